This design comes from an exercise in tuning for small area on the open sky130 flow, not from production work.
In this exercise RTL edits were held to simulation tests only and were not proved equivalent to the original.
Order is by start time. A run may have started before the one above it ended, and the first run may already hold edits.
The series may have gaps, and a smaller design here may also do less where the tests do not look.
No driver is modelled on the clock port, so clocking that relies on it looks cheaper here than on a real chip.
No activity file was given, so power comes from the tool's default toggle rates.

<file path="flow/design.v">
module regfile_2r1w_dbg #(
  parameter int unsigned DATA_W = 32,
  parameter int unsigned CNT_W  = 16
) (
  input  logic              clk,
  input  logic              rst_n,
  input  logic              we,
  input  logic [4:0]        waddr,
  input  logic [DATA_W-1:0] wdata,
  input  logic [4:0]        raddr1,
  input  logic [4:0]        raddr2,
  output logic [DATA_W-1:0] rdata1,
  output logic [DATA_W-1:0] rdata2,
  input  logic              dbg_step,
  output logic [4:0]        dbg_idx,
  output logic [DATA_W-1:0] dbg_data,
  output logic [CNT_W-1:0]  wr_cnt
);
  localparam int unsigned AW    = 5;
  localparam int unsigned NREGS = 32;
  logic [DATA_W-1:0] regs_q [NREGS];
  logic [DATA_W-1:0] regs_d [NREGS];
  logic              step_q;
  logic              step_d;
  logic [AW-1:0]     dbg_idx_q;
  logic [AW-1:0]     dbg_idx_d;
  logic [CNT_W-1:0]  wr_cnt_q;
  logic [CNT_W-1:0]  wr_cnt_d;
  logic              wr_en_c;
  logic              step_rise_c;
  assign wr_en_c     = we && (waddr != '0);
  assign step_rise_c = dbg_step && !step_q;
  always_comb begin
    for (int i = 0; i < NREGS; i++) begin
      regs_d[i] = regs_q[i];
      if (wr_en_c && (waddr == AW'(i))) begin
        regs_d[i] = wdata;
      end
    end
    regs_d[0] = '0;
  end
  always_comb begin
    step_d    = dbg_step;
    dbg_idx_d = dbg_idx_q + AW'(step_rise_c);
  end
  always_comb begin
    wr_cnt_d = wr_cnt_q;
    if (wr_en_c && (wr_cnt_q != '1)) begin
      wr_cnt_d = wr_cnt_q + CNT_W'(1);
    end
  end
  always_ff @(posedge clk or negedge rst_n) begin
    if (!rst_n) begin
      for (int i = 0; i < NREGS; i++) begin
        regs_q[i] <= '0;
      end
      step_q    <= 1'b0;
      dbg_idx_q <= '0;
      wr_cnt_q  <= '0;
    end else begin
      for (int i = 0; i < NREGS; i++) begin
        regs_q[i] <= regs_d[i];
      end
      step_q    <= step_d;
      dbg_idx_q <= dbg_idx_d;
      wr_cnt_q  <= wr_cnt_d;
    end
  end
  always_comb begin
    rdata1 = regs_q[raddr1];
    if (raddr1 == '0) begin
      rdata1 = '0;
    end else if (wr_en_c && (waddr == raddr1)) begin
      rdata1 = wdata;
    end
  end
  always_comb begin
    rdata2 = regs_q[raddr2];
    if (raddr2 == '0) begin
      rdata2 = '0;
    end else if (wr_en_c && (waddr == raddr2)) begin
      rdata2 = wdata;
    end
  end
  assign dbg_data = regs_q[dbg_idx_q];
  assign dbg_idx  = dbg_idx_q;
  assign wr_cnt   = wr_cnt_q;
endmodule
</file>
<file path="flow/run.sh">
#!/bin/bash
# synth_recipe.tcl (not shown) runs the flow's synth.tcl, then flattens the netlist and writes it again
# the make line also repeats each setting of config.mk as NAME=value (left out here)
make -C /OpenROAD-flow-scripts/flow DESIGN_CONFIG=/design/flow/config.mk WORK_HOME=/design/flow/orfs CLKGATE_MAP_FILE= SYNTH_SCRIPT=/design/flow/synth_recipe.tcl finish
</file>
<file path="flow/config.mk">
export PLATFORM = sky130hd
export DESIGN_NAME = regfile_2r1w_dbg
export DESIGN_NICKNAME = regfile_2r1w_dbg
export VERILOG_FILES = /design/flow/design.v
export SDC_FILE = /design/flow/constraint.sdc
export NUM_CORES = 8
export LEC_CHECK = 0
export CAP_MARGIN = 20
export CORE_MARGIN = 2
export CORE_UTILIZATION = 30
export SETUP_SLACK_MARGIN = 0.3
export SLEW_MARGIN = 20
</file>
<file path="flow/constraint.sdc">
create_clock -name core_clock -period 7.0 [get_ports {clk}]
set_input_delay 1.4000 -clock core_clock [delete_from_list [all_inputs] [get_ports {clk}]]
set_output_delay 1.4000 -clock core_clock [all_outputs]
set_load 0.01 [all_outputs]
</file>
==> run notes, run 1 <==
* Ys flop type: dfrtp_1
* CP endpoint: rdata1[24]
* Initial antenna violation count at 84
* Gate Count Post-Synth at 5507
* I/O pins at 168
* DRC at 0
* CTS buffer count at 119
* Critical path's most frequent cell: buf_4
* All-layer global routing usage at 0.438
* Crit end category: primary output
* Detail Placement HPWL at 290000 um
* WHS at 0.498 ns
* Initial drt markers at 13700
* Setup CP Type: in -> out
* Die area at 0.198 mm2
* Drt via density at 7.63
* Crit path launch: raddr1[3]
* Fraction of registers with async set/reset at 1.00
* Via count at 64100
* HP Class: reg -> reg
* Die height at 444 um
* FF-to-FF End: wr_cnt_q[12]
* Final ANT Viol Nets at 0
* Final Hold Viols at 0
* Critical path required time at 5.60 ns
* Startpoint types: input pin
* Reg2reg path depth at 6
* Setup TNS at 0 ns
* CP Depth at 10
* Power, Total at 22.0 mW
* Port bufs at 167
* Clk_skew at 0.00708 ns
* RR Startpoint: wr_cnt_q[3]
* Gr ovfl total at 0
* CP bufs+invs at 4
* CP max-delay cell: nor4_2
* CTS hold repair buffers at 0
* Number of synthesized flops with an enable pin at 0
* Routed WL at 448000 um
* Finish-stage setup viols at 0
* Core area at 0.193 mm2
* R2R Setup Slk at 4.62 ns
* Cells along the critical path: buf_2 -> buf_4 -> and3b_2 -> and3_1 -> a2111oi_1 -> nand4_1 -> nor4_2 -> buf_4 -> o21ai_1 -> clkdlybuf4s50_1
* Area Overhead vs Synth at 20.6%
* Seq cells post-synth at 1014
* CTS Buffer Depth at 3
* Share of layout cells above drive strength 1 at 0.319
* First-pass GRT wire length at 580000 um
* Vias in the first global route at 58800
* Design Area, Final at 0.0702 mm2
* Largest cells by area after synthesis: dfrtp_1 44%, mux2_2 19%, a22oi_1 13%
* Final nets at 5747
* Status: no timing/DRC/antenna violations
* Fin. max-slew vios at 0
* Rows at 161
* Clock tree sinks at 1014
* GPL Wtd Cong at 1.06
* Worst skew pair latency at 0.79 ns
* Clock Pin Slew Worst Setup and Hold Paths at 0.05 ns
* Synth top area share at 0.436
* CP max FO at 19
* Peak supply drop at 224 uV
* Fmax at 0.147 GHz
* Die X at 444 um
* Post-synthesis sequential area ratio at 0.436
* Largest net degree at the start of global routing at 166
* Worst-margin pin slew at 1.34 ns
* Synth cell types at 84
* Leakage Power at 30.3 nW
* Unrepaired setup endpoints after global routing: false
* Slowest stage delay, CP at 0.70 ns
* Initial Utilization at 0.302
* Fillers at 19200
* Yosys warns at 3
* Root Buffer Master: clkbuf_16
* Top Family by Delay on Critical Path: simple AND/OR/NAND/NOR gates
* Synth area leader: dfrtp_1
* Final period util at 0.970
* Arr. time, crit path at 5.39 ns
* Syn_area_per_cell at 10.6 um2
* Crit path time final at 6.79 ns
* Max cap viols at 0
* WL/cell at 53.3 um
* H-tree depth at 3
* Netlist Area Pre-Place at 0.0582 mm2
* Max-slew headroom at 0.106
* Cell Pwr Density at 313 mW/mm2
* CTS tree: done
* Pre-antenna DRT Iters at 17
* Dpl cell area at 0.0656 mm2
cells in the final DEF (no fill, tap or decap), types with 18 or more instances in the layout:
| cell type | instances |
|---|---|
| nand4_1 | 167 |
| a21oi_1 | 59 |
| buf_12 | 59 |
| clkbuf_8 | 25 |
| buf_4 | 400 |
| a2111oi_0 | 115 |
| nor2_4 | 99 |
| clkbuf_16 | 122 |
| a222oi_1 | 26 |
| diode_2 | 77 |
| bufinv_16 | 18 |
| o21ai_1 | 41 |
| mux2_2 | 974 |
| and3_1 | 361 |
| xnor2_1 | 20 |
| a221oi_1 | 29 |
| nor3_1 | 37 |
| nand2_1 | 285 |
| nand3_1 | 158 |
| clkdlybuf4s50_1 | 141 |
| nor2_1 | 36 |
| dfrtp_1 | 1014 |
| o21ai_0 | 89 |
| buf_2 | 24 |
| a22oi_1 | 1031 |
| nor4_1 | 70 |
routing by layer:
metal | vias to the layer above | GRT usage | wire length (um)
met5 | - | 0.00513 | 289
met1 | 32300 | 0.532 | 161000
met3 | 2561 | 0.200 | 65900
li1 | 22000 | - | -
met2 | 7145 | 0.584 | 173000
met4 | 38 | 0.365 | 46700
logic make-up (layout without fill, tap and decap cells):
logic type	after synthesis	after routing	synth area share
other	0	77	0
buffers and inverters	581	868	0.0438
XOR/XNOR	28	28	0.00421
AND/OR/NAND/NOR	1395	1395	0.132
flip-flops	1014	1014	0.436
multiplexers	1001	1001	0.193
AO/OA/AOI/OAI	1485	1485	0.190
adder cells (fa/ha/maj)	3	3	0.000645
power by group:
part | internal [mW] | leakage (nW) | total [mW] | switching, mW
sequential | 7.01 | 13.0 | 8.98 | 1.97
clock | 4.12 | 2.09 | 7.03 | 2.92
combinational | 2.26 | 15.2 | 5.96 | 3.70
how the worst min path moves through the flow:
stage | start | end | cells after the start
after floorplan | regs_q[20][28] | regs_q[20][28] | 2
after global placement | wr_cnt_q[12] | wr_cnt_q[12] | 1
after detailed placement | wr_cnt_q[12] | wr_cnt_q[12] | 1
after CTS | wr_cnt_q[12] | wr_cnt_q[12] | 1
after global routing | wr_cnt_q[12] | wr_cnt_q[12] | 1
final | wr_cnt_q[12] | wr_cnt_q[12] | 1
flip-flops by register name, summed over array words and instances, names as in the netlist:
register   cells
wr_cnt_q      16
regs_q       992
dbg_idx_q      5
step_q         1
stage by stage:
step	cells	setup slack, ns	util
floorplan	5507	2.54	-
CTS	8307	0.253	0.363
global route	8328	0.311	0.364
finish	8397	0.207	0.364
detailed placement	8082	0.0424	0.340
global placement	8077	0.103	0.340
timing repair:
| action | in CTS | in global routing |
|---|---|---|
| setup endpoints to repair | 2 | 3 |
| pin swaps | 1 | 3 |
| resized for setup | 1 | 2 |
| setup buffers | 3 | 10 |
worst register-to-register path, cell delays in order, from the launching register on:
cell and delay, ns:
dfrtp_1 0.46, nand4_1 0.21, nor4_1 0.75, a31oi_1 0.31, nand3_1 0.27, nor3_1 0.09, xor2_1 0.15
synth_stat cells, types with 41 or more instances:
cell,n
nand3_1,159
mux2_2,974
a22oi_1,1031
o21ai_0,89
dfrtp_1,1014
nor3_1,44
a2111oi_0,115
nor2_1,117
a21oi_1,59
o21ai_1,41
buf_2,186
nor4_1,74
nand4_1,167
and3_1,364
clkbuf_1,312
nand2_1,297
final cells by class:
cell class | instances | area, um2 | share of cell area
repair buffers | 632 | 5910 | 0.0842
well taps | 2526 | 3160 | 0.0450
flip-flops and latches | 1014 | 25400 | 0.362
multi-input cells | 3912 | 31200 | 0.444
clock inverters | 58 | 840 | 0.0120
clock buffers | 164 | 3460 | 0.0493
diodes | 77 | 193 | 0.00275
inverters | 14 | 52.6 | 0.000749
==> inputs of run 2 (changes only) <==
==> flow/design.v (replaced) <==
module rf_ao22 (
  input  logic a1, a2, b1, b2,
  output logic y
);
  assign y = (a1 & a2) | (b1 & b2);
endmodule
module rf_aoi222 (
  input  logic a1, a2, b1, b2, c1, c2,
  output logic y
);
  assign y = ~((a1 & a2) | (b1 & b2) | (c1 & c2));
endmodule
module rf_aoi22 (
  input  logic a1, a2, b1, b2,
  output logic y
);
  assign y = ~((a1 & a2) | (b1 & b2));
endmodule
module rf_or11n (
  input  logic [10:0] n,
  output logic        y
);
  assign y = ~(&n);
endmodule
module rf_rdbit (
  input  logic [31:0] sel,
  input  logic [31:0] d,
  output logic        y
);
  logic [10:0] n;
  for (genvar k = 0; k < 10; k++) begin : g_t
    rf_aoi222 u_t (
      .a1(sel[3*k]),   .a2(d[3*k]),
      .b1(sel[3*k+1]), .b2(d[3*k+1]),
      .c1(sel[3*k+2]), .c2(d[3*k+2]),
      .y(n[k])
    );
  end
  rf_aoi22 u_t10 (.a1(sel[30]), .a2(d[30]), .b1(sel[31]), .b2(d[31]), .y(n[10]));
  rf_or11n u_or (.n(n), .y(y));
endmodule
module regfile_2r1w_dbg #(
  parameter int unsigned DATA_W = 32,
  parameter int unsigned CNT_W  = 16
) (
  input  logic              clk,
  input  logic              rst_n,
  input  logic              we,
  input  logic [4:0]        waddr,
  input  logic [DATA_W-1:0] wdata,
  input  logic [4:0]        raddr1,
  input  logic [4:0]        raddr2,
  output logic [DATA_W-1:0] rdata1,
  output logic [DATA_W-1:0] rdata2,
  input  logic              dbg_step,
  output logic [4:0]        dbg_idx,
  output logic [DATA_W-1:0] dbg_data,
  output logic [CNT_W-1:0]  wr_cnt
);
  localparam int unsigned AW    = 5;
  localparam int unsigned NREGS = 32;
  logic [DATA_W-1:0] data_q [NREGS];
  logic [DATA_W-1:0] data_d [NREGS];
  logic [NREGS-1:0]  valid_q;
  logic              step_q;
  logic [AW-1:0]     dbg_idx_q;
  logic [CNT_W-1:0]  wr_cnt_q;
  logic              wr_en_c;
  logic [NREGS-1:0]  wsel_c;
  logic [NREGS-1:0]  wseln_c;
  logic [NREGS-1:0]  r1sel_c;
  logic [NREGS-1:0]  r2sel_c;
  logic [NREGS-1:0]  dsel_c;
  logic              byp1_c;
  logic              byp2_c;
  assign wr_en_c = we && (waddr != '0);
  always_comb begin
    for (int i = 0; i < NREGS; i++) begin
      wsel_c[i]  = we && (waddr == AW'(i)) && (i != 0);
      wseln_c[i] = !wsel_c[i];
    end
  end
  for (genvar i = 1; i < NREGS; i++) begin : g_reg
    for (genvar b = 0; b < DATA_W; b++) begin : g_bit
      rf_ao22 u_hold (
        .a1(wsel_c[i]),  .a2(wdata[b]),
        .b1(wseln_c[i]), .b2(data_q[i][b]),
        .y(data_d[i][b])
      );
    end
    always_ff @(posedge clk) begin
      data_q[i] <= data_d[i];
    end
  end
  assign data_q[0] = '0;
  always_ff @(posedge clk or negedge rst_n) begin
    if (!rst_n) begin
      valid_q <= '0;
    end else begin
      valid_q <= valid_q | wsel_c;
    end
  end
  always_ff @(posedge clk or negedge rst_n) begin
    if (!rst_n) begin
      step_q    <= 1'b0;
      dbg_idx_q <= '0;
      wr_cnt_q  <= '0;
    end else begin
      step_q    <= dbg_step;
      dbg_idx_q <= dbg_idx_q + AW'(dbg_step && !step_q);
      if (wr_en_c && (wr_cnt_q != '1)) begin
        wr_cnt_q <= wr_cnt_q + CNT_W'(1);
      end
    end
  end
  assign byp1_c = we && (waddr == raddr1) && (raddr1 != '0);
  assign byp2_c = we && (waddr == raddr2) && (raddr2 != '0);
  always_comb begin
    r1sel_c[0] = byp1_c;
    r2sel_c[0] = byp2_c;
    dsel_c[0]  = 1'b0;
    for (int i = 1; i < NREGS; i++) begin
      r1sel_c[i] = (raddr1 == AW'(i)) && valid_q[i] && !byp1_c;
      r2sel_c[i] = (raddr2 == AW'(i)) && valid_q[i] && !byp2_c;
      dsel_c[i]  = (dbg_idx_q == AW'(i)) && valid_q[i];
    end
  end
  for (genvar b = 0; b < DATA_W; b++) begin : g_rd
    logic [NREGS-1:0] col;
    logic [NREGS-1:0] dcol;
    always_comb begin
      col[0]  = wdata[b];
      dcol[0] = 1'b0;
      for (int i = 1; i < NREGS; i++) begin
        col[i]  = data_q[i][b];
        dcol[i] = data_q[i][b];
      end
    end
    rf_rdbit u_r1 (.sel(r1sel_c), .d(col),  .y(rdata1[b]));
    rf_rdbit u_r2 (.sel(r2sel_c), .d(col),  .y(rdata2[b]));
    rf_rdbit u_dbg (.sel(dsel_c), .d(dcol), .y(dbg_data[b]));
  end
  assign dbg_idx = dbg_idx_q;
  assign wr_cnt  = wr_cnt_q;
endmodule
--- a/flow/config.mk
+++ b/flow/config.mk
@@ -7,6 +7,8 @@
 export LEC_CHECK = 0
 export CAP_MARGIN = 20
 export CORE_MARGIN = 2
-export CORE_UTILIZATION = 30
+export CORE_UTILIZATION = 50
 export SETUP_SLACK_MARGIN = 0.3
 export SLEW_MARGIN = 20
+export SYNTH_HIERARCHICAL = 1
+export SYNTH_MINIMUM_KEEP_SIZE = 0
==> run notes, run 2 <==
* Gate Count Post-Synth at 3879 (-30%)
* Worst-margin pin slew at 1.59 ns (+0.246 ns)
* Biggest register: data_q
* Final Hold Viols at 0 (unchanged)
* Crit path time final at 6.93 ns (+0.134 ns)
* Vias in the first global route at 48000 (-18%)
* CTS Buffer Depth at 3 (unchanged)
* CP max FO at 18 (-1)
* Share of layout cells above drive strength 1 at 0.140 (-0.179)
* Routed WL at 261000 um (-42%)
* Peak supply drop at 214 uV (-4.5%)
* HP Class: reg -> reg
* Post-Layout Cell Count at 5701 (-32%)
* Startpoint types: input pin
* Root Buffer Master: clkbuf_16
* Max-slew headroom at -0.0594 (-0.165)
* Finish-stage setup viols at 0 (unchanged)
* Max reg flops at 992 (unchanged)
* Die height at 305 um (-31%)
* Rows at 110 (-32%)
* Post-synthesis sequential area ratio at 0.469 (+0.0327)
* Largest cells by area after synthesis: dfxtp_1 44%, a222oi_1 21%, a22o_1 19%
* Critical path's most frequent cell: clkdlybuf4s50_1
* Synth cell types at 41 (-51%)
* Critical path required time at 5.60 ns (about the same)
* CP max-delay cell: nor2_2
* Detail Placement HPWL at 149000 um (-49%)
* SO Viols: capacitance limit, slew limit
* Post-synth top cells: 992 x a22o_1, 992 x dfxtp_1, 960 x a222oi_1, 198 x nand4_1, 137 x nand3_1
* Fin. max-slew vios at 14 (+14)
* WL/cell at 45.8 um (-14%)
* Top Usage Layer GRT: met2
* Final nets at 4474 (-22%)
* WHS at 0.516 ns (+0.0187 ns)
* Setup CP Type: in -> out
* Cells along the critical path: clkdlybuf4s50_1 -> buf_4 -> nand3_1 -> nor2_2 -> a222oi_1 -> nand4_1 -> or3_1 -> clkdlybuf4s50_1
* CTS buffer count at 112 (-5.9%)
* Final ANT Viol Nets at 0 (unchanged)
* Fillers at 7499 (-61%)
* Fmax at 0.144 GHz (-1.9%)
* Place WS at -0.00933 ns (-0.0517 ns)
* Synth area leader: dfxtp_1
* GPL Wtd Cong at 1.01 (-5.1%)
* Most frequent cells in the layout: 992 x a22o_1, 992 x dfxtp_1, 960 x a222oi_1, 198 x nand4_1, 184 x buf_4
* Die area at 0.0928 mm2 (-53%)
* Fraction of registers with async set/reset at 0.0507 (-0.949)
* Core area at 0.0899 mm2 (-53%)
* Pre-antenna DRT Iters at 28 (+11)
* Cell Pwr Density at 331 mW/mm2 (+5.8%)
* Global-route met1 utilization at 0.644 (+0.111)
* Area Overhead vs Synth at 21.4%
* Post-route setup slack at 0.0730 ns (-0.134 ns)
* Port bufs at 167 (unchanged)
* Yosys warns at 12 (+9)
* Gr ovfl total at 0 (unchanged)
* Unrepaired setup endpoints after global routing: true
* Initial drt markers at 15400 (+12%)
* Die X at 305 um (-31%)
* Clock tree sinks at 1045 (+3.1%)
* Footprint of the multi-input gates at 0.0246 mm2 (-21%)
* Seq cells post-synth at 1045 (+3.1%)
* Initial Utilization at 0.503 (+0.201)
* Initial antenna violation count at 18 (-79%)
* Finished Core Util at 0.611 (+0.246)
* CTS tree: done
* Number of synthesized flops with an enable pin at 0 (unchanged)
* Grt met2 use at 0.700 (+0.116)
* Clock Pin Slew Worst Setup and Hold Paths at 0.06 ns (about the same)
* Final period util at 0.990 (+0.0191)
* Met3 Use GR at 0.277 (+0.0770)
* Arr. time, crit path at 5.53 ns (+0.14 ns)
* Netlist Area Pre-Place at 0.0452 mm2 (-22%)
* Leakage Power at 21.6 nW (-28%)
* All-layer global routing usage at 0.534 (+0.0956)
* Slowest stage delay, CP at 1.36 ns (+0.66 ns)
* Via count at 51700 (-19%)
* Storage cell area at 0.0212 mm2 (-17%)
* Synth top area share at 0.439 (+0.00332)
* Max cap viols at 1 (+1)
* H-tree depth at 3 (unchanged)
* Drt via density at 9.07 (+19%)
* DRC at 0 (unchanged)
* First-pass GRT wire length at 359000 um (-38%)
* Crit end category: primary output
* CTS hold repair buffers at 0 (unchanged)
* Syn_area_per_cell at 11.7 um2 (+10%)
* Status: failed layout checks
* Power, Total at 18.2 mW (-17%)
* Ys flop type: dfxtp_1
* Largest net degree at the start of global routing at 54 (-67%)
* Clk_skew at 0.00652 ns (-0.000559 ns)
* Biggest regs: data_q x992, valid_q x31, wr_cnt_q x16
* Worst skew pair latency at 0.70 ns (-0.09 ns)
* Post-placement cell count at 5473 (-32%)
* I/O pins at 168 (unchanged)
[run 2: final timing paths]
| path | slack (ns) | depth (start not counted) | end | startpoint |
|---|---|---|---|---|
| max in group asynchronous | 5.61 | 2 | valid_q[29] | rst_n |
| worst max-delay path | 0.07 | 8 | rdata1[14] | raddr1[4] |
| worst min register to register | 0.52 | 1 | wr_cnt_q[0] | wr_cnt_q[0] |
| min in group asynchronous | 0.86 | 2 | step_q | rst_n |
| worst max register to register | 4.98 | 5 | wr_cnt_q[1] | wr_cnt_q[0] |
| worst min-delay path | 0.52 | 1 | wr_cnt_q[0] | wr_cnt_q[0] |
[run 2: area by class of cell]
type | count | area share
multi-input cells | 2848 | 0.448
flip-flops and latches | 1045 | 0.386
repair buffers | 382 | 0.0670
clock buffers | 171 | 0.0609
well taps | 1176 | 0.0268
clock inverters | 32 | 0.00903
inverters | 31 | 0.00212
diodes | 16 | 0.000729
[run 2: through the flow]
stage	TNS (ns)	cell area (um2)
2_1_floorplan	0	45500
3_3_place_gp	0	50800
3_5_place_dp	-0.00933	50800
4_1_cts	0	54700
5_1_grt	0	54900
6_report	0	54900
[run 2: logic make-up (layout without fill, tap and decap cells)]
family / count (synthesis) / in the layout / share of synthesized area
AND/OR/NAND/NOR: 695 / 696 / 0.0874
AO/OA/AOI/OAI: 2058 / 2058 / 0.433
multiplexers: 2 / 2 / 0.000664
XOR/XNOR: 25 / 25 / 0.00484
adder cells (fa/ha/maj): 3 / 3 / 0.000830
buffers and inverters: 50 / 616 / 0.00432
other: 1 / 80 / 0.0000829
flip-flops: 1045 / 1045 / 0.469
[run 2: where the power goes]
part	leakage, nW	internal (mW)	switching, mW
registers	8.89	7.16	1.39
clock network	1.87	3.71	2.59
logic	10.9	1.54	1.78
[run 2: modules after synthesis, one instance, submodules excluded, a selection]
module            flip-flops and latches  cells inside  copies in the design
regfile_2r1w_dbg                    1045          1447                     1
rf_ao22                                0             1                   992
rf_aoi22                               0             1                    96
rf_aoi222                              0             1                   960
rf_or11n                               0             4                    96
[run 2: layer usage]
metal	vias to the layer above	wire length, um
met2	5892	96200
met3	1618	48700
met4	23	29000
li1	19600	-
met1	24500	86600
met5	-	606
[run 2: repair_timing]
item	4_1_cts	5_1_grt
resized for setup	2	19
gates cloned	0	1
pin swaps	3	17
setup endpoints to repair	29	58
setup buffers	2	3
[run 2: worst max-delay path, delay by kind of cell]
| family | cells | cell delay [ns] |
|---|---|---|
| buf+inv | 3 | 1.35 |
| simple gates | 4 | 2.41 |
| compound gates | 1 | 0.36 |
==> inputs of run 3 (changes only) <==
==> flow/design.v (replaced) <==
module rf_ao22 (
  input  logic a1, a2, b1, b2,
  output logic y
);
  assign y = (a1 & a2) | (b1 & b2);
endmodule
module rf_aoi222 (
  input  logic a1, a2, b1, b2, c1, c2,
  output logic y
);
  assign y = ~((a1 & a2) | (b1 & b2) | (c1 & c2));
endmodule
module rf_nand2 (
  input  logic a1, a2,
  output logic y
);
  assign y = ~(a1 & a2);
endmodule
module rf_or12n (
  input  logic [11:0] n,
  output logic        y
);
  assign y = ~(&n);
endmodule
module rf_rdbit (
  input  logic [31:0] sel,
  input  logic [31:0] d,
  output logic        y
);
  logic [11:0] n;
  for (genvar k = 0; k < 10; k++) begin : g_t
    rf_aoi222 u_t (
      .a1(sel[3*k+1]), .a2(d[3*k+1]),
      .b1(sel[3*k+2]), .b2(d[3*k+2]),
      .c1(sel[3*k+3]), .c2(d[3*k+3]),
      .y(n[k])
    );
  end
  rf_nand2 u_t10 (.a1(sel[31]), .a2(d[31]), .y(n[10]));
  rf_nand2 u_t11 (.a1(sel[0]),  .a2(d[0]),  .y(n[11]));
  rf_or12n u_or (.n(n), .y(y));
endmodule
module rf_or11n (
  input  logic [10:0] n,
  output logic        y
);
  assign y = ~(&n);
endmodule
module rf_dbgbit (
  input  logic [30:0] sel,
  input  logic [30:0] d,
  output logic        y
);
  logic [10:0] n;
  for (genvar k = 0; k < 10; k++) begin : g_t
    rf_aoi222 u_t (
      .a1(sel[3*k]),   .a2(d[3*k]),
      .b1(sel[3*k+1]), .b2(d[3*k+1]),
      .c1(sel[3*k+2]), .c2(d[3*k+2]),
      .y(n[k])
    );
  end
  rf_nand2 u_t10 (.a1(sel[30]), .a2(d[30]), .y(n[10]));
  rf_or11n u_or (.n(n), .y(y));
endmodule
module rf_and3 (
  input  logic a, b, c,
  output logic y
);
  assign y = a & b & c;
endmodule
module rf_wdec (
  input  logic a, b, an, bn,
  output logic y, yn
);
  assign y  = ~(an | bn);
  assign yn = ~(a & b);
endmodule
module rf_or2 (
  input  logic a, b,
  output logic y
);
  assign y = a | b;
endmodule
module regfile_2r1w_dbg #(
  parameter int unsigned DATA_W = 32,
  parameter int unsigned CNT_W  = 16
) (
  input  logic              clk,
  input  logic              rst_n,
  input  logic              we,
  input  logic [4:0]        waddr,
  input  logic [DATA_W-1:0] wdata,
  input  logic [4:0]        raddr1,
  input  logic [4:0]        raddr2,
  output logic [DATA_W-1:0] rdata1,
  output logic [DATA_W-1:0] rdata2,
  input  logic              dbg_step,
  output logic [4:0]        dbg_idx,
  output logic [DATA_W-1:0] dbg_data,
  output logic [CNT_W-1:0]  wr_cnt
);
  localparam int unsigned AW    = 5;
  localparam int unsigned NREGS = 32;
  logic [DATA_W-1:0] data_q [NREGS];
  logic [DATA_W-1:0] data_d [NREGS];
  logic [NREGS-1:0]  valid_q;
  logic              step_q;
  logic [AW-1:0]     dbg_idx_q;
  logic [CNT_W-1:0]  wr_cnt_q;
  logic              wr_en_c;
  logic [NREGS-1:0]  wsel_c;
  logic [NREGS-1:0]  wseln_c;
  logic [NREGS-1:0]  valid_d;
  logic [NREGS-1:0]  r1sel_c;
  logic [NREGS-1:0]  r2sel_c;
  logic [NREGS-1:0]  dsel_c;
  logic              byp1_c;
  logic              byp2_c;
  logic [3:0]        wlo_c, wlon_c, r1lo_c, r2lo_c, dlo_c;
  logic [7:0]        whi_c, whin_c, r1hi_c, r2hi_c, dhi_c;
  assign wr_en_c = we && (waddr != '0);
  assign byp1_c = we && (waddr == raddr1) && (raddr1 != '0);
  assign byp2_c = we && (waddr == raddr2) && (raddr2 != '0);
  always_comb begin
    for (int j = 0; j < 4; j++) begin
      wlo_c[j]  = we && (waddr[1:0] == 2'(j));
      wlon_c[j] = !wlo_c[j];
      r1lo_c[j] = (raddr1[1:0] == 2'(j)) && !byp1_c;
      r2lo_c[j] = (raddr2[1:0] == 2'(j)) && !byp2_c;
      dlo_c[j]  = (dbg_idx_q[1:0] == 2'(j));
    end
    for (int k = 0; k < 8; k++) begin
      whi_c[k]  = (waddr[4:2] == 3'(k));
      whin_c[k] = !whi_c[k];
      r1hi_c[k] = (raddr1[4:2] == 3'(k));
      r2hi_c[k] = (raddr2[4:2] == 3'(k));
      dhi_c[k]  = (dbg_idx_q[4:2] == 3'(k));
    end
  end
  assign wsel_c[0]  = 1'b0;
  assign wseln_c[0] = 1'b1;
  assign valid_d[0] = 1'b0;
  assign r1sel_c[0] = byp1_c;
  assign r2sel_c[0] = byp2_c;
  assign dsel_c[0]  = 1'b0;   
  for (genvar i = 1; i < NREGS; i++) begin : g_sel
    rf_wdec u_w (
      .a(wlo_c[i % 4]),  .b(whi_c[i / 4]),
      .an(wlon_c[i % 4]), .bn(whin_c[i / 4]),
      .y(wsel_c[i]), .yn(wseln_c[i])
    );
    rf_or2  u_v  (.a(valid_q[i]), .b(wsel_c[i]), .y(valid_d[i]));
    rf_and3 u_r1 (.a(r1lo_c[i % 4]), .b(r1hi_c[i / 4]), .c(valid_q[i]), .y(r1sel_c[i]));
    rf_and3 u_r2 (.a(r2lo_c[i % 4]), .b(r2hi_c[i / 4]), .c(valid_q[i]), .y(r2sel_c[i]));
    rf_and3 u_d  (.a(dlo_c[i % 4]),  .b(dhi_c[i / 4]),  .c(valid_q[i]), .y(dsel_c[i]));
  end
  for (genvar i = 1; i < NREGS; i++) begin : g_reg
    for (genvar b = 0; b < DATA_W; b++) begin : g_bit
      rf_ao22 u_hold (
        .a1(wsel_c[i]),  .a2(wdata[b]),
        .b1(wseln_c[i]), .b2(data_q[i][b]),
        .y(data_d[i][b])
      );
    end
    always_ff @(posedge clk) begin
      data_q[i] <= data_d[i];
    end
  end
  assign data_q[0] = '0;
  always_ff @(posedge clk or negedge rst_n) begin
    if (!rst_n) begin
      valid_q <= '0;
    end else begin
      valid_q <= valid_d;
    end
  end
  always_ff @(posedge clk or negedge rst_n) begin
    if (!rst_n) begin
      step_q    <= 1'b0;
      dbg_idx_q <= '0;
      wr_cnt_q  <= '0;
    end else begin
      step_q    <= dbg_step;
      dbg_idx_q <= dbg_idx_q + AW'(dbg_step && !step_q);
      wr_cnt_q  <= wr_cnt_q + CNT_W'(wr_en_c && (wr_cnt_q != '1));
    end
  end
  for (genvar b = 0; b < DATA_W; b++) begin : g_rd
    logic [NREGS-1:0] col;
    always_comb begin
      col[0] = wdata[b];
      for (int i = 1; i < NREGS; i++) begin
        col[i] = data_q[i][b];
      end
    end
    rf_rdbit  u_r1  (.sel(r1sel_c), .d(col), .y(rdata1[b]));
    rf_rdbit  u_r2  (.sel(r2sel_c), .d(col), .y(rdata2[b]));
    rf_dbgbit u_dbg (.sel(dsel_c[NREGS-1:1]), .d(col[NREGS-1:1]), .y(dbg_data[b]));
  end
  assign dbg_idx = dbg_idx_q;
  assign wr_cnt  = wr_cnt_q;
endmodule
==> flow/flow/run.sh (new file) <==
#!/bin/bash
# Layout flow: the standard ORFS flow (standard.sh) with three hooks:
#  * prep_place.tcl (before global placement): every input and output port
#    gets a buf_1 port buffer, and the drivers of high-fanout nets are given
#    drive strength 4 (instead of being rebuffered by repair_design);
#  * post_gpl.tcl (after global placement): releases the port buffers for
#    the later repair steps;
#  * post_cts.tcl (after clock tree synthesis): estimates the clock nets from
#    a global route and upsizes the clock buffers whose flip-flop clock pins
#    would see a slew above CLK_SLEW_TARGET.
# Clock tree synthesis uses clkbuf_8 clusters of up to 25 sinks and no dummy
# loads. Each ORFS step writes its own log under orfs/logs/; the make output
# goes to standard.log.
set -o pipefail
F=$(pwd)/flow
export DONT_BUFFER_PORTS=1
export PRE_GLOBAL_PLACE_TCL=$F/prep_place.tcl
export POST_GLOBAL_PLACE_TCL=$F/post_gpl.tcl
export POST_CTS_TCL=$F/post_cts.tcl
export CLK_SLEW_TARGET=0.100
export CTS_ARGS="-sink_clustering_enable -repair_clock_nets -sink_clustering_size 25 -sink_clustering_max_diameter 80 -buf_list sky130_fd_sc_hd__clkbuf_8 -dont_use_dummy_load"
bash standard.sh > standard.log 2>&1
==> flow/flow/post_cts.tcl (new file) <==
# After clock tree synthesis: estimate clock-net parasitics from a global
# route and upsize clock buffers whose sinks see a slew above the target,
# until every flip-flop clock pin meets it (or no buffer can grow further).
foreach {v d} {MIN_ROUTING_LAYER met1 MAX_ROUTING_LAYER met5 MIN_CLK_ROUTING_LAYER met3} {
  if {![info exists ::env($v)]} { set ::env($v) $d }
}
set target [expr {[info exists ::env(CLK_SLEW_TARGET)] ? $::env(CLK_SLEW_TARGET) : 0.100}]
source $::env(PLATFORM_DIR)/fastroute.tcl
set db [ord::get_db]
set next(sky130_fd_sc_hd__clkbuf_1) sky130_fd_sc_hd__clkbuf_2
set next(sky130_fd_sc_hd__clkbuf_2) sky130_fd_sc_hd__clkbuf_4
set next(sky130_fd_sc_hd__clkbuf_4) sky130_fd_sc_hd__clkbuf_8
set next(sky130_fd_sc_hd__clkbuf_8) sky130_fd_sc_hd__clkbuf_16
for {set iter 0} {$iter < 4} {incr iter} {
  global_route -allow_congestion
  estimate_parasitics -global_routing
  set_propagated_clock [all_clocks]
  array unset grow
  set worst 0
  foreach p [get_pins -of_objects [all_registers] -filter "is_clock"] {
    set s [get_property $p slew_max]
    if {$s > $worst} { set worst $s }
    if {$s <= $target} continue
    # The buffer driving this pin and, if its input is slow too, its parent.
    set drv [get_pins -of_objects [get_nets -of_objects $p] -filter "direction==output"]
    if {[llength $drv] != 1} continue
    set inst [get_cells -of_objects $drv]
    set grow([get_full_name $inst]) 1
    set in [get_pins -of_objects $inst -filter "direction==input"]
    if {[get_property $in slew_max] > $target} {
      set pd [get_pins -of_objects [get_nets -of_objects $in] -filter "direction==output"]
      if {[llength $pd] == 1} { set grow([get_full_name [get_cells -of_objects $pd]]) 1 }
    }
  }
  puts "post_cts: iteration $iter worst clock pin slew $worst, [array size grow] buffers to grow"
  set n 0
  foreach name [array names grow] {
    set inst [[ord::get_db_block] findInst $name]
    if {$inst eq "NULL"} continue
    set m [[$inst getMaster] getName]
    if {![info exists next($m)]} continue
    $inst swapMaster [$db findMaster $next($m)]
    incr n
  }
  puts "post_cts: upsized $n buffers"
  if {$n == 0} break
  detailed_placement
}
==> flow/flow/post_gpl.tcl (new file) <==
# After global placement: the port buffers may be resized and rebuffered again.
foreach inst [[ord::get_db_block] getInsts] { if {[$inst isDoNotTouch]} { $inst setDoNotTouch 0 } }
==> flow/flow/prep_place.tcl (new file) <==
# Before global placement: remove synthesis buffers, buffer every input and
# output port with the smallest buffer, and give the drivers of high-fanout
# nets (port buffers, address decoders) a drive strength of 4 so that they
# need fewer repair buffers. The port buffers are kept dont_touch until
# global placement is done (its remove_buffers would otherwise take them).
remove_buffers
set before [llength [get_cells *]]
buffer_ports -inputs -buffer_cell sky130_fd_sc_hd__buf_1
buffer_ports -outputs -buffer_cell sky130_fd_sc_hd__buf_1
set block [ord::get_db_block]
set db [ord::get_db]
set n 0
foreach net [$block getNets] {
  if {[$net getSigType] ne "SIGNAL"} continue
  set loads 0; set drv ""
  foreach it [$net getITerms] { if {[$it isInputSignal]} {incr loads} elseif {[$it isOutputSignal]} {set drv [$it getInst]} }
  if {$loads < 16 || $drv eq ""} continue
  set m [[$drv getMaster] getName]
  if {[regexp {^(sky130_fd_sc_hd__\w+)_[12]$} $m -> base]} {
    set nm [$db findMaster ${base}_4]
    if {$nm ne "NULL"} { $drv swapMaster $nm; incr n }
  }
}
set nb 0
foreach bt [$block getBTerms] {
  set net [$bt getNet]
  foreach it [$net getITerms] {
    set inst [$it getInst]
    if {[string match "*__buf_*" [[$inst getMaster] getName]]} { $inst setDoNotTouch 1; incr nb }
  }
}
puts "prep_place: $nb port buffers, upsized $n drivers"
==> flow/standard.sh (new file) <==
#!/bin/bash
# synth_recipe.tcl (not shown) runs the flow's synth.tcl, then flattens the netlist and writes it again
# the make line also repeats each setting of config.mk as NAME=value (left out here)
make -C /OpenROAD-flow-scripts/flow DESIGN_CONFIG=/design/flow/config.mk WORK_HOME=/design/flow/orfs CLKGATE_MAP_FILE= SYNTH_SCRIPT=/design/flow/synth_recipe.tcl "${@:-finish}"
--- a/flow/config.mk
+++ b/flow/config.mk
@@ -6,9 +6,11 @@
 export NUM_CORES = 8
 export LEC_CHECK = 0
 export CAP_MARGIN = 20
+export CELL_PAD_IN_SITES_DETAIL_PLACEMENT = 1
 export CORE_MARGIN = 2
-export CORE_UTILIZATION = 50
-export SETUP_SLACK_MARGIN = 0.3
+export CORE_UTILIZATION = 45
+export PLACE_DENSITY_LB_ADDON = 0.1
+export SETUP_SLACK_MARGIN = 0.1
 export SLEW_MARGIN = 20
 export SYNTH_HIERARCHICAL = 1
 export SYNTH_MINIMUM_KEEP_SIZE = 0
removed: flow/run.sh
==> run notes, run 3 <==
* Status: no timing/DRC/antenna violations
* Biggest register: data_q
* Footprint of the multi-input gates at 0.0242 mm2 (-1.7%)
* Gate Count Post-Synth at 3887 (+0.21%)
* Arr. time, crit path at 5.27 ns (-0.26 ns)
* Crit end category: primary output
* Die height at 319 um (+4.5%)
* Final ANT Viol Nets at 0 (unchanged)
* Area Overhead vs Synth at 11.0%
* Fillers at 10400 (+39%)
* Worst-margin pin slew at 1.41 ns (-0.173 ns)
* Worst skew pair latency at 0.79 ns (+0.09 ns)
* Drt via density at 9.23 (+1.8%)
* Peak supply drop at 270 uV (+26%)
* I/O pins at 168 (unchanged)
* Switch share at 0.356 (+0.0392)
* Vias in the first global route at 46300 (-3.5%)
* Initial drt markers at 13000 (-15%)
* Setup TNS at 0 ns (unchanged)
* Final period util at 0.953 (-0.0364)
* Via count at 50100 (-3.0%)
* Port bufs at 167 (unchanged)
* Cell Pwr Density at 305 mW/mm2 (-7.9%)
* Gr ovfl total at 0 (unchanged)
* Initial Utilization at 0.453 (-0.0500)
* Slowest stage delay, CP at 0.67 ns (-0.69 ns)
* Finish-stage setup viols at 0 (unchanged)
* Storage cell area at 0.0212 mm2 (unchanged)
* HP Class: reg -> reg
* Number of synthesized flops with an enable pin at 0 (unchanged)
* Top Family by Delay on Critical Path: simple AND/OR/NAND/NOR gates
* Leakage Power at 19.1 nW (-12%)
* Rows at 115 (+4.5%)
* CP max-delay cell: nand4_1
* CTS tree: done
* Setup CP Type: in -> out
* Final nets at 4189 (-6.4%)
* Core area at 0.0983 mm2 (+9.3%)
* Post-synthesis sequential area ratio at 0.476 (+0.00726)
* Max reg flops at 992 (unchanged)
* Clock power frac at 0.224 (-0.123)
* Net Switching at 5.37 mW (-6.8%)
* Comb power frac at 0.208 (+0.025)
* Biggest regs: data_q x992, valid_q x31, wr_cnt_q x16
* CP max FO at 32 (+14)
* All-layer global routing usage at 0.468 (-0.0654)
* Cells along the critical path: buf_1 -> xor2_1 -> nor4_4 -> a21oi_1 -> and3_4 -> a222oi_1 -> nand4_1 -> or3_1 -> buf_1
* Largest cells by area after synthesis: dfxtp_1 45%, a222oi_1 22%, a22o_1 20%
* Detail Placement HPWL at 147000 um (-1.4%)
* Max cap viols at 0 (-1)
* Initial antenna violation count at 22 (+4)
* Clock tree sinks at 1045 (unchanged)
* Fmax at 0.150 GHz (+3.8%)
* CP bufs+invs at 2 (-1)
* Share of layout cells above drive strength 1 at 0.0714 (-0.0690)
* Reg power frac at 0.568 (+0.097)
* Critical path's most frequent cell: buf_1
* Die area at 0.101 mm2 (+9.3%)
* Synth top area share at 0.446 (+0.00680)
* Fraction of registers with async set/reset at 0.0507 (unchanged)
* Most frequent cells in the layout: 992 x a22o_1, 992 x dfxtp_1, 960 x a222oi_1, 260 x nand4_1, 173 x nand2_1
* DRC at 0 (unchanged)
* Syn_area_per_cell at 11.5 um2 (-1.7%)
* Max-slew headroom at 0.0568 (+0.116)
* First-pass GRT wire length at 350000 um (-2.7%)
* Synth area leader: dfxtp_1
* Seq cells post-synth at 1045 (unchanged)
* Clk_skew at 0.0549 ns (+0.0484 ns)
* Crit path time final at 6.67 ns (-0.255 ns)
* Pint at 9.71 mW (-22%)
* WL/cell at 46.3 um (+1.1%)
* Final Hold Viols at 0 (unchanged)
* Routed WL at 251000 um (-3.7%)
* Post-synth top cells: 992 x a22o_1, 992 x dfxtp_1, 960 x a222oi_1, 260 x nand4_1, 204 x nand2_1
* Die X at 319 um (+4.5%)
* Fin. max-slew vios at 0 (-14)
* Netlist Area Pre-Place at 0.0445 mm2 (-1.5%)
* Pre-antenna DRT Iters at 20 (-29%)
* Clock Pin Slew Worst Setup and Hold Paths at 0.07 ns (about the same)
* Yosys warns at 12 (unchanged)
* Critical path required time at 5.60 ns (about the same)
* Startpoint types: input pin
* Synth cell types at 37 (-9.8%)
* Power, Total at 15.1 mW (-17%)
* Ys flop type: dfxtp_1
* Largest net degree at the start of global routing at 54 (unchanged)
* Unrepaired setup endpoints after global routing: false
[run 3: power by group through the flow]
stage,logic (mW),registers (mW),clock network (mW)
2_1_floorplan,1.70,8.16,0
3_3_place_gp,2.83,8.53,0
3_5_place_dp,2.92,8.58,0
5_1_grt,3.19,8.70,3.56
6_report,3.14,8.56,3.37
[run 3: cell families after synthesis]
| group | share of synthesized area |
|---|---|
| buffers and inverters | 0.00312 |
| AOI/OAI and AO/OA | 0.413 |
| adders and majority gates | 0.00112 |
| xor gates and xnor gates | 0.00531 |
| and+or+nand+nor | 0.102 |
| DFF | 0.476 |
[run 3: worst paths after layout]
path | startpoint | endpoint | slack [ns] | depth (start not counted)
hold / removal | data_q[11][1] | data_q[11][1] | 0.53 | 1
hold reg to reg | data_q[11][1] | data_q[11][1] | 0.53 | 1
min in group asynchronous | rst_n | wr_cnt_q[3] | 0.70 | 1
setup reg to reg | wr_cnt_q[3] | wr_cnt_q[14] | 4.77 | 8
max in group asynchronous | rst_n | dbg_idx_q[3] | 5.71 | 1
setup / recovery | raddr2[3] | rdata2[5] | 0.33 | 9
[run 3: layer usage]
metal | vias to the layer above | share of wire | GRT usage | wire, um
met2 | 5051 | 0.40 | 0.667 | 101000
met3 | 1182 | 0.19 | 0.242 | 46900
met5 | - | 0.0015 | 0.0194 | 365
met1 | 25000 | 0.35 | 0.588 | 88200
li1 | 18900 | - | - | -
met4 | 18 | 0.059 | 0.199 | 14900
[run 3: Yosys stat by module, one instance, submodules excluded, excerpt]
module | cells | cell area (um2) | flops+latches
rf_or2 | 1 | 6.26 | 0
rf_wdec | 2 | 7.51 | 0
rf_and3 | 1 | 6.26 | 0
rf_nand2 | 1 | 3.75 | 0
rf_ao22 | 1 | 8.76 | 0
regfile_2r1w_dbg | 1205 | 22300 | 1045
rf_aoi222 | 1 | 10.0 | 0
rf_or11n | 4 | 23.8 | 0
rf_or12n | 4 | 25.0 | 0
[run 3: layout make-up]
type | instances | share of cell area
inverters | 16 | 0.00121
clock buffers | 53 | 0.0261
repair buffers | 206 | 0.0221
multi-input cells | 2812 | 0.489
well taps | 1287 | 0.0326
diodes | 14 | 0.000709
flip-flops and latches | 1045 | 0.429
[run 3: through the flow]
stage,worst slack [ns],util,std cells,hold WS [ns],cell area [um2]
3_3_place_gp,0.837,0.489,5361,0.498,48000
5_1_grt,0.422,0.503,5422,0.548,49400
6_report,0.328,0.503,5433,0.527,49400
3_5_place_dp,0.725,0.489,5362,0.503,48000
2_1_floorplan,1.99,-,3887,0.455,44500
==> inputs of run 4 (changes only) <==
--- a/flow/config.mk
+++ b/flow/config.mk
@@ -8,7 +8,7 @@
 export CAP_MARGIN = 20
 export CELL_PAD_IN_SITES_DETAIL_PLACEMENT = 1
 export CORE_MARGIN = 2
-export CORE_UTILIZATION = 45
+export CORE_UTILIZATION = 55
 export PLACE_DENSITY_LB_ADDON = 0.1
 export SETUP_SLACK_MARGIN = 0.1
 export SLEW_MARGIN = 20
==> run notes, run 4 <==
* Number of synthesized flops with an enable pin at 0 (unchanged)
* Ys flop type: dfxtp_1
* Die height at 289 um (-9.4%)
* Vias in the first global route at 47400 (+2.3%)
* Post-synth top cells: 992 x a22o_1, 992 x dfxtp_1, 960 x a222oi_1, 260 x nand4_1, 204 x nand2_1
* Clock tree sinks at 1045 (unchanged)
* Biggest regs: data_q x992, valid_q x31, wr_cnt_q x16
* Rows at 104 (-9.6%)
* Detail Placement HPWL at 141000 um (-4.1%)
* Critical path required time at 5.60 ns (about the same)
* Cell Pwr Density at 305 mW/mm2 (about the same)
* Drt via density at 9.93 (+7.6%)
* Die X at 289 um (-9.4%)
* Post-Layout Cell Count at 5206 (-4.2%)
* Max-slew headroom at 0.0606 (+0.00384)
* Synth cell types at 37 (unchanged)
* Pre-antenna DRT Iters at 20 (unchanged)
* Worst-margin pin slew at 1.41 ns (-0.00577 ns)
* First-pass GRT wire length at 339000 um (-3.1%)
* Largest cells by area after synthesis: dfxtp_1 45%, a222oi_1 22%, a22o_1 20%
* Max cap viols at 0 (unchanged)
* Initial drt markers at 16100 (+24%)
* Dpl cell area at 0.0477 mm2 (-0.69%)
* Via count at 51700 (+3.1%)
* Synth area leader: dfxtp_1
* Unrepaired setup endpoints after global routing: false
* Gate Count Post-Synth at 3887 (unchanged)
* Clk_skew at 0.0196 ns (-0.0353 ns)
* Finish-stage setup viols at 0 (unchanged)
* Netlist Area Pre-Place at 0.0445 mm2 (unchanged)
* Design Area, Final at 0.0492 mm2 (-0.45%)
* Final period util at 0.957 (+0.00355)
* Status: no timing/DRC/antenna violations
* Final ANT Viol Nets at 0 (unchanged)
* Syn_area_per_cell at 11.5 um2 (unchanged)
* Routed WL at 241000 um (-4.0%)
* HP Class: reg -> reg
* Post-placement cell count at 5120 (-4.5%)
* Most frequent cells in the layout: 992 x a22o_1, 992 x dfxtp_1, 960 x a222oi_1, 260 x nand4_1, 173 x nand2_1
* I/O pins at 168 (unchanged)
* CP max FO at 32 (unchanged)
* Crit end category: primary output
* Seq cells post-synth at 1045 (unchanged)
* WHS at 0.497 ns (-0.0305 ns)
* Crit path time final at 6.70 ns (+0.0248 ns)
* Clock Pin Slew Worst Setup and Hold Paths at 0.09 ns (+0.02 ns)
* Initial Utilization at 0.555 (+0.102)
* Fin. max-slew vios at 0 (unchanged)
* Initial antenna violation count at 38 (+73%)
* Peak supply drop at 234 uV (-13%)
* Share of layout cells above drive strength 1 at 0.0680 (-0.00342)
* WL/cell at 46.4 um (+0.20%)
* Largest net degree at the start of global routing at 54 (unchanged)
* Area Overhead vs Synth at 10.5%
* CTS tree: done
* Setup CP Type: in -> out
* All-layer global routing usage at 0.548 (+0.0794)
* Yosys warns at 12 (unchanged)
* Post-synthesis sequential area ratio at 0.476 (unchanged)
* Fraction of registers with async set/reset at 0.0507 (unchanged)
* Die area at 0.0832 mm2 (-18%)
* Gr ovfl total at 0 (unchanged)
* Final nets at 4176 (-0.31%)
* Core area at 0.0803 mm2 (-18%)
* DRC at 0 (unchanged)
* Leakage Power at 19.0 nW (-0.19%)
* Fmax at 0.149 GHz (-0.37%)
* Biggest register: data_q
* Max reg flops at 992 (unchanged)
* Startpoint types: input pin
* Worst skew pair latency at 0.74 ns (-0.05 ns)
* Final Hold Viols at 0 (unchanged)
* Arr. time, crit path at 5.30 ns (+0.03 ns)
* Port bufs at 167 (unchanged)
* Setup TNS at 0 ns (unchanged)
* Synth top area share at 0.446 (unchanged)
run 4: cell counts after synthesis:
No cell type changed its count.
run 4: per-module statistics from Yosys, one instance, submodules excluded, a selection:
module | area, um2 | flops+latches
rf_aoi222 | 10.0 | 0
rf_nand2 | 3.75 | 0
regfile_2r1w_dbg | 22300 | 1045
rf_ao22 | 8.76 | 0
rf_wdec | 7.51 | 0
rf_or11n | 23.8 | 0
rf_or2 | 6.26 | 0
rf_or12n | 25.0 | 0
rf_and3 | 6.26 | 0
run 4: cells by family (layout without fill, tap and decap cells):
group,count (synthesis),after routing,synth area share
fa+ha+maj,4,4,0.00112
flops,1045,1045,0.476
simple gates,817,817,0.102
compound gates,1964,1964,0.413
buf+inv,30,262,0.00312
other cells,0,27,0
xor+xnor,27,27,0.00531
run 4: stage by stage:
step	setup slack [ns]	power, mW	utilization
final	0.303	15.0	0.613
after global routing	0.411	15.3	0.613
after detailed placement	0.753	11.5	0.594
after global placement	0.989	11.2	0.593
after floorplan	1.99	9.86	-
run 4: report_power, final:
group | switching [mW] | total (mW) | internal, mW
logic | 1.91 | 3.15 | 1.24
clock network | 1.99 | 3.26 | 1.26
registers | 1.44 | 8.59 | 7.15
total | 5.35 | 15.0 | 9.66
run 4: path summary, 6_finish.rpt:
path                              start           end  slack, ns  depth (start not counted)
setup / recovery               waddr[3]     rdata1[3]       0.30                          9
hold / removal             wr_cnt_q[15]  wr_cnt_q[15]       0.50                          1
setup reg to reg            wr_cnt_q[3]  wr_cnt_q[14]       4.62                          8
hold reg to reg            wr_cnt_q[15]  wr_cnt_q[15]       0.50                          1
max in group asynchronous         rst_n    valid_q[5]       5.72                          1
min in group asynchronous         rst_n   wr_cnt_q[3]       0.73                          1
run 4: layer usage:
metal	vias to the layer above	part of all wire	global-route usage
met2	5865	0.39	0.767
met5	-	0.0056	0.0932
met1	24900	0.32	0.661
li1	18900	-	-
met4	61	0.084	0.259
met3	1936	0.20	0.321
run 4: layout make-up:
type / count / area, um2
Fill cell: 8239 / 31100
Multi-Input combinational cell: 2812 / 24200
Sequential cell: 1045 / 21200
Tap cell: 1060 / 1330
Clock buffer: 50 / 1240
Timing Repair Buffer: 196 / 1180
Antenna cell: 27 / 67.6
Inverter: 16 / 60.1
run 4: worst max-delay path, stage by stage:
cell and delay [ns]:
buf_1 0.40, xor2_1 0.22, nor4_4 0.44, a21oi_1 0.44, and3_4 0.50, a222oi_1 0.46
nand4_1 0.55, or3_1 0.63, buf_1 0.16
==> inputs of run 5 (changes only) <==
--- a/flow/design.v
+++ b/flow/design.v
@@ -69,12 +69,11 @@
 );
   assign y = a & b & c;
 endmodule
-module rf_wdec (
-  input  logic a, b, an, bn,
-  output logic y, yn
+module rf_inv (
+  input  logic a,
+  output logic y
 );
-  assign y  = ~(an | bn);
-  assign yn = ~(a & b);
+  assign y = ~a;
 endmodule
 module rf_or2 (
   input  logic a, b,
@@ -117,22 +116,20 @@
   logic [NREGS-1:0]  dsel_c;
   logic              byp1_c;
   logic              byp2_c;
-  logic [3:0]        wlo_c, wlon_c, r1lo_c, r2lo_c, dlo_c;
-  logic [7:0]        whi_c, whin_c, r1hi_c, r2hi_c, dhi_c;
+  logic [3:0]        wlo_c, r1lo_c, r2lo_c, dlo_c;
+  logic [7:0]        whi_c, r1hi_c, r2hi_c, dhi_c;
   assign wr_en_c = we && (waddr != '0);
   assign byp1_c = we && (waddr == raddr1) && (raddr1 != '0);
   assign byp2_c = we && (waddr == raddr2) && (raddr2 != '0);
   always_comb begin
     for (int j = 0; j < 4; j++) begin
       wlo_c[j]  = we && (waddr[1:0] == 2'(j));
-      wlon_c[j] = !wlo_c[j];
       r1lo_c[j] = (raddr1[1:0] == 2'(j)) && !byp1_c;
       r2lo_c[j] = (raddr2[1:0] == 2'(j)) && !byp2_c;
       dlo_c[j]  = (dbg_idx_q[1:0] == 2'(j));
     end
     for (int k = 0; k < 8; k++) begin
       whi_c[k]  = (waddr[4:2] == 3'(k));
-      whin_c[k] = !whi_c[k];
       r1hi_c[k] = (raddr1[4:2] == 3'(k));
       r2hi_c[k] = (raddr2[4:2] == 3'(k));
       dhi_c[k]  = (dbg_idx_q[4:2] == 3'(k));
@@ -145,11 +142,8 @@
   assign r2sel_c[0] = byp2_c;
   assign dsel_c[0]  = 1'b0;   
   for (genvar i = 1; i < NREGS; i++) begin : g_sel
-    rf_wdec u_w (
-      .a(wlo_c[i % 4]),  .b(whi_c[i / 4]),
-      .an(wlon_c[i % 4]), .bn(whin_c[i / 4]),
-      .y(wsel_c[i]), .yn(wseln_c[i])
-    );
+    rf_nand2 u_wn (.a1(wlo_c[i % 4]), .a2(whi_c[i / 4]), .y(wseln_c[i]));
+    rf_inv   u_w  (.a(wseln_c[i]), .y(wsel_c[i]));
     rf_or2  u_v  (.a(valid_q[i]), .b(wsel_c[i]), .y(valid_d[i]));
     rf_and3 u_r1 (.a(r1lo_c[i % 4]), .b(r1hi_c[i / 4]), .c(valid_q[i]), .y(r1sel_c[i]));
     rf_and3 u_r2 (.a(r2lo_c[i % 4]), .b(r2hi_c[i / 4]), .c(valid_q[i]), .y(r2sel_c[i]));
==> flow/flow/run.sh (replaced) <==
#!/bin/bash
# Layout flow: the standard ORFS flow (standard.sh) with three hooks:
#  * prep_place.tcl (before global placement): every input and output port
#    gets a buf_1 port buffer, and the drivers of high-fanout nets are given
#    drive strength 2 (instead of being rebuffered by repair_design);
#  * post_gpl.tcl (after global placement): releases the port buffers for
#    the later repair steps;
#  * post_cts.tcl (after clock tree synthesis): estimates the clock nets from
#    a global route and upsizes the clock buffers whose flip-flop clock pins
#    would see a slew above CLK_SLEW_TARGET.
# Global placement keeps none of its timing-driven resizing (repair_design
# after it does the repairs). Clock tree synthesis uses clkbuf_8 clusters of
# up to 25 sinks and no dummy loads. Each ORFS step writes its own log under
# orfs/logs/; the make output goes to standard.log.
set -o pipefail
F=$(pwd)/flow
export DONT_BUFFER_PORTS=1
export GPL_KEEP_OVERFLOW=0
export PRE_GLOBAL_PLACE_TCL=$F/prep_place.tcl
export POST_GLOBAL_PLACE_TCL=$F/post_gpl.tcl
export POST_CTS_TCL=$F/post_cts.tcl
export CLK_SLEW_TARGET=0.100
export CTS_ARGS="-sink_clustering_enable -repair_clock_nets -sink_clustering_size 25 -sink_clustering_max_diameter 80 -buf_list sky130_fd_sc_hd__clkbuf_8 -dont_use_dummy_load"
bash standard.sh > standard.log 2>&1
==> flow/flow/prep_place.tcl (replaced) <==
# Before global placement: remove synthesis buffers, buffer every input and
# output port with the smallest buffer, and give the drivers of high-fanout
# nets (port buffers, address decoders, write selects) drive strength 2 so
# that they need no repair buffers. The port buffers are kept dont_touch
# until global placement is done (its remove_buffers would otherwise take
# them).
remove_buffers
buffer_ports -inputs -buffer_cell sky130_fd_sc_hd__buf_1
buffer_ports -outputs -buffer_cell sky130_fd_sc_hd__buf_1
set block [ord::get_db_block]
set db [ord::get_db]
set n 0
foreach net [$block getNets] {
  if {[$net getSigType] ne "SIGNAL"} continue
  set loads 0; set drv ""
  foreach it [$net getITerms] { if {[$it isInputSignal]} {incr loads} elseif {[$it isOutputSignal]} {set drv [$it getInst]} }
  if {$loads < 16 || $drv eq ""} continue
  set m [[$drv getMaster] getName]
  if {[regexp {^(sky130_fd_sc_hd__\w+)_1$} $m -> base]} {
    set nm [$db findMaster ${base}_2]
    if {$nm ne "NULL"} { $drv swapMaster $nm; incr n }
  }
}
set nb 0
foreach bt [$block getBTerms] {
  set net [$bt getNet]
  foreach it [$net getITerms] {
    set inst [$it getInst]
    if {[string match "*__buf_*" [[$inst getMaster] getName]]} { $inst setDoNotTouch 1; incr nb }
  }
}
puts "prep_place: $nb port buffers, upsized $n drivers"
--- a/flow/config.mk
+++ b/flow/config.mk
@@ -5,12 +5,12 @@
 export SDC_FILE = /design/flow/constraint.sdc
 export NUM_CORES = 8
 export LEC_CHECK = 0
-export CAP_MARGIN = 20
+export CAP_MARGIN = 10
 export CELL_PAD_IN_SITES_DETAIL_PLACEMENT = 1
 export CORE_MARGIN = 2
-export CORE_UTILIZATION = 55
+export CORE_UTILIZATION = 45
 export PLACE_DENSITY_LB_ADDON = 0.1
 export SETUP_SLACK_MARGIN = 0.1
-export SLEW_MARGIN = 20
+export SLEW_MARGIN = 10
 export SYNTH_HIERARCHICAL = 1
 export SYNTH_MINIMUM_KEEP_SIZE = 0
==> run notes, run 5 <==
* Fin. max-slew vios at 0 (unchanged)
* Biggest regs: data_q x992, valid_q x31, wr_cnt_q x16
* Netlist Area Pre-Place at 0.0445 mm2 (about the same)
* CP max-delay cell: and3_2
* Share of layout cells above drive strength 1 at 0.0621 (-0.00583)
* Initial Utilization at 0.453 (-0.101)
* Largest net degree at the start of global routing at 54 (unchanged)
* Fmax at 0.146 GHz (-2.0%)
* Synth top area share at 0.446 (about the same)
* Finish-stage setup viols at 0 (unchanged)
* Reg2reg path depth at 8 (unchanged)
* Cell Pwr Density at 309 mW/mm2 (+1.3%)
* Area Overhead vs Synth at 8.41%
* Vias in the first global route at 46400 (-2.2%)
* Critical path required time at 5.60 ns (about the same)
* Post-route setup slack at 0.165 ns (-0.138 ns)
* Max-slew headroom at 0.0327 (-0.0279)
* First-pass GRT wire length at 353000 um (+4.1%)
* Peak supply drop at 251 uV (+7.0%)
* Crit path time final at 6.84 ns (+0.138 ns)
* Setup CP Type: in -> out
* Syn_area_per_cell at 11.5 um2 (+0.11%)
* CP max FO at 32 (unchanged)
* Via count at 49700 (-3.8%)
* Unrepaired setup endpoints after global routing: false
* Port bufs at 167 (unchanged)
* Hold depth at 1 (unchanged)
* Core area at 0.0981 mm2 (+22%)
* Fillers at 10500 (+28%)
* Hold Path Sink: wr_cnt_q[15]
* Max reg flops at 992 (unchanged)
* Max cap viols at 0 (unchanged)
* Final Hold Viols at 0 (unchanged)
* Pre-antenna DRT Iters at 15 (-25%)
* Most frequent cells in the layout: 992 x a22o_1, 992 x dfxtp_1, 960 x a222oi_1, 261 x nand4_1, 174 x nand2_1
* Crit path launch: waddr[2]
* Worst-margin pin slew at 1.45 ns (+0.0418 ns)
* Hold path startpoint: wr_cnt_q[15]
* Biggest register: data_q
* Arr. time, crit path at 5.44 ns (+0.14 ns)
* Detail Placement HPWL at 142000 um (+1.2%)
* Slowest stage delay, CP at 1.21 ns (+0.58 ns)
* Routed WL at 254000 um (+5.3%)
* Rows at 115 (+11%)
* FF-to-FF End: wr_cnt_q[14]
* RR Startpoint: wr_cnt_q[5]
* Place WS at 0.607 ns (-0.146 ns)
* Fraction of registers with async set/reset at 0.0507 (unchanged)
* Leakage Power at 18.7 nW (-1.8%)
* HP Class: reg -> reg
* All-layer global routing usage at 0.475 (-0.0730)
* DRC at 0 (unchanged)
* Footprint of the multi-input gates at 0.0233 mm2 (-3.5%)
* Final ANT Viol Nets at 0 (unchanged)
* WL/cell at 47.2 um (+1.9%)
* Seq cells post-synth at 1045 (unchanged)
* Initial antenna violation count at 16 (-58%)
* Critical path's most frequent cell: buf_1
* Die height at 318 um (+10%)
* Initial drt markers at 13300 (-18%)
* Die area at 0.101 mm2 (+22%)
* Clock Pin Slew Worst Setup and Hold Paths at 0.08 ns (about the same)
* Gr ovfl total at 0 (unchanged)
* Startpoint types: input pin
* Number of synthesized flops with an enable pin at 0 (unchanged)
* Cells along the critical path: buf_1 -> xor2_1 -> nor4_4 -> a311oi_1 -> and3_2 -> a222oi_1 -> nand4_1 -> or3_1 -> buf_1
* Synth area leader: dfxtp_1
* Post-synthesis sequential area ratio at 0.476 (about the same)
* R2R Setup Slk at 4.90 ns (+0.28 ns)
* Yosys warns at 12 (unchanged)
* Largest cells by area after synthesis: dfxtp_1 45%, a222oi_1 22%, a22o_1 20%
* Storage cell area at 0.0212 mm2 (unchanged)
* Gate Count Post-Synth at 3880 (-0.18%)
* CTS tree: done
* Clk_skew at 0.0120 ns (-0.00763 ns)
* Worst skew pair latency at 0.77 ns (+0.03 ns)
* Crit end category: primary output
* Ys flop type: dfxtp_1
* Die X at 318 um (+10%)
* Final nets at 4145 (-0.74%)
* Status: no timing/DRC/antenna violations
* Clock tree sinks at 1045 (unchanged)
* Drt via density at 9.24 (-7.0%)
* I/O pins at 168 (unchanged)
* Post-synth top cells: 992 x a22o_1, 992 x dfxtp_1, 960 x a222oi_1, 261 x nand4_1, 205 x nand2_1
* Setup TNS at 0 ns (unchanged)
* Synth cell types at 38 (+2.7%)
* Final period util at 0.976 (+0.0197)
## run 5: cell count changes in the layout (fill, tap and decap cells not counted), moves of 3 or more
cell	delta
nand2_2	+31
buf_4	-47
buf_2	+32
nor2_1	+5
or3b_2	-3
and3_4	-93
inv_2	+31
diode_2	-17
inv_1	-13
buf_12	-8
nor2_4	-31
buf_16	-5
nand2_4	-31
and3_2	+95
## run 5: cell type report
class	instances	area share
sequential	1045	0.439
antenna	10	0.000519
multi-input combinational	2787	0.483
timing repair buffer	168	0.0143
inverter	34	0.00265
tap	1287	0.0334
clock buffer	53	0.0268
## run 5: report_power, final
part | internal, mW | leakage [nW] | switching (mW) | total, mW
clock | 1.31 | 0.638 | 2.07 | 3.38
combinational | 1.21 | 9.17 | 1.81 | 3.02
sequential | 7.15 | 8.88 | 1.35 | 8.50
## run 5: worst max-delay path by stage
| stage | end | slack (ns) | cells after the start |
|---|---|---|---|
| floorplan | rdata1[0] | 1.97 | 8 |
| global placement | rdata1[2] | 0.62 | 9 |
| detailed placement | rdata1[2] | 0.61 | 9 |
| global route | rdata2[19] | 0.31 | 9 |
| finish | rdata1[12] | 0.16 | 9 |
## run 5: cell families (layout without fill, tap and decap cells)
family                   after synthesis  after routing  synth area share
AO/OA/AOI/OAI                       1965           1965             0.413
XOR/XNOR                              26             26           0.00512
adder cells (fa/ha/maj)                5              5           0.00141
buffers and inverters                 48            255           0.00481
flip-flops                          1045           1045             0.476
other                                  0             10                 0
AND/OR/NAND/NOR                      791            791            0.0994
## run 5: per-layer routing
layer	share of wire	wire, um	vias up	GRT usage
li1	-	-	18800	-
met1	0.34	87500	24300	0.610
met2	0.38	97700	5348	0.643
met3	0.17	42400	1278	0.160
met4	0.10	26600	6	0.380
met5	0.00043	110	-	0.00709
## run 5: worst max-delay path: cells and delay by family
kind	cells	cell delay (ns)
buffers and inverters	2	0.53
AO/OA/AOI/OAI	2	1.22
XOR/XNOR	1	0.29
AND/OR/NAND/NOR	4	1.99
## run 5: modules after synthesis, one instance, submodules excluded, excerpt
module            flops+latches  copies in the design  area, um2  cells
rf_or12n                      0                    64       25.0      4
rf_or2                        0                    31       6.26      1
rf_ao22                       0                   992       8.76      1
rf_aoi222                     0                   960       10.0      1
rf_nand2                      0                   191       3.75      1
rf_inv                        0                    31       3.75      1
rf_and3                       0                    93       6.26      1
rf_or11n                      0                    32       23.8      4
regfile_2r1w_dbg           1045                     1      22200   1198
## run 5: per-stage QoR
step / cells / hold slack [ns] / area, um2 / power (mW) / util
after floorplan: 3880 / 0.455 / 44500 / 9.85 / -
after global placement: 5320 / 0.474 / 46900 / 11.2 / 0.478
after detailed placement: 5320 / 0.487 / 46900 / 11.4 / 0.478
after global routing: 5376 / 0.518 / 48200 / 15.3 / 0.491
final: 5384 / 0.496 / 48200 / 14.9 / 0.492
==> inputs of run 6 (changes only) <==
--- a/flow/design.v
+++ b/flow/design.v
@@ -16,37 +16,13 @@
 );
   assign y = ~(a1 & a2);
 endmodule
-module rf_or12n (
-  input  logic [11:0] n,
-  output logic        y
-);
-  assign y = ~(&n);
-endmodule
-module rf_rdbit (
-  input  logic [31:0] sel,
-  input  logic [31:0] d,
-  output logic        y
-);
-  logic [11:0] n;
-  for (genvar k = 0; k < 10; k++) begin : g_t
-    rf_aoi222 u_t (
-      .a1(sel[3*k+1]), .a2(d[3*k+1]),
-      .b1(sel[3*k+2]), .b2(d[3*k+2]),
-      .c1(sel[3*k+3]), .c2(d[3*k+3]),
-      .y(n[k])
-    );
-  end
-  rf_nand2 u_t10 (.a1(sel[31]), .a2(d[31]), .y(n[10]));
-  rf_nand2 u_t11 (.a1(sel[0]),  .a2(d[0]),  .y(n[11]));
-  rf_or12n u_or (.n(n), .y(y));
-endmodule
 module rf_or11n (
   input  logic [10:0] n,
   output logic        y
 );
   assign y = ~(&n);
 endmodule
-module rf_dbgbit (
+module rf_rdbit (
   input  logic [30:0] sel,
   input  logic [30:0] d,
   output logic        y
@@ -75,11 +51,11 @@
 );
   assign y = ~a;
 endmodule
-module rf_or2 (
-  input  logic a, b,
+module rf_ao21 (
+  input  logic a1, a2, b1,
   output logic y
 );
-  assign y = a | b;
+  assign y = (a1 & a2) | b1;
 endmodule
 module regfile_2r1w_dbg #(
   parameter int unsigned DATA_W = 32,
@@ -114,18 +90,14 @@
   logic [NREGS-1:0]  r1sel_c;
   logic [NREGS-1:0]  r2sel_c;
   logic [NREGS-1:0]  dsel_c;
-  logic              byp1_c;
-  logic              byp2_c;
   logic [3:0]        wlo_c, r1lo_c, r2lo_c, dlo_c;
   logic [7:0]        whi_c, r1hi_c, r2hi_c, dhi_c;
   assign wr_en_c = we && (waddr != '0);
-  assign byp1_c = we && (waddr == raddr1) && (raddr1 != '0);
-  assign byp2_c = we && (waddr == raddr2) && (raddr2 != '0);
   always_comb begin
     for (int j = 0; j < 4; j++) begin
       wlo_c[j]  = we && (waddr[1:0] == 2'(j));
-      r1lo_c[j] = (raddr1[1:0] == 2'(j)) && !byp1_c;
-      r2lo_c[j] = (raddr2[1:0] == 2'(j)) && !byp2_c;
+      r1lo_c[j] = (raddr1[1:0] == 2'(j));
+      r2lo_c[j] = (raddr2[1:0] == 2'(j));
       dlo_c[j]  = (dbg_idx_q[1:0] == 2'(j));
     end
     for (int k = 0; k < 8; k++) begin
@@ -138,16 +110,16 @@
   assign wsel_c[0]  = 1'b0;
   assign wseln_c[0] = 1'b1;
   assign valid_d[0] = 1'b0;
-  assign r1sel_c[0] = byp1_c;
-  assign r2sel_c[0] = byp2_c;
-  assign dsel_c[0]  = 1'b0;   
+  assign r1sel_c[0] = 1'b0;
+  assign r2sel_c[0] = 1'b0;
+  assign dsel_c[0]  = 1'b0;
   for (genvar i = 1; i < NREGS; i++) begin : g_sel
     rf_nand2 u_wn (.a1(wlo_c[i % 4]), .a2(whi_c[i / 4]), .y(wseln_c[i]));
     rf_inv   u_w  (.a(wseln_c[i]), .y(wsel_c[i]));
-    rf_or2  u_v  (.a(valid_q[i]), .b(wsel_c[i]), .y(valid_d[i]));
-    rf_and3 u_r1 (.a(r1lo_c[i % 4]), .b(r1hi_c[i / 4]), .c(valid_q[i]), .y(r1sel_c[i]));
-    rf_and3 u_r2 (.a(r2lo_c[i % 4]), .b(r2hi_c[i / 4]), .c(valid_q[i]), .y(r2sel_c[i]));
-    rf_and3 u_d  (.a(dlo_c[i % 4]),  .b(dhi_c[i / 4]),  .c(valid_q[i]), .y(dsel_c[i]));
+    rf_ao21  u_v  (.a1(wlo_c[i % 4]), .a2(whi_c[i / 4]), .b1(valid_q[i]), .y(valid_d[i]));
+    rf_and3  u_r1 (.a(r1lo_c[i % 4]), .b(r1hi_c[i / 4]), .c(valid_d[i]), .y(r1sel_c[i]));
+    rf_and3  u_r2 (.a(r2lo_c[i % 4]), .b(r2hi_c[i / 4]), .c(valid_d[i]), .y(r2sel_c[i]));
+    rf_and3  u_d  (.a(dlo_c[i % 4]),  .b(dhi_c[i / 4]),  .c(valid_q[i]), .y(dsel_c[i]));
   end
   for (genvar i = 1; i < NREGS; i++) begin : g_reg
     for (genvar b = 0; b < DATA_W; b++) begin : g_bit
@@ -162,6 +134,7 @@
     end
   end
   assign data_q[0] = '0;
+  assign data_d[0] = '0;
   always_ff @(posedge clk or negedge rst_n) begin
     if (!rst_n) begin
       valid_q <= '0;
@@ -181,16 +154,17 @@
     end
   end
   for (genvar b = 0; b < DATA_W; b++) begin : g_rd
-    logic [NREGS-1:0] col;
+    logic [NREGS-2:0] nxt;
+    logic [NREGS-2:0] cur;
     always_comb begin
-      col[0] = wdata[b];
       for (int i = 1; i < NREGS; i++) begin
-        col[i] = data_q[i][b];
+        nxt[i-1] = data_d[i][b];
+        cur[i-1] = data_q[i][b];
       end
     end
-    rf_rdbit  u_r1  (.sel(r1sel_c), .d(col), .y(rdata1[b]));
-    rf_rdbit  u_r2  (.sel(r2sel_c), .d(col), .y(rdata2[b]));
-    rf_dbgbit u_dbg (.sel(dsel_c[NREGS-1:1]), .d(col[NREGS-1:1]), .y(dbg_data[b]));
+    rf_rdbit u_r1  (.sel(r1sel_c[NREGS-1:1]), .d(nxt), .y(rdata1[b]));
+    rf_rdbit u_r2  (.sel(r2sel_c[NREGS-1:1]), .d(nxt), .y(rdata2[b]));
+    rf_rdbit u_dbg (.sel(dsel_c[NREGS-1:1]),  .d(cur), .y(dbg_data[b]));
   end
   assign dbg_idx = dbg_idx_q;
   assign wr_cnt  = wr_cnt_q;
==> run notes, run 6 <==
* Status: failed layout checks
* SO Viols: setup timing
* Post-placement cell count at 5222 (-1.8%)
* Setup TNS at -0.215 ns (-0.215 ns)
* CP Depth at 9 (unchanged)
* Leakage Power at 19.0 nW (+1.7%)
* Post-route setup slack at -0.0724 ns (-0.237 ns)
* Ys flop type: dfxtp_1
* Number of synthesized flops with an enable pin at 0 (unchanged)
* Die area at 0.100 mm2 (-1.1%)
* Port bufs at 167 (unchanged)
* Peak supply drop at 243 uV (-3.2%)
* Final period util at 1.01 (+0.0339)
* WL/cell at 47.1 um (-0.29%)
* Pre-antenna DRT Iters at 14 (-1)
* Fmax at 0.141 GHz (-3.4%)
* Core area at 0.0967 mm2 (-1.5%)
* RR Startpoint: wr_cnt_q[5]
* Vias in the first global route at 47100 (+1.7%)
* First-pass GRT wire length at 343000 um (-2.8%)
* R2R Setup Slk at 5.00 ns (+0.10 ns)
* Seq cells post-synth at 1045 (unchanged)
* Critical path required time at 5.60 ns (about the same)
* Crit path launch: waddr[1]
* CP max-delay cell: a222oi_1
* Critical path's most frequent cell: buf_1
* Fin. max-slew vios at 0 (unchanged)
* HP Class: reg -> reg
* CP bufs+invs at 3 (+1)
* Rows at 114 (-0.87%)
* Netlist Area Pre-Place at 0.0440 mm2 (-1.2%)
* FF-to-FF End: wr_cnt_q[15]
* DRC at 0 (unchanged)
* Startpoint types: input pin
* Clk_skew at 0.0220 ns (+0.0100 ns)
* Initial antenna violation count at 11 (-5)
* Fraction of registers with async set/reset at 0.0507 (unchanged)
* Max-slew headroom at 0.0279 (-0.00480)
* Cells along the critical path: buf_1 -> and3b_2 -> nand2_4 -> inv_2 -> a22o_1 -> a222oi_1 -> nand4_1 -> or3_1 -> buf_1
* Final ANT Viol Nets at 0 (unchanged)
* Hold path startpoint: valid_q[19]
* Post-synth top cells: 992 x a22o_1, 992 x dfxtp_1, 960 x a222oi_1, 199 x nand4_1, 137 x nand2_1
* Biggest register: data_q
* All-layer global routing usage at 0.470 (-0.00488)
* CTS tree: done
* Footprint of the multi-input gates at 0.0230 mm2 (-1.4%)
* Via count at 49400 (-0.77%)
* Clock Pin Slew Worst Setup and Hold Paths at 0.08 ns (about the same)
* Crit path time final at 7.07 ns (+0.237 ns)
* Clock tree sinks at 1045 (unchanged)
* Synth cell types at 27 (-29%)
* Clock power frac at 0.226 (about the same)
* I/O pins at 168 (unchanged)
* Place WS at -0.204 ns (-0.811 ns)
* Worst-margin pin slew at 1.46 ns (+0.00719 ns)
* Drt via density at 9.34 (+1.1%)
* Share of layout cells above drive strength 1 at 0.0648 (+0.00260)
* Initial Utilization at 0.455 (+0.00135)
* Reg power frac at 0.524 (-0.047)
* CP max FO at 33 (+3.1%)
* Top Family by Delay on Critical Path: simple AND/OR/NAND/NOR gates
* CP endpoint: rdata1[4]
* Setup CP Type: in -> out
* Switch share at 0.350 (-0.000695)
* Largest net degree at the start of global routing at 54 (unchanged)
* Final nets at 4058 (-2.1%)
* Detail Placement HPWL at 135000 um (-5.4%)
* Power, Total at 15.0 mW (+0.59%)
* Syn_area_per_cell at 11.6 um2 (+1.4%)
* Cell Pwr Density at 312 mW/mm2 (+1.2%)
* Max cap viols at 0 (unchanged)
* Initial drt markers at 13100 (-1.5%)
* Post-synthesis sequential area ratio at 0.482 (+0.00558)
* Yosys warns at 13 (+1)
* Gate Count Post-Synth at 3781 (-2.6%)
* Largest cells by area after synthesis: dfxtp_1 45%, a222oi_1 22%, a22o_1 20%
* Net Switching at 5.25 mW (+0.39%)
* Die height at 317 um (-0.57%)
* Max reg flops at 992 (unchanged)
* Crit end category: primary output
* Dpl cell area at 0.0465 mm2 (-0.92%)
* Finish-stage setup viols at 8 (+8)
* Design Area, Final at 0.0479 mm2 (-0.59%)
* Synth area leader: dfxtp_1
* Gr ovfl total at 0 (unchanged)
* Arr. time, crit path at 5.67 ns (+0.23 ns)
* Storage cell area at 0.0212 mm2 (unchanged)
* Final Hold Viols at 0 (unchanged)
* Die X at 317 um (-0.57%)
* Most frequent cells in the layout: 992 x a22o_1, 992 x dfxtp_1, 960 x a222oi_1, 199 x nand4_1, 134 x buf_1
* Comb power frac at 0.249 (+0.046)
* Routed WL at 249000 um (-2.2%)
* Pint at 9.73 mW (+0.70%)
* Slowest stage delay, CP at 0.76 ns (-0.45 ns)
* Reg2reg path depth at 7 (-1)
* Unrepaired setup endpoints after global routing: true
* Fillers at 10200 (-3.6%)
* Post-Layout Cell Count at 5283 (-1.9%)
* Worst skew pair latency at 0.75 ns (-0.02 ns)
* Synth top area share at 0.452 (+0.00523)
* Area Overhead vs Synth at 9.03%
* Biggest regs: data_q x992, valid_q x31, wr_cnt_q x16
run 6: cell types whose count changed in the layout (fill, tap and decap cells not counted), moves of 7 or more:
cell,before,now
xor2_1,18,11
nand2_4,0,20
nand4_1,261,199
nand2_1,174,106
inv_4,0,20
or2_1,31,0
nand2_2,31,11
a21o_1,0,31
nand3_1,39,103
inv_2,31,11
run 6: area by class of cell:
class | count | area share
Tap cell | 1276 | 0.0333
Timing Repair Buffer | 170 | 0.0145
Sequential cell | 1045 | 0.442
Inverter | 32 | 0.00355
Multi-Input combinational cell | 2700 | 0.479
Antenna cell | 7 | 0.000365
Clock buffer | 53 | 0.0272
run 6: worst min path at each step:
stage          slack (ns)          end  cells past startpoint
6_report             0.49  valid_q[19]                      1
5_1_grt              0.52  valid_q[14]                      1
3_5_place_dp         0.47  valid_q[20]                      1
3_3_place_gp         0.46  valid_q[25]                      1
2_1_floorplan        0.45  valid_q[10]                      1
run 6: logic make-up after synthesis:
family          count (synthesis)  share of synthesized area
fa+ha+maj                       5                    0.00142
buf+inv                        36                    0.00316
flops                        1045                      0.482
compound gates               1985                      0.422
xor+xnor                       17                    0.00339
simple gates                  693                     0.0886
run 6: per-layer routing:
layer	GRT usage	part of all wire	vias to the layer above
met2	0.618	0.38	5458
met4	0.310	0.084	4
met5	0.00805	0.00017	-
met3	0.182	0.18	1163
met1	0.630	0.36	24200
li1	-	-	18500
run 6: power by group through the flow:
stage	Sequential, mW	Clock, mW	Combinational [mW]
2_1_floorplan	7.75	0	2.14
3_5_place_dp	7.93	0	3.47
6_report	7.85	3.39	3.74
5_1_grt	7.97	3.56	3.82
3_3_place_gp	7.90	0	3.40
run 6: worst register-to-register path, cell delays in order (launching register included):
cell     delay [ns]
dfrtp_1        0.47
nand3_4        0.20
nor3_1         0.08
a21oi_1        0.17
ha_1           0.27
nand4_1        0.21
nor4_2         0.34
xor2_1         0.19
run 6: Yosys stat by module (local to each module, per instance), a selection:
module | copies in the design | flops+latches | area, um2 | cells
rf_or11n | 96 | 0 | 23.8 | 4
rf_nand2 | 127 | 0 | 3.75 | 1
regfile_2r1w_dbg | 1 | 1045 | 22000 | 1163
rf_ao22 | 992 | 0 | 8.76 | 1
rf_and3 | 93 | 0 | 6.26 | 1
rf_inv | 31 | 0 | 3.75 | 1
rf_aoi222 | 960 | 0 | 10.0 | 1
rf_ao21 | 31 | 0 | 7.51 | 1
run 6: metrics by stage:
| step | hold slack, ns | util |
|---|---|---|
| final | 0.491 | 0.496 |
| after global routing | 0.517 | 0.496 |
| after detailed placement | 0.469 | 0.480 |
| after global placement | 0.456 | 0.480 |
| after floorplan | 0.446 | - |
==> inputs of run 7 (changes only) <==
--- a/flow/design.v
+++ b/flow/design.v
@@ -45,11 +45,11 @@
 );
   assign y = a & b & c;
 endmodule
-module rf_inv (
-  input  logic a,
+module rf_and2 (
+  input  logic a, b,
   output logic y
 );
-  assign y = ~a;
+  assign y = a & b;
 endmodule
 module rf_ao21 (
   input  logic a1, a2, b1,
@@ -115,7 +115,7 @@
   assign dsel_c[0]  = 1'b0;
   for (genvar i = 1; i < NREGS; i++) begin : g_sel
     rf_nand2 u_wn (.a1(wlo_c[i % 4]), .a2(whi_c[i / 4]), .y(wseln_c[i]));
-    rf_inv   u_w  (.a(wseln_c[i]), .y(wsel_c[i]));
+    rf_and2  u_w  (.a(wlo_c[i % 4]), .b(whi_c[i / 4]), .y(wsel_c[i]));
     rf_ao21  u_v  (.a1(wlo_c[i % 4]), .a2(whi_c[i / 4]), .b1(valid_q[i]), .y(valid_d[i]));
     rf_and3  u_r1 (.a(r1lo_c[i % 4]), .b(r1hi_c[i / 4]), .c(valid_d[i]), .y(r1sel_c[i]));
     rf_and3  u_r2 (.a(r2lo_c[i % 4]), .b(r2hi_c[i / 4]), .c(valid_d[i]), .y(r2sel_c[i]));
--- a/flow/config.mk
+++ b/flow/config.mk
@@ -10,7 +10,7 @@
 export CORE_MARGIN = 2
 export CORE_UTILIZATION = 45
 export PLACE_DENSITY_LB_ADDON = 0.1
-export SETUP_SLACK_MARGIN = 0.1
+export SETUP_SLACK_MARGIN = 0.35
 export SLEW_MARGIN = 10
 export SYNTH_HIERARCHICAL = 1
 export SYNTH_MINIMUM_KEEP_SIZE = 0
==> run notes, run 7 <==
* Clk_skew at 0.0224 ns (+0.000380 ns)
* CP bufs+invs at 2 (-1)
* CP max-delay cell: nand2_2
* Netlist Area Pre-Place at 0.0441 mm2 (+0.18%)
* FF-to-FF End: wr_cnt_q[15]
* Leakage Power at 18.9 nW (-0.53%)
* Core area at 0.0969 mm2 (+0.15%)
* Finish-stage setup viols at 0 (-8)
* Fmax at 0.147 GHz (+4.3%)
* Drt via density at 9.19 (-1.6%)
* Design Area, Final at 0.0480 mm2 (+0.20%)
* Peak supply drop at 292 uV (+20%)
* First-pass GRT wire length at 339000 um (-1.0%)
* Post-route setup slack at 0.218 ns (+0.290 ns)
* Max cap viols at 0 (unchanged)
* HP Class: reg -> reg
* Port bufs at 167 (unchanged)
* Syn_area_per_cell at 11.7 um2 (+0.18%)
* RR Startpoint: wr_cnt_q[8]
* Initial drt markers at 12400 (-5.5%)
* Worst skew pair latency at 0.76 ns (about the same)
* Reg2reg path depth at 7 (unchanged)
* Initial Utilization at 0.455 (about the same)
* Max reg flops at 992 (unchanged)
* Via count at 48500 (-1.7%)
* Grt met2 use at 0.625 (+0.00697)
* Synth area leader: dfxtp_1
* Detail Placement HPWL at 136000 um (+0.66%)
* Unrepaired setup endpoints after global routing: true
* Die area at 0.100 mm2 (+0.17%)
* All-layer global routing usage at 0.462 (-0.00787)
* CP max FO at 32 (-3.0%)
* Setup CP Type: in -> out
* Crit path time final at 6.78 ns (-0.290 ns)
* Status: no timing/DRC/antenna violations
* Cells along the critical path: buf_1 -> and3b_2 -> nand2_2 -> a22o_1 -> a222oi_1 -> nand4_1 -> or3_1 -> buf_1
* DRC at 0 (unchanged)
* R2R Setup Slk at 4.97 ns (-0.03 ns)
* Crit end category: primary output
* Rows at 114 (unchanged)
* Top Family by Delay on Critical Path: simple AND/OR/NAND/NOR gates
* Hold path startpoint: valid_q[24]
* Biggest register: data_q
* Synth cell types at 27 (unchanged)
* Post-synthesis sequential area ratio at 0.481 (-0.000848)
* Hold depth at 1 (unchanged)
* Biggest regs: data_q x992, valid_q x31, wr_cnt_q x16
* Top Usage Layer GRT: met2
* Final nets at 4058 (unchanged)
* Ys flop type: dfxtp_1
* Clock Pin Slew Worst Setup and Hold Paths at 0.07 ns (about the same)
* Yosys warns at 13 (unchanged)
* Number of synthesized flops with an enable pin at 0 (unchanged)
* Initial antenna violation count at 10 (-1)
* Place WS at -0.244 ns (-0.0397 ns)
* Area Overhead vs Synth at 9.05% (about the same)
* Die height at 317 um (about the same)
* Hold Path Sink: valid_q[24]
* Gate Count Post-Synth at 3781 (unchanged)
* Startpoint types: input pin
* Routed WL at 244000 um (-1.9%)
* Final period util at 0.969 (-0.0415)
* Max-slew headroom at 0.0534 (+0.0255)
* Pre-antenna DRT Iters at 11 (-3)
* Die X at 317 um (about the same)
* I/O pins at 168 (unchanged)
* Post-synth top cells: 992 x a22o_1, 992 x dfxtp_1, 960 x a222oi_1, 199 x nand4_1, 137 x nand2_1
* Final ANT Viol Nets at 0 (unchanged)
* Dpl cell area at 0.0466 mm2 (+0.31%)
* Share of layout cells above drive strength 1 at 0.0653 (+0.000500)
* Seq cells post-synth at 1045 (unchanged)
* Vias in the first global route at 47100 (-0.14%)
* CTS tree: done
* Fraction of registers with async set/reset at 0.0507 (unchanged)
* Critical path required time at 5.60 ns (about the same)
* Gr ovfl total at 0 (unchanged)
* Synth top area share at 0.451 (-0.000795)
* Crit path launch: waddr[0]
* Power, Total at 15.0 mW (-0.16%)
* Most frequent cells in the layout: 992 x a22o_1, 992 x dfxtp_1, 960 x a222oi_1, 199 x nand4_1, 134 x buf_1
* Clock tree sinks at 1045 (unchanged)
* Largest cells by area after synthesis: dfxtp_1 45%, a222oi_1 22%, a22o_1 20%
* Arr. time, crit path at 5.38 ns (-0.29 ns)
* Global-route met1 utilization at 0.610 (-0.0197)
* Slowest stage delay, CP at 0.79 ns (+0.03 ns)
* Worst-margin pin slew at 1.42 ns (-0.0382 ns)
* Largest net degree at the start of global routing at 54 (unchanged)
* Fillers at 10200 (+0.27%)
* Cell Pwr Density at 311 mW/mm2 (-0.35%)
* Setup TNS at 0 ns (+0.215 ns)
* Met3 Use GR at 0.174 (-0.00822)
* Fin. max-slew vios at 0 (unchanged)
* Critical path's most frequent cell: buf_1
* Final Hold Viols at 0 (unchanged)
* WL/cell at 46.2 um (-1.9%)
## run 7: cell count changes in the layout (fill, tap and decap cells not counted), moves of 2 or more
cell / previous run / this run
nor2_1: 13 / 11
nor3b_2: 4 / 2
nor3b_4: 0 / 2
inv_4: 20 / 0
and2_2: 0 / 31
nor2_4: 0 / 2
inv_2: 11 / 0
## run 7: logic make-up after synthesis
group,share of synthesized area
xor+xnor,0.00338
compound gates,0.421
fa+ha+maj,0.00142
buf+inv,0.000511
flops,0.481
simple gates,0.0928
## run 7: worst reg2reg max path, delay by kind of cell (launching register included)
family	cells	cell delay, ns
AND/OR/NAND/NOR	4	0.84
flip-flops	1	0.46
adder cells (fa/ha/maj)	1	0.29
AO/OA/AOI/OAI	1	0.19
XOR/XNOR	1	0.16
## run 7: per-module statistics from Yosys (local to each module, per instance), a selection
| module | flops+latches | cell area, um2 | copies in the design |
|---|---|---|---|
| regfile_2r1w_dbg | 1045 | 22000 | 1 |
| rf_and3 | 0 | 6.26 | 93 |
| rf_aoi222 | 0 | 10.0 | 960 |
| rf_ao22 | 0 | 8.76 | 992 |
| rf_nand2 | 0 | 3.75 | 127 |
| rf_or11n | 0 | 23.8 | 96 |
| rf_and2 | 0 | 6.26 | 31 |
| rf_ao21 | 0 | 7.51 | 31 |
## run 7: where the power goes
| group | internal, mW | switching, mW |
|---|---|---|
| logic | 1.27 | 2.45 |
| registers | 7.14 | 0.706 |
| clock network | 1.31 | 2.07 |
| total | 9.72 | 5.23 |
## run 7: worst max path at each step
| stage | to | slack (ns) | depth (start not counted) |
|---|---|---|---|
| finish | rdata2[10] | 0.22 | 8 |
| global route | rdata1[3] | 0.33 | 8 |
| global placement | rdata1[3] | -0.69 | 8 |
| floorplan | rdata1[0] | 1.14 | 6 |
| detailed placement | rdata1[25] | -0.24 | 9 |
## run 7: area by class of cell
class / instances / area, um2 / share of cell area
well taps: 1276 / 1600 / 0.0332
clock buffers: 52 / 1290 / 0.0269
flip-flops and latches: 1045 / 21200 / 0.441
diodes: 6 / 15.0 / 0.000313
repair buffers: 171 / 708 / 0.0147
multi-input cells: 2731 / 23200 / 0.484
inverters: 1 / 3.75 / 0.0000781
## run 7: metal layers
layer | vias up | routed length (um)
met2 | 5098 | 94000
met4 | 8 | 19300
li1 | 18500 | -
met1 | 23900 | 87500
met5 | - | 34
met3 | 1002 | 43400
## run 7: metrics by stage
step                      hold slack (ns)   util  instances
final                               0.498  0.496       5282
after floorplan                     0.446      -       3781
after detailed placement            0.471  0.481       5224
after global routing                0.515  0.496       5278
after global placement              0.455  0.481       5220

## afterwards: timing with drivers on the ports
The flow's constraints put no driver on any port. The routed layouts listed below were extracted and timed again, unchanged, in two steps. Step 1 assumes that a clkbuf_16 drives the clock port and a buf_2 every other input. Step 2 adds t to the input delays and takes it off the output delays; t is the mean of the earliest and latest rising clock arrival at the registers after step 1. Input paths then give back, and output paths get back, about the clock's delay inside the block. a / b / c = no drivers / after step 1 / after step 2; a / b = the first two.
run | t, ns | slack for setup (ns) | worst setup path at the end | worst data-port slew with drivers (ns)
run 1 | 0.911 | 0.207 / 0.092 / 0.092 | input to output | 0.20
run 2 | 0.795 | 0.073 / -0.045 / -0.045 | input to output | 0.11
run 3 | 0.835 | 0.328 / 0.300 / 0.300 | input to output | 0.09
run 4 | 0.790 | 0.303 / 0.276 / 0.276 | input to output | 0.12
run 5 | 0.862 | 0.165 / 0.140 / 0.140 | input to output | 0.11
run 6 | 0.831 | -0.072 / -0.095 / -0.095 | input to output | 0.09
run 7 | 0.821 | 0.218 / 0.158 / 0.158 | input to output | 0.11
For run 2, which loses most, drivers alone change the setup slack by -0.118 ns; drivers and shift together by -0.118 ns.
